This design comes from an exercise in tuning for small area, a short achievable clock period and few clock cycles per item on the open sky130 flow, not from production work.
In this exercise RTL edits were held to simulation tests only and were not proved equivalent to the original.
Runs are listed by start time; runs that overlapped did not see each other's results, and the first one shown may already differ from the original design.
Not every run is shown, and edits may drop behaviour that the tests do not exercise.
Power and IR drop assume default switching activity.

==> design.v <==
`timescale 1ns/1ps
package core_pkg;
  localparam int xlen      = 32;
  localparam int reg_idx_w = 5;
  localparam int imem_depth  = 64;
  localparam int imem_addr_w = 6;
  typedef logic [xlen-1:0]      word_t;
  typedef logic [reg_idx_w-1:0] reg_idx_t;
  localparam logic [6:0] opc_op     = 7'b0110011;
  localparam logic [6:0] opc_op_imm = 7'b0010011;
  localparam logic [2:0] f3_add_sub = 3'b000;
  localparam logic [2:0] f3_xor     = 3'b100;
  localparam logic [2:0] f3_or      = 3'b110;
  localparam logic [2:0] f3_and     = 3'b111;
  typedef enum logic [2:0] {
    alu_add,
    alu_sub,
    alu_and,
    alu_or,
    alu_xor
  } alu_op_e;
  typedef struct packed {
    logic       is_reg;
    logic       funct7_5;
    logic [2:0] funct3;
  } alu_fn_t;
  typedef struct packed {
    word_t pc;
    word_t instr;
  } fetch_pl_t;
  typedef struct packed {
    word_t    opnd_a;
    word_t    opnd_b;
    alu_fn_t  fn;
    reg_idx_t rd;
    logic     reg_write;
  } exec_pl_t;
  typedef struct packed {
    reg_idx_t rd;
    word_t    result;
    logic     reg_write;
  } wb_pl_t;
  localparam int fetch_pl_w = 2 * xlen;
  localparam int exec_pl_w  = 2 * xlen + 5 + reg_idx_w + 1;
  localparam int wb_pl_w    = reg_idx_w + xlen + 1;
endpackage
`timescale 1ns/1ps
module instr_mem (
  input  logic                                clk,
  input  logic                                rst,
  input  logic                                we,
  input  logic [core_pkg::imem_addr_w-1:0]    waddr,
  input  core_pkg::word_t                     wdata,
  input  logic [core_pkg::imem_addr_w-1:0]    raddr,
  output core_pkg::word_t                     rdata
);
  core_pkg::word_t mem [core_pkg::imem_depth];
  always_ff @(posedge clk)
  begin
    if (rst)
    begin
      for (int i = 0; i < core_pkg::imem_depth; i++)
      begin
        mem[i] <= '0;
      end
    end
    else if (we)
    begin
      mem[waddr] <= wdata;
    end
  end
  assign rdata = mem[raddr];
endmodule
`timescale 1ns/1ps
module fetch_unit (
  input  logic                             clk,
  input  logic                             rst,
  input  logic                             run,
  input  logic                             stall,
  output logic [core_pkg::imem_addr_w-1:0] imem_addr,
  input  core_pkg::word_t                  imem_data,
  output logic                             out_valid,
  output core_pkg::fetch_pl_t              out_pl
);
  core_pkg::word_t pc;
  core_pkg::word_t pc_next;
  always_comb
  begin
    pc_next = pc + core_pkg::word_t'(4);
    if (pc_next == core_pkg::word_t'(core_pkg::imem_depth * 4))
      pc_next = '0;
  end
  always_ff @(posedge clk)
  begin
    if (rst)
      pc <= '0;
    else if (run && !stall)
      pc <= pc_next;
  end
  assign imem_addr = pc[core_pkg::imem_addr_w+1:2];
  assign out_valid    = run;
  assign out_pl.pc    = pc;
  assign out_pl.instr = imem_data;
endmodule
`timescale 1ns/1ps
module pipe_reg #(
  parameter int width = 1
) (
  input  logic     clk,
  input  logic     rst,
  input  logic     hold,
  input  logic     bubble,
  input  logic     in_valid,
  input  logic [width-1:0] in_pl,
  output logic     out_valid,
  output logic [width-1:0] out_pl
);
  always_ff @(posedge clk)
  begin
    if (rst || bubble)
      out_valid <= 1'b0;
    else if (!hold)
      out_valid <= in_valid;
  end
  always_ff @(posedge clk)
  begin
    if (!hold)
      out_pl <= in_pl;
  end
endmodule
`timescale 1ns/1ps
module register_file (
  input  logic               clk,
  input  logic               rst,
  input  core_pkg::reg_idx_t rd_idx_1,
  input  core_pkg::reg_idx_t rd_idx_2,
  output core_pkg::word_t    rd_data_1,
  output core_pkg::word_t    rd_data_2,
  input  logic               wr_en,
  input  core_pkg::reg_idx_t wr_idx,
  input  core_pkg::word_t    wr_data
);
  core_pkg::word_t regs [2**core_pkg::reg_idx_w];
  always_ff @(posedge clk)
  begin
    if (rst)
    begin
      for (int i = 0; i < 2**core_pkg::reg_idx_w; i++)
      begin
        regs[i] <= '0;
      end
    end
    else if (wr_en && wr_idx != '0)
    begin
      regs[wr_idx] <= wr_data;
    end
  end
  always_comb
  begin
    if (rd_idx_1 == '0)
      rd_data_1 = '0;
    else if (wr_en && wr_idx == rd_idx_1)
      rd_data_1 = wr_data;
    else
      rd_data_1 = regs[rd_idx_1];
  end
  always_comb
  begin
    if (rd_idx_2 == '0)
      rd_data_2 = '0;
    else if (wr_en && wr_idx == rd_idx_2)
      rd_data_2 = wr_data;
    else
      rd_data_2 = regs[rd_idx_2];
  end
endmodule
`timescale 1ns/1ps
module decode_unit (
  input  logic                in_valid,
  input  core_pkg::fetch_pl_t in_pl,
  output core_pkg::reg_idx_t  rf_rd_idx_1,
  output core_pkg::reg_idx_t  rf_rd_idx_2,
  input  core_pkg::word_t     rf_rd_data_1,
  input  core_pkg::word_t     rf_rd_data_2,
  input  logic                ex_valid,
  input  core_pkg::reg_idx_t  ex_rd,
  input  logic                ex_reg_write,
  output logic                stall,
  output core_pkg::exec_pl_t  out_pl
);
  logic [6:0]         opcode;
  logic [2:0]         funct3;
  core_pkg::reg_idx_t rs1;
  core_pkg::reg_idx_t rs2;
  core_pkg::reg_idx_t rd;
  logic               is_reg;
  logic               is_imm;
  logic               funct_ok;
  core_pkg::word_t    imm;
  logic               hit_1;
  logic               hit_2;
  assign opcode = in_pl.instr[6:0];
  assign rd     = in_pl.instr[11:7];
  assign funct3 = in_pl.instr[14:12];
  assign rs1    = in_pl.instr[19:15];
  assign rs2    = in_pl.instr[24:20];
  assign is_reg = (opcode == core_pkg::opc_op);
  assign is_imm = (opcode == core_pkg::opc_op_imm);
  always_comb
  begin
    case (funct3)
      core_pkg::f3_add_sub,
      core_pkg::f3_xor,
      core_pkg::f3_or,
      core_pkg::f3_and: funct_ok = 1'b1;
      default:          funct_ok = 1'b0;
    endcase
  end
  assign imm = {{(core_pkg::xlen-12){in_pl.instr[31]}}, in_pl.instr[31:20]};
  assign rf_rd_idx_1 = rs1;
  assign rf_rd_idx_2 = rs2;
  always_comb
  begin
    out_pl.opnd_a      = rf_rd_data_1;
    out_pl.opnd_b      = is_imm ? imm : rf_rd_data_2;
    out_pl.fn.is_reg   = is_reg;
    out_pl.fn.funct7_5 = in_pl.instr[30];
    out_pl.fn.funct3   = funct3;
    out_pl.rd          = rd;
    out_pl.reg_write   = (is_reg || is_imm) && funct_ok;
  end
  assign hit_1 = (is_reg || is_imm) && (rs1 == ex_rd);
  assign hit_2 = is_reg && (rs2 == ex_rd);
  assign stall = in_valid && ex_valid && ex_reg_write && (ex_rd != '0) && (hit_1 || hit_2);
endmodule
`timescale 1ns/1ps
module alu (
  input  core_pkg::exec_pl_t in_pl,
  output core_pkg::wb_pl_t   out_pl
);
  core_pkg::alu_op_e op;
  core_pkg::word_t   result;
  always_comb
  begin
    case (in_pl.fn.funct3)
      core_pkg::f3_add_sub:
        op = (in_pl.fn.is_reg && in_pl.fn.funct7_5) ? core_pkg::alu_sub : core_pkg::alu_add;
      core_pkg::f3_xor: op = core_pkg::alu_xor;
      core_pkg::f3_or:  op = core_pkg::alu_or;
      core_pkg::f3_and: op = core_pkg::alu_and;
      default:          op = core_pkg::alu_add;
    endcase
  end
  always_comb
  begin
    case (op)
      core_pkg::alu_add: result = in_pl.opnd_a + in_pl.opnd_b;
      core_pkg::alu_sub: result = in_pl.opnd_a - in_pl.opnd_b;
      core_pkg::alu_and: result = in_pl.opnd_a & in_pl.opnd_b;
      core_pkg::alu_or:  result = in_pl.opnd_a | in_pl.opnd_b;
      core_pkg::alu_xor: result = in_pl.opnd_a ^ in_pl.opnd_b;
      default:           result = '0;
    endcase
  end
  assign out_pl.rd        = in_pl.rd;
  assign out_pl.result    = result;
  assign out_pl.reg_write = in_pl.reg_write;
endmodule
`timescale 1ns/1ps
module core_top (
  input  logic                             clk,
  input  logic                             rst,
  input  logic                             run,
  input  logic                             prog_we,
  input  logic [core_pkg::imem_addr_w-1:0] prog_addr,
  input  core_pkg::word_t                  prog_data,
  output logic                             wb_valid,
  output core_pkg::reg_idx_t               wb_idx,
  output core_pkg::word_t                  wb_data
);
  logic [core_pkg::imem_addr_w-1:0] imem_addr;
  core_pkg::word_t                  imem_data;
  logic                             stall;
  logic                             if_valid, fd_valid, de_valid, ew_valid;
  core_pkg::fetch_pl_t              if_pl, fd_pl;
  core_pkg::exec_pl_t               id_pl, de_pl;
  core_pkg::wb_pl_t                 ex_pl, ew_pl;
  core_pkg::reg_idx_t               rf_rd_idx_1, rf_rd_idx_2, rf_wr_idx;
  core_pkg::word_t                  rf_rd_data_1, rf_rd_data_2, rf_wr_data;
  logic                             rf_wr_en;
  instr_mem u_imem (.clk(clk), .rst(rst), .we(prog_we && !run), .waddr(prog_addr),
                    .wdata(prog_data), .raddr(imem_addr), .rdata(imem_data));
  fetch_unit u_fetch (.clk(clk), .rst(rst), .run(run), .stall(stall), .imem_addr(imem_addr),
                      .imem_data(imem_data), .out_valid(if_valid), .out_pl(if_pl));
  pipe_reg #(.width(core_pkg::fetch_pl_w)) fd (.clk(clk), .rst(rst), .hold(stall),
    .bubble(1'b0), .in_valid(if_valid), .in_pl(if_pl), .out_valid(fd_valid), .out_pl(fd_pl));
  register_file u_rf (.clk(clk), .rst(rst), .rd_idx_1(rf_rd_idx_1), .rd_idx_2(rf_rd_idx_2),
                     .rd_data_1(rf_rd_data_1), .rd_data_2(rf_rd_data_2), .wr_en(rf_wr_en),
                     .wr_idx(rf_wr_idx), .wr_data(rf_wr_data));
  decode_unit u_decode (.in_valid(fd_valid), .in_pl(fd_pl), .rf_rd_idx_1(rf_rd_idx_1),
                        .rf_rd_idx_2(rf_rd_idx_2), .rf_rd_data_1(rf_rd_data_1),
                        .rf_rd_data_2(rf_rd_data_2),
                        .ex_valid(de_valid), .ex_rd(de_pl.rd), .ex_reg_write(de_pl.reg_write),
                        .stall(stall), .out_pl(id_pl));
  pipe_reg #(.width(core_pkg::exec_pl_w)) de (.clk(clk), .rst(rst), .hold(1'b0),
    .bubble(stall), .in_valid(fd_valid), .in_pl(id_pl), .out_valid(de_valid), .out_pl(de_pl));
  alu u_alu (.in_pl(de_pl), .out_pl(ex_pl));
  pipe_reg #(.width(core_pkg::wb_pl_w)) ew (.clk(clk), .rst(rst), .hold(1'b0),
    .bubble(1'b0), .in_valid(de_valid), .in_pl(ex_pl), .out_valid(ew_valid), .out_pl(ew_pl));
  assign rf_wr_en   = ew_valid && ew_pl.reg_write;
  assign rf_wr_idx  = ew_pl.rd;
  assign rf_wr_data = ew_pl.result;
  assign wb_valid = ew_valid && ew_pl.reg_write && (ew_pl.rd != '0);
  assign wb_idx   = ew_pl.rd;
  assign wb_data  = ew_pl.result;
endmodule
==> run.sh <==
#!/bin/bash
# synth_recipe.tcl (not shown) runs the flow's synth.tcl, then flattens the netlist and writes it again
# the make line also repeats each setting of config.mk as NAME=value (left out here)
make -C /OpenROAD-flow-scripts/flow DESIGN_CONFIG=/design/flow/config.mk WORK_HOME=/design/flow/orfs CLKGATE_MAP_FILE= SYNTH_SCRIPT=/design/flow/synth_recipe.tcl finish
==> config.mk <==
export PLATFORM = sky130hd
export DESIGN_NAME = core_top
export DESIGN_NICKNAME = core_top
export VERILOG_FILES = /design/flow/design.v
export SDC_FILE = /design/flow/constraint.sdc
export NUM_CORES = 4
export LEC_CHECK = 0
export CAP_MARGIN = 20
export CORE_MARGIN = 2
export CORE_UTILIZATION = 40
export PLACE_DENSITY = 0.6
export SLEW_MARGIN = 20
==> constraint.sdc <==
create_clock -name core_clock -period 7.0 [get_ports {clk}]
set_input_delay 1.4000 -clock core_clock [delete_from_list [all_inputs] [get_ports {clk}]]
set_output_delay 1.4000 -clock core_clock [all_outputs]
set_load 0.01 [all_outputs]
==> metrics list, run 1 <==
- Post-CTS clock slew at the launch and capture registers of the worst setup and hold paths: 0.06 ns
- The layer flagged by global routing as most heavily used is met2.
* Global-route wire length before repair: approximately 700000 microns
* Register Area: 96200 sq um
- Hold is met by 0.343 ns.
- Weighted congestion at the end of routability-driven global placement: 0.874
* Synthesis-to-layout area growth: 12.2%
- CTS Hold Bufs: 0
* Fillers: 34.1k
- Syn Area/Cell: 15.2 sq um
- Area fraction of the dominant cell type after synthesis: 0.590
- Clock Skew: 0.0983 ns
* Final Non-Filler Cells: approximately 16k
- Post-Synthesis Cells: 10.4k
- Post-layout nets: 10.3k
- Worst-path maximum fanout: 11
- Number of routed nets with antenna violations: 0
* Width of the chip: 632 microns
- Leakage Power: 0.0608 uW
- STA classifies the critical path startpoint as a register.
- The tree built by TritonCTS fans out to 3250 sinks.
- The critical path is of the register to output port type.
- Total grt overflow: 0
* Final Max Tran Viols: 0
* Switching Share: 0.290
- Area taken by multi-input logic gates: approximately 60000 sq um
- In the final timing run, aggregate negative setup slack is 0 ns.
- Vias: 92.7k
* Estimated wirelength of the detail-placed design: approximately 300000 microns
- Worst endpoint required time: 5.60 ns
* Type of the tightest min-delay check: register to register
- In this run the standard cell core region covers approximately 390000 sq um.
- For this configuration, the core starts out at a cell density of 0.402.
- Root buffer selected by CTS: sky130_fd_sc_hd__clkbuf_16
- Dividing the detail-routed wire length by the instance count gives around 32 microns.
* Cell area after technology mapping: 158000 sq um
- Sequential share of power: 0.448
* Total internal power: roughly 37000 uW
- Of the synthesized area, sequential elements account for 0.609.
- For this design the ratio of total power to cell area is 290 nW/um^2.
- Total number of yosys warnings: 8
- Total of max-cap violations: 0
* Initial antenna violation count: 40
- Post-synth top area cell: sky130_fd_sc_hd__edfxtp_1
- Counting flops with an async set or reset pin after synthesis yields a share of 0.
- Clock buffer count from CTS: between 300 and 400
* Pre-antenna DRT Iters: 5
* Number of cells upsized or downsized after cts: 0
* Die outline area: 400000 sq um
- The most used flip-flop cell after synthesis is sky130_fd_sc_hd__edfxtp_1.
* GRT met3 Usage: 0.0423
- Counting instances, the worst hold path has a depth of 0.
- In the final layout, the share of cells above drive strength 1 is 0.222.
* Largest net degree at the start of global routing: ~120
- Total setup violations reported at the end of the flow: 0
* Transition at the pin with the smallest max-transition slack: 1.22 ns
- Part of the power in the clock network: 0.363
- Headroom to the max-slew limit came out at 0.187.
- Buffers on Ports: 79
- After layout, the minimum clock period comes to 5.19 ns.
* Worst R2R Path Depth: 6
- For this run, global-route usage on met2 was measured as 0.406.
- Total of flip-flops plus latches after synthesis: 3250
- The clock passes through at most 4 buffers.
- After synthesis, the cell types taking the most area are sky130_fd_sc_hd__edfxtp_1, sky130_fd_sc_hd__mux4_2, sky130_fd_sc_hd__and2_1.
- Across every metal layer, demand over resource in global routing totals 0.250.
- Count of routing violations after the opening detailed-route iteration: 12.4k
- Signal arrival time at the worst endpoint: 3.79 ns
- TritonCTS clock tree: built
* Residual DRC count: 0
* Peak ir drop on the vdd network: 0.000239 V
- Combinational share of power: 0.189
* Crit share post-route: 0.742
* Vias per std cell: about 5.9
- The via count of the first global-routing pass was 93.2k.
- In the global route stage, met1 resource usage came out at 0.327.
- Timing would allow up to around 190 MHz.
* Final Hold Violating Endpoints: 0
* NetSw: between 10000 and 15000 uW
- During I/O placement, the number of pins put on the boundary was 80.
- Buffer count from post-CTS setup fixing: 0
- Skew-Pair Late Insertion Delay: 0.98 ns
- Measured along the y axis, the die boundary spans 632 microns.
- H-tree levels: 5
- Run status: complete, no violations
- Placement Rows: 230
* Sort of element at the end of the critical path: output port
* Unrepaired setup endpoints after global routing: no
- Counting tap cells, the placed design contains a total of 15.0k instances.
- Yosys mapped a number of flops with a built-in enable equal to roughly 3.1k.
- Netlist cell types: 74
- Wires add up to between 500000 and 600000 microns.
per-layer routing:
| layer | vias up | wire length, microns |
|---|---|---|
| li1 | 38300 | - |
| met1 | 48800 | 193000 |
| met2 | 4656 | 242000 |
| met3 | 913 | 43900 |
| met4 | 16 | 27500 |
| met5 | - | 95 |
final cells by class:
cell class | count | share of cell area
flip-flops and latches | 3250 | 0.543
multi-input cells | 6018 | 0.331
clock buffers | 437 | 0.0532
well taps | 5220 | 0.0369
repair buffers | 445 | 0.0229
clock inverters | 213 | 0.0112
inverters | 82 | 0.00178
diodes | 17 | 0.000240
cells in the mapped netlist, types with 8 or more instances:
library cell and number:
sky130_fd_sc_hd__nor4_1 11, sky130_fd_sc_hd__nor3_1 23, sky130_fd_sc_hd__mux4_2 1144, sky130_fd_sc_hd__and4_1 9, sky130_fd_sc_hd__mux2_2 49, sky130_fd_sc_hd__inv_1 82
sky130_fd_sc_hd__clkbuf_1 836, sky130_fd_sc_hd__o21ai_0 283, sky130_fd_sc_hd__a21o_1 12, sky130_fd_sc_hd__a22oi_1 35, sky130_fd_sc_hd__nor2b_1 8, sky130_fd_sc_hd__xor2_1 30
sky130_fd_sc_hd__nand2b_1 17, sky130_fd_sc_hd__a31oi_1 15, sky130_fd_sc_hd__nand3_1 36, sky130_fd_sc_hd__mux2i_1 217, sky130_fd_sc_hd__dfxtp_1 146, sky130_fd_sc_hd__or3_1 17
sky130_fd_sc_hd__edfxtp_1 3104, sky130_fd_sc_hd__nor2_1 258, sky130_fd_sc_hd__and3_1 21, sky130_fd_sc_hd__buf_4 55, sky130_fd_sc_hd__a221oi_1 52, sky130_fd_sc_hd__and2_1 3071
sky130_fd_sc_hd__ha_1 97, sky130_fd_sc_hd__a22o_1 11, sky130_fd_sc_hd__o2111ai_1 10, sky130_fd_sc_hd__xnor2_1 70, sky130_fd_sc_hd__buf_2 100, sky130_fd_sc_hd__nand4_1 22
sky130_fd_sc_hd__buf_1 95, sky130_fd_sc_hd__o221ai_1 13, sky130_fd_sc_hd__o21a_1 9, sky130_fd_sc_hd__nand2_1 147, sky130_fd_sc_hd__nand3b_1 9, sky130_fd_sc_hd__o22ai_1 29
sky130_fd_sc_hd__o31ai_1 9, sky130_fd_sc_hd__a21oi_1 113, sky130_fd_sc_hd__o211ai_1 16, sky130_fd_sc_hd__a211oi_1 54
stage by stage:
step,setup WS (ns),instance area [sq um],power [uW],util
2_1_floorplan,1.84,158000,29000,-
3_3_place_gp,1.42,165000,33000,0.420
3_5_place_dp,1.68,166000,33100,0.422
4_1_cts,1.80,177000,51600,0.451
5_1_grt,1.57,177000,52900,0.451
6_report,1.81,177000,51500,0.451
path summary, 6_finish.rpt:
kind,from,endpoint,slack (ns)
worst min-delay path,fd.out_pl[8]$_DFFE_PN_,de.out_pl[2]$_DFF_P_,0.34
worst max register to register,ew.out_pl[37]$_DFF_P_,u_rf.regs[31][19]$_SDFFCE_PN0P_,1.94
worst max-delay path,ew.out_pl[37]$_DFF_P_,wb_valid,1.81
worst min register to register,fd.out_pl[8]$_DFFE_PN_,de.out_pl[2]$_DFF_P_,0.34
critical path: stages, from the launching register on:
cell                              delay (ns)
sky130_fd_sc_hd__dfxtp_1                0.63
sky130_fd_sc_hd__or3_1                  0.62
sky130_fd_sc_hd__nor3_1                 0.23
sky130_fd_sc_hd__nor2_1                 0.73
sky130_fd_sc_hd__clkdlybuf4s50_1        0.69
cell usage in the layout (no fill, tap or decap), types with 97 or more instances in the layout:
cell	instances
sky130_fd_sc_hd__mux4_2	1144
sky130_fd_sc_hd__nor2_1	160
sky130_fd_sc_hd__nand2_1	144
sky130_fd_sc_hd__mux2i_1	217
sky130_fd_sc_hd__and2_1	3071
sky130_fd_sc_hd__ha_1	97
sky130_fd_sc_hd__a21oi_1	112
sky130_fd_sc_hd__edfxtp_1	3104
sky130_fd_sc_hd__o21ai_0	186
sky130_fd_sc_hd__clkbuf_16	364
sky130_fd_sc_hd__buf_4	330
sky130_fd_sc_hd__dfxtp_1	138
power groups by stage:
stage | combinational (uW) | clock, uW | sequential [uW]
after global routing | 10200 | 19600 | 23100
after global placement | 9580 | 0 | 23400
after detailed placement | 9660 | 0 | 23500
final | 9720 | 18700 | 23100
after floorplan | 5820 | 0 | 23200
after CTS | 9690 | 18900 | 23100
flip-flops by register name, indices dropped and copies added, names as in the netlist:
name,flops
u_imem.mem,2048
u_rf.regs,1024
de.out_pl,75
ew.out_pl,38
fd.out_pl,32
u_fetch.pc,30
de.out_valid,1
ew.out_valid,1
fd.out_valid,1
cells by family after synthesis:
logic type / after synthesis / synth area share
other: 1 / 0.0000238
XOR/XNOR: 100 / 0.00555
adder cells (fa/ha/maj): 98 / 0.00781
buffers and inverters: 1171 / 0.0301
flip-flops: 3250 / 0.609
multiplexers: 1410 / 0.180
AND/OR/NAND/NOR: 3674 / 0.139
AO/OA/AOI/OAI: 704 / 0.0279
Testbench counts, summed over its fixed seeds: cycles 6,984, items 4,000.
==> inputs of run 2 (changes only) <==
==> design.v (replaced) <==
`timescale 1ns/1ps
package core_pkg;
  localparam int xlen      = 32;
  localparam int reg_idx_w = 5;
  localparam int nregs     = 32;
  localparam int imem_depth  = 64;
  localparam int imem_addr_w = 6;
  localparam logic [6:0] opc_op     = 7'b0110011;
  localparam logic [6:0] opc_op_imm = 7'b0010011;
  localparam int iw_w = 25;
  localparam logic [1:0] op_add = 2'd0;
  localparam logic [1:0] op_xor = 2'd1;
  localparam logic [1:0] op_or  = 2'd2;
  localparam logic [1:0] op_and = 2'd3;
endpackage
`timescale 1ns/1ps
module instr_mem (
  input  logic                             clk,
  input  logic                             rst,
  input  logic                             we,
  input  logic [core_pkg::imem_addr_w-1:0] waddr,
  input  logic [31:0]                      wdata,
  input  logic [core_pkg::imem_depth-1:0]  rsel,
  output logic [core_pkg::iw_w-1:0]        rdata,
  output logic [core_pkg::imem_depth-1:0]  wvalid
);
  logic [core_pkg::iw_w-1:0] mem [core_pkg::imem_depth];
  logic [core_pkg::iw_w-1:0] pword;
  logic                      is_reg, is_imm, f3_ok, writes;
  logic [1:0]                op;
  assign is_reg = (wdata[6:0] == core_pkg::opc_op);
  assign is_imm = (wdata[6:0] == core_pkg::opc_op_imm);
  assign f3_ok  = (wdata[13:12] == 2'b00) || (wdata[14:13] == 2'b11);
  assign writes = (is_reg || is_imm) && f3_ok;
  always_comb
  begin
    case (wdata[14:12])
      3'b100:  op = core_pkg::op_xor;
      3'b110:  op = core_pkg::op_or;
      3'b111:  op = core_pkg::op_and;
      default: op = core_pkg::op_add;
    endcase
  end
  assign pword = {op, is_imm, wdata[31:20], wdata[19:15],
                  (writes && !rst) ? wdata[11:7] : 5'd0};
  always_ff @(posedge clk)
  begin
    for (int i = 0; i < core_pkg::imem_depth; i++)
    begin
      if (rst || (we && waddr == core_pkg::imem_addr_w'(i)))
        mem[i] <= pword;
    end
  end
  always_comb
  begin
    rdata = '0;
    for (int i = 0; i < core_pkg::imem_depth; i++)
    begin
      rdata = rdata | (mem[i] & {core_pkg::iw_w{rsel[i]}});
    end
  end
  always_comb
  begin
    for (int i = 0; i < core_pkg::imem_depth; i++)
    begin
      wvalid[i] = (mem[i][4:0] != 5'd0);
    end
  end
endmodule
`timescale 1ns/1ps
module fetch_unit (
  input  logic                            clk,
  input  logic                            rst,
  input  logic                            adv,
  input  logic [core_pkg::imem_depth-1:0] wvalid,
  output logic [core_pkg::imem_depth-1:0] rsel
);
  localparam int n = core_pkg::imem_depth;
  logic [n-1:0] therm;
  logic [n-1:0] cand, pre_c, pre_v;
  assign rsel  = therm & ~(therm << 1);
  assign cand  = wvalid & (therm << 1);
  always_comb
  begin
    pre_c = cand;
    pre_v = wvalid;
    for (int s = 1; s < n; s = s * 2)
    begin
      pre_c = pre_c | (pre_c << s);
      pre_v = pre_v | (pre_v << s);
    end
  end
  always_ff @(posedge clk)
  begin
    if (rst)
      therm <= '1;
    else if (adv)
      therm <= pre_c[n-1] ? pre_c : pre_v;
  end
endmodule
`timescale 1ns/1ps
module pipe_reg #(
  parameter int width = 1
) (
  input  logic             clk,
  input  logic             rst,
  input  logic             in_valid,
  input  logic [width-1:0] in_pl,
  output logic             out_valid,
  output logic [width-1:0] out_pl
);
  always_ff @(posedge clk)
  begin
    if (rst)
      out_valid <= 1'b0;
    else
      out_valid <= in_valid;
  end
  always_ff @(posedge clk)
  begin
    out_pl <= in_pl;
  end
endmodule
`timescale 1ns/1ps
module register_file (
  input  logic                           clk,
  input  logic                           rst,
  input  logic [core_pkg::nregs-1:1]     rsel_1,
  input  logic [core_pkg::nregs-1:1]     rsel_2,
  output logic [core_pkg::xlen-1:0]      rd_data_1,
  output logic [core_pkg::xlen-1:0]      rd_data_2,
  input  logic                           wr_en,
  input  logic [core_pkg::reg_idx_w-1:0] wr_idx,
  input  logic [core_pkg::xlen-1:0]      wr_data
);
  logic [core_pkg::xlen-1:0] regs [1:core_pkg::nregs-1];
  logic [core_pkg::xlen-1:0] wd;
  assign wd = rst ? '0 : wr_data;
  always_ff @(posedge clk)
  begin
    for (int i = 1; i < core_pkg::nregs; i++)
    begin
      if (rst || (wr_en && wr_idx == core_pkg::reg_idx_w'(i)))
        regs[i] <= wd;
    end
  end
  always_comb
  begin
    rd_data_1 = '0;
    rd_data_2 = '0;
    for (int i = 1; i < core_pkg::nregs; i++)
    begin
      rd_data_1 = rd_data_1 | (regs[i] & {core_pkg::xlen{rsel_1[i]}});
      rd_data_2 = rd_data_2 | (regs[i] & {core_pkg::xlen{rsel_2[i]}});
    end
  end
endmodule
`timescale 1ns/1ps
module decode_unit (
  input  logic [core_pkg::iw_w-1:0]      word,
  input  logic [core_pkg::reg_idx_w-1:0] d_rd,
  input  logic                           d_valid,
  input  logic [core_pkg::reg_idx_w-1:0] e_rd,
  input  logic                           e_valid,
  output logic                           writes,
  output logic [core_pkg::reg_idx_w-1:0] rd,
  output logic [core_pkg::nregs-1:1]     rsel_1,
  output logic [core_pkg::nregs-1:1]     rsel_2,
  output logic [11:0]                    imm,
  output logic                           is_imm,
  output logic [1:0]                     op,
  output logic                           sub,
  output logic                           fwd_e_1,
  output logic                           fwd_w_1,
  output logic                           fwd_e_2,
  output logic                           fwd_w_2
);
  logic [core_pkg::reg_idx_w-1:0] rs1, rs2;
  assign rd     = word[4:0];
  assign rs1    = word[9:5];
  assign imm    = word[21:10];
  assign rs2    = word[14:10];
  assign is_imm = word[22];
  assign op     = word[24:23];
  assign writes = (rd != 5'd0);
  assign sub    = !is_imm && (op == core_pkg::op_add) && word[20];
  always_comb
  begin
    for (int i = 1; i < core_pkg::nregs; i++)
    begin
      rsel_1[i] = (rs1 == core_pkg::reg_idx_w'(i));
      rsel_2[i] = (rs2 == core_pkg::reg_idx_w'(i));
    end
  end
  assign fwd_e_1 = d_valid && (rs1 == d_rd);
  assign fwd_w_1 = e_valid && (rs1 == e_rd);
  assign fwd_e_2 = !is_imm && d_valid && (rs2 == d_rd);
  assign fwd_w_2 = !is_imm && e_valid && (rs2 == e_rd);
endmodule
`timescale 1ns/1ps
module alu (
  input  logic [core_pkg::xlen-1:0] a,
  input  logic [core_pkg::xlen-1:0] b,
  input  logic                      sub,
  input  logic [1:0]                op,
  output logic [core_pkg::xlen-1:0] result
);
  always_comb
  begin
    case (op)
      core_pkg::op_xor: result = a ^ b;
      core_pkg::op_or:  result = a | b;
      core_pkg::op_and: result = a & b;
      default:          result = sub ? a - b : a + b;
    endcase
  end
endmodule
`timescale 1ns/1ps
module core_top (
  input  logic                             clk,
  input  logic                             rst,
  input  logic                             run,
  input  logic                             prog_we,
  input  logic [core_pkg::imem_addr_w-1:0] prog_addr,
  input  logic [31:0]                      prog_data,
  output logic                             wb_valid,
  output logic [core_pkg::reg_idx_w-1:0]   wb_idx,
  output logic [core_pkg::xlen-1:0]        wb_data
);
  localparam int rw  = core_pkg::reg_idx_w;
  localparam int nr  = core_pkg::nregs;
  localparam int xl  = core_pkg::xlen;
  localparam int dw  = rw + 2 * (nr - 1) + 12 + 1 + 2 + 1 + 4;
  localparam int ew  = 2 * xl + 1 + 2 + rw;
  localparam int ww  = rw + xl;
  logic [core_pkg::imem_depth-1:0] rsel, wvalid;
  logic [core_pkg::iw_w-1:0]       fword;
  logic              f_writes, f_is_imm, f_sub;
  logic [rw-1:0]     f_rd;
  logic [nr-1:1]     f_rsel_1, f_rsel_2;
  logic [11:0]       f_imm;
  logic [1:0]        f_op;
  logic [3:0]        f_fwd;
  logic              d_valid, d_is_imm, d_sub;
  logic [rw-1:0]     d_rd;
  logic [nr-1:1]     d_rsel_1, d_rsel_2;
  logic [11:0]       d_imm;
  logic [1:0]        d_op;
  logic [3:0]        d_fwd;
  logic [xl-1:0]     rf_1, rf_2, d_a, d_b;
  logic              e_valid, e_sub;
  logic [1:0]        e_op;
  logic [rw-1:0]     e_rd;
  logic [xl-1:0]     e_a, e_b, e_res;
  logic              w_valid;
  logic [rw-1:0]     w_rd;
  logic [xl-1:0]     w_data;
  instr_mem u_imem (.clk(clk), .rst(rst), .we(prog_we && !run), .waddr(prog_addr),
                    .wdata(prog_data), .rsel(rsel), .rdata(fword), .wvalid(wvalid));
  fetch_unit u_fetch (.clk(clk), .rst(rst), .adv(run), .wvalid(wvalid), .rsel(rsel));
  decode_unit u_dec (.word(fword), .d_rd(d_rd), .d_valid(d_valid), .e_rd(e_rd),
                     .e_valid(e_valid), .writes(f_writes), .rd(f_rd), .rsel_1(f_rsel_1),
                     .rsel_2(f_rsel_2), .imm(f_imm), .is_imm(f_is_imm), .op(f_op),
                     .sub(f_sub), .fwd_e_1(f_fwd[0]), .fwd_w_1(f_fwd[1]),
                     .fwd_e_2(f_fwd[2]), .fwd_w_2(f_fwd[3]));
  pipe_reg #(.width(dw)) u_fd (.clk(clk), .rst(rst), .in_valid(run && f_writes),
    .in_pl({f_rd, f_rsel_1, f_rsel_2, f_imm, f_is_imm, f_op, f_sub, f_fwd}),
    .out_valid(d_valid),
    .out_pl({d_rd, d_rsel_1, d_rsel_2, d_imm, d_is_imm, d_op, d_sub, d_fwd}));
  register_file u_rf (.clk(clk), .rst(rst), .rsel_1(d_rsel_1), .rsel_2(d_rsel_2),
                      .rd_data_1(rf_1), .rd_data_2(rf_2), .wr_en(w_valid),
                      .wr_idx(w_rd), .wr_data(w_data));
  always_comb
  begin
    if (d_fwd[0])
      d_a = e_res;
    else if (d_fwd[1])
      d_a = w_data;
    else
      d_a = rf_1;
    if (d_fwd[2])
      d_b = e_res;
    else if (d_is_imm)
      d_b = {{(xl-12){d_imm[11]}}, d_imm};
    else if (d_fwd[3])
      d_b = w_data;
    else
      d_b = rf_2;
  end
  pipe_reg #(.width(ew)) u_de (.clk(clk), .rst(rst), .in_valid(d_valid),
    .in_pl({d_a, d_b, d_sub, d_op, d_rd}), .out_valid(e_valid),
    .out_pl({e_a, e_b, e_sub, e_op, e_rd}));
  alu u_alu (.a(e_a), .b(e_b), .sub(e_sub), .op(e_op), .result(e_res));
  pipe_reg #(.width(ww)) u_ew (.clk(clk), .rst(rst), .in_valid(e_valid),
    .in_pl({e_rd, e_res}), .out_valid(w_valid), .out_pl({w_rd, w_data}));
  assign wb_valid = w_valid;
  assign wb_idx   = w_rd;
  assign wb_data  = w_data;
endmodule
==> run 2 against run 1 <==
  * Critical path depth rose by 13
  * Routed wire length grew 5.9%
  * Synthesized cell count is 29% lower
  * Clock skew down 0.012 ns
  * Sequential share of layout area rose by 9.5 points
  * Clock power down 13%
  * Cell count is 26% lower
  * Die area down 28%
  * Combinational power fell by 41%
  * Area after synthesis decreased by 28%
  * First-iteration DRC count up 60%
  * Count of clock-buffer cells in the layout shrank 56
  * Critical path type is now register to register
==> metrics list, run 2 <==
* Run status: complete, no violations (unchanged)
- Total negative slack for setup checks: 0 ns (unchanged)
* Width of the chip: 536 microns (was 632 microns)
* Peak ir drop on the vdd network: 0.000248 V (was 0.000239 V)
- Top cells by area, synth: sky130_fd_sc_hd__edfxtp_1, sky130_fd_sc_hd__a22oi_1, sky130_fd_sc_hd__dfxtp_1 (was sky130_fd_sc_hd__edfxtp_1, sky130_fd_sc_hd__mux4_2, sky130_fd_sc_hd__and2_1)
* Vias per std cell: 7.38 (was 5.91)
- The wire length of the first global-routing pass was 704000 microns (was 711000 microns).
- Worst flop-to-flop path endpoint: u_de.out_pl[38]$_DFF_P_ (was u_rf.regs[31][19]$_SDFFCE_PN0P_)
- Initial cell density of the core: 0.402 (about the same)
- Instance area after placement: 121000 sq um (was 166000 sq um)
- The largest net degree at the start of global routing is 65 (was 124).
- The weighted congestion at the end of routability-driven global placement is 1.02 (was 0.874).
* Critical Path Source Type: register (unchanged)
- Count leader, synth: sky130_fd_sc_hd__edfxtp_1 (unchanged)
- The number of gates resized after CTS is 0 (unchanged).
- Leakage Power: 0.0443 uW (was 0.0608 uW)
- Hold Path End: u_de.out_pl[5]$_DFF_P_ (was de.out_pl[2]$_DFF_P_)
* Estimated wirelength of the detail-placed design: 310000 microns (was 307000 microns)
- Total number of yosys warnings: 11 (was 8)
- Commonest cells after routing, fill and taps aside: sky130_fd_sc_hd__edfxtp_1, sky130_fd_sc_hd__a22oi_1, sky130_fd_sc_hd__a221oi_1 (was sky130_fd_sc_hd__edfxtp_1, sky130_fd_sc_hd__and2_1, sky130_fd_sc_hd__mux4_2)
- Total of flip-flops plus latches after synthesis: 2855 (was 3250)
* Clock period minus final worst setup slack: 4.66 ns (was 5.19 ns)
- Unrepaired setup endpoints after global routing: no (unchanged)
- The overall global routing resource usage is 0.362 (was 0.250).
- Post-synth top area cell: sky130_fd_sc_hd__edfxtp_1 (unchanged)
- Signal arrival time at the worst endpoint: 5.41 ns (was 3.79 ns)
- The overall via count from detail_route is 85.8k (was 92.7k).
- Area of all placed cells without fillers: 131000 sq um (was 177000 sq um)
* Fillers: 24.2k (was 34.1k)
- Post-synthesis sequential area ratio: 0.734 (was 0.609)
* Register-to-register setup slack: 2.34 ns (was 1.94 ns)
* HP Start: u_fd.out_pl[5]$_DFF_P_ (was fd.out_pl[8]$_DFFE_PN_)
* Cells along the critical path: inv_1, ha_1, nand3_1, nor3b_1, and2_1, a41oi_1, xnor2_1, ha_1, nand3_1, nor2_1, nand4_1, o21ai_0, a21oi_1, o311ai_0, xor2_1, nand2_1, a31oi_1 (was or3_1, nor3_1, nor2_1, clkdlybuf4s50_1)
- Synthesis-to-layout area growth: 15.3% (was 12.2%)
- The remaining global-route overflow came to 0 (unchanged).
- The worst path required time was 7.76 ns (was 5.60 ns).
- The number of flip-flops under the largest register name was 1600 (was 2048).
* Total core area: 282000 sq um (was 393000 sq um)
- Residual DRC count: 0 (unchanged)
- The number of standard cells after synthesis was 7405 (was 10.4k).
- The number of input and output port buffers inserted is 79 (unchanged).
- The setup skew after layout came to 0.0867 ns (was 0.0983 ns).
- The netlist area before placement is 113000 sq um (was 158000 sq um).
- The total number of clock tree sinks was 2855 (was 3250).
* Worst-path maximum fanout: 6 (was 11)
- Initial antenna violation count: 42 (was 40)
* Final routed wirelength across all metal layers: 536000 microns (was 506000 microns)
- The register bank with the most flops was u_imem.mem (unchanged).
* Num ports: 80 (unchanged)
* Drt wl/cell: 46.1 microns (was 32.3 microns)
- Clock buffer count from CTS: 304 (was 358)
- The count of final hold-check violations came to 0 (unchanged).
- H-tree levels: 5 (unchanged)
- Fraction of final layout cells with drive strength greater than 1: 0.137 (was 0.222)
* Syn Area/Cell: 15.3 sq um (was 15.2 sq um)
- The via count of the first global-routing pass came to 79.6k (was 93.2k).
* Number of synthesized flops with an enable pin: 2592 (was 3104)
* Most used flip-flop cell after synthesis: sky130_fd_sc_hd__edfxtp_1 (unchanged)
* Root buffer selected by CTS: sky130_fd_sc_hd__clkbuf_16 (unchanged)
- Number of routed nets with antenna violations: 0 (unchanged)
* Skew-Pair Late Insertion Delay: 0.92 ns (was 0.98 ns)
- The type of the worst setup path is register to register (was register to output port).
* Power per cell area: 343 nW/um^2 (was 290 nW/um^2)
- The length of the first detailed-routing pass in iterations is 10 (was 5).
- The share of the synthesized area in the top cell type came to 0.688 (was 0.590).
* Worst hold stages: 0 (unchanged)
* Post-layout nets: 7766 (was 10.3k)
- The worst-case headroom to the max-slew limit came to 0.108 (was 0.187).
- Most common library cell in the layout ignoring fill and taps: sky130_fd_sc_hd__edfxtp_1 (unchanged)
- Type of the tightest min-delay check: register to register (unchanged)
- Most frequent cells after synthesis: sky130_fd_sc_hd__edfxtp_1, sky130_fd_sc_hd__a22oi_1, sky130_fd_sc_hd__a221oi_1, sky130_fd_sc_hd__a22o_1, sky130_fd_sc_hd__clkbuf_1 (was sky130_fd_sc_hd__edfxtp_1, sky130_fd_sc_hd__and2_1, sky130_fd_sc_hd__mux4_2, sky130_fd_sc_hd__clkbuf_1, sky130_fd_sc_hd__o21ai_0)
- The violation count after the first detailed-route iteration is 19.8k (was 12.4k).
- The number of unique standard cell types used by synthesis came to 83 (was 74).
- The highest cell delay on the worst timing path came to 0.63 ns (was 0.73 ns).
- The overall die height is 536 microns (was 632 microns).
* Placement Rows: 195 (was 230)
* TritonCTS clock tree: built (unchanged)
* Crit share post-route: 0.665 (was 0.742)
- The core occupancy in the finished layout was 0.463 (was 0.451).
- The power after layout is 44800 uW (was 51500 uW).
- Biggest registers after layout: u_imem.mem: 1600 flops, u_rf.regs: 992 flops, u_fd.out_pl: 87 flops (was u_imem.mem: 2048 flops, u_rf.regs: 1024 flops, de.out_pl: 75 flops).
- Maximum operating frequency: 215 MHz (was 193 MHz)
* Worst reg2reg startpoint: u_de.out_pl[8]$_DFF_P_ (was ew.out_pl[37]$_DFF_P_)
* Total of max-cap violations: 0 (unchanged)
* Final Max Tran Viols: 0 (unchanged)
- Buffers from clock root to sink, at most: 4 (unchanged)
- Die outline area: 287000 sq um (was 400000 sq um)
* Sort of element at the end of the critical path: register (was output port)
- Transition at the pin with the smallest max-transition slack: 1.34 ns (was 1.22 ns)
- Post-CTS clock slew at the launch and capture registers of the worst setup and hold paths: 0.06 ns (about the same)
- Total setup violations reported at the end of the flow: 0 (unchanged)
- Proportion of register bits with asynchronous set or reset after synthesis: 0 (unchanged)
* Cell type of the slowest stage on the worst timing path: sky130_fd_sc_hd__o21ai_0 (was sky130_fd_sc_hd__nor2_1)
- Buffer count from post-CTS setup fixing: 0 (unchanged)
* Worst R2R Path Depth: 17 (was 6)
* CTS Hold Bufs: 0 (unchanged)
run 2: cell count changes after synthesis, moves of 241 or more:
cell,change
sky130_fd_sc_hd__a221oi_1,+396
sky130_fd_sc_hd__a22o_1,+434
sky130_fd_sc_hd__a22oi_1,+845
sky130_fd_sc_hd__and2_1,-3051
sky130_fd_sc_hd__clkbuf_1,-431
sky130_fd_sc_hd__edfxtp_1,-512
sky130_fd_sc_hd__mux4_2,-1124
sky130_fd_sc_hd__nand4_1,+241
run 2: critical path: cells and delay by family (launching register included):
family / cells / cell delay (ns)
and+or+nand+nor: 7 / 1.42
AOI/OAI and AO/OA: 5 / 1.76
adders and majority gates: 2 / 0.60
buffers and inverters: 1 / 0.10
DFF: 1 / 0.34
xor gates and xnor gates: 2 / 0.35
run 2: how the worst max path moves through the flow:
stage	cells after the start	endpoint	from
floorplan	3	u_rf.regs[19][0]$_DFFE_PP_	u_ew.out_pl[32]$_DFF_P_
global placement	17	u_de.out_pl[70]$_DFF_P_	u_de.out_pl[8]$_DFF_P_
detailed placement	17	u_de.out_pl[38]$_DFF_P_	u_de.out_pl[8]$_DFF_P_
CTS	16	u_de.out_pl[38]$_DFF_P_	u_de.out_pl[13]$_DFF_P_
global route	16	u_de.out_pl[38]$_DFF_P_	u_de.out_pl[13]$_DFF_P_
finish	17	u_de.out_pl[38]$_DFF_P_	u_de.out_pl[8]$_DFF_P_
run 2: power by group:
group	switching (uW)	internal (uW)	leakage, uW
clock network	6960	9360	0.00481
registers	1670	21100	0.0279
logic	3930	1780	0.0116
total	12500	32300	0.0443
run 2: through the flow:
| stage | instances | hold WS (ns) | setup WS [ns] |
|---|---|---|---|
| final | 11600 | 0.327 | 2.34 |
| after global routing | 11600 | 0.336 | 1.75 |
| after CTS | 11600 | 0.328 | 2.35 |
| after detailed placement | 11100 | 0.314 | 2.38 |
| after global placement | 11100 | 0.311 | 2.28 |
| after floorplan | 7405 | 0.310 | 2.35 |
run 2: area by class of cell:
class,count,area [sq um],area share
flip-flops and latches,2855,83300,0.638
clock inverters,160,1730,0.0133
diodes,17,42.5,0.000326
inverters,134,508,0.00389
well taps,3743,4680,0.0359
clock buffers,381,8100,0.0621
multi-input cells,3938,29000,0.222
repair buffers,394,3220,0.0247
run 2: cells by family after synthesis:
| logic type | Yosys count | share of synthesized area |
|---|---|---|
| flip-flops | 2855 | 0.734 |
| AND/OR/NAND/NOR | 1400 | 0.0648 |
| buffers and inverters | 612 | 0.0205 |
| AO/OA/AOI/OAI | 2327 | 0.158 |
| XOR/XNOR | 73 | 0.00565 |
| adder cells (fa/ha/maj) | 97 | 0.0108 |
| multiplexers | 41 | 0.00589 |
run 2: routing by layer:
metal  global-route usage  wire length, microns  up-vias
met2                0.516                221000     9819
met3                0.146                 92300     2477
met4                0.260                 49700       36
met1                0.445                173000    42200
met5                    0                   242        -
li1                     -                     -    31200
Testbench counts for the RTL of run 2, summed over its fixed seeds: cycles 4,537, items 4,000.
==> inputs of run 3 (changes only) <==
==> design.v (replaced) <==
`timescale 1ns/1ps
package core_pkg;
  localparam int xlen      = 32;
  localparam int reg_idx_w = 5;
  localparam int nregs     = 32;
  localparam int imem_depth  = 64;
  localparam int imem_addr_w = 6;
  localparam logic [6:0] opc_op     = 7'b0110011;
  localparam logic [6:0] opc_op_imm = 7'b0010011;
  localparam int iw_w = 25;
  localparam logic [1:0] op_add = 2'd0;
  localparam logic [1:0] op_xor = 2'd1;
  localparam logic [1:0] op_or  = 2'd2;
  localparam logic [1:0] op_and = 2'd3;
endpackage
`timescale 1ns/1ps
module instr_mem (
  input  logic                             clk,
  input  logic                             rst,
  input  logic                             we,
  input  logic [core_pkg::imem_addr_w-1:0] waddr,
  input  logic [31:0]                      wdata,
  input  logic [core_pkg::imem_depth-1:0]  rsel,
  output logic [core_pkg::iw_w-1:0]        rdata,
  output logic [core_pkg::imem_depth-1:0]  wvalid
);
  logic [core_pkg::iw_w-1:0]        mem [core_pkg::imem_depth];
  logic [core_pkg::iw_w-1:0]        pword, ld_word;
  logic [core_pkg::imem_depth-1:0]  ld_en;
  logic                             is_reg, is_imm, f3_ok, writes;
  logic [1:0]                       op;
  assign is_reg = (wdata[6:0] == core_pkg::opc_op);
  assign is_imm = (wdata[6:0] == core_pkg::opc_op_imm);
  assign f3_ok  = (wdata[13:12] == 2'b00) || (wdata[14:13] == 2'b11);
  assign writes = (is_reg || is_imm) && f3_ok && (wdata[11:7] != 5'd0);
  always_comb
  begin
    case (wdata[14:12])
      3'b100:  op = core_pkg::op_xor;
      3'b110:  op = core_pkg::op_or;
      3'b111:  op = core_pkg::op_and;
      default: op = core_pkg::op_add;
    endcase
  end
  assign pword = {op, is_imm, wdata[31:20], wdata[19:15],
                  (writes && !rst) ? wdata[11:7] : 5'd0};
  always_ff @(posedge clk)
  begin
    ld_word <= pword;
    for (int i = 0; i < core_pkg::imem_depth; i++)
    begin
      ld_en[i] <= rst || (we && waddr == core_pkg::imem_addr_w'(i));
    end
  end
  always_ff @(posedge clk)
  begin
    for (int i = 0; i < core_pkg::imem_depth; i++)
    begin
      if (ld_en[i])
        mem[i] <= ld_word;
    end
  end
  always_comb
  begin
    for (int i = 0; i < core_pkg::imem_depth; i++)
    begin
      wvalid[i] = (mem[i][4:0] != 5'd0);
    end
  end
  always_comb
  begin
    rdata = '0;
    for (int i = 0; i < core_pkg::imem_depth; i++)
    begin
      rdata = rdata | (mem[i] & {core_pkg::iw_w{rsel[i]}});
    end
  end
endmodule
`timescale 1ns/1ps
module fetch_unit (
  input  logic                            clk,
  input  logic                            rst,
  input  logic                            adv,
  input  logic [core_pkg::imem_depth-1:0] wvalid,
  output logic [core_pkg::imem_depth-1:0] rsel,
  output logic                            rvalid
);
  localparam int n   = core_pkg::imem_depth;
  localparam int win = 5;
  logic [n-1:0] ptr, nxt, nv;
  logic         run_nv;
  assign nv     = ~wvalid;
  assign rsel   = ptr;
  assign rvalid = |(ptr & wvalid);
  always_comb
  begin
    for (int i = 0; i < n; i++)
    begin
      nxt[i]  = 1'b0;
      run_nv  = 1'b1;
      for (int k = 1; k <= win; k++)
      begin
        if (k == win)
          nxt[i] = nxt[i] | (ptr[(i+n-k)%n] & run_nv);
        else
          nxt[i] = nxt[i] | (ptr[(i+n-k)%n] & run_nv & wvalid[i]);
        run_nv = run_nv & nv[(i+n-k)%n];
      end
    end
  end
  always_ff @(posedge clk)
  begin
    if (rst)
      ptr <= n'(1);
    else if (adv)
      ptr <= nxt;
  end
endmodule
`timescale 1ns/1ps
module pipe_reg #(
  parameter int width = 1
) (
  input  logic             clk,
  input  logic             rst,
  input  logic             in_valid,
  input  logic [width-1:0] in_pl,
  output logic             out_valid,
  output logic [width-1:0] out_pl
);
  always_ff @(posedge clk)
  begin
    if (rst)
      out_valid <= 1'b0;
    else
      out_valid <= in_valid;
  end
  always_ff @(posedge clk)
  begin
    out_pl <= in_pl;
  end
endmodule
`timescale 1ns/1ps
module register_file (
  input  logic                           clk,
  input  logic                           rst,
  input  logic [core_pkg::nregs-1:1]     rsel_1,
  input  logic [core_pkg::nregs-1:1]     rsel_2,
  output logic [core_pkg::xlen-1:0]      rd_data_1,
  output logic [core_pkg::xlen-1:0]      rd_data_2,
  input  logic                           wr_en,
  input  logic [core_pkg::reg_idx_w-1:0] wr_idx,
  input  logic [core_pkg::xlen-1:0]      wr_data
);
  logic [core_pkg::xlen-1:0] regs [1:core_pkg::nregs-1];
  logic [core_pkg::xlen-1:0] wd;
  assign wd = rst ? '0 : wr_data;
  always_ff @(posedge clk)
  begin
    for (int i = 1; i < core_pkg::nregs; i++)
    begin
      if (rst || (wr_en && wr_idx == core_pkg::reg_idx_w'(i)))
        regs[i] <= wd;
    end
  end
  always_comb
  begin
    rd_data_1 = '0;
    rd_data_2 = '0;
    for (int i = 1; i < core_pkg::nregs; i++)
    begin
      rd_data_1 = rd_data_1 | (regs[i] & {core_pkg::xlen{rsel_1[i]}});
      rd_data_2 = rd_data_2 | (regs[i] & {core_pkg::xlen{rsel_2[i]}});
    end
  end
endmodule
`timescale 1ns/1ps
module decode_unit (
  input  logic [core_pkg::iw_w-1:0]      word,
  input  logic [core_pkg::xlen-1:0]      rf_1,
  input  logic [core_pkg::xlen-1:0]      rf_2,
  input  logic                           x1_valid,
  input  logic [core_pkg::reg_idx_w-1:0] x1_rd,
  input  logic [core_pkg::xlen/2-1:0]    x1_lo,
  input  logic                           x2_valid,
  input  logic [core_pkg::reg_idx_w-1:0] x2_rd,
  input  logic [core_pkg::xlen/2-1:0]    x2_lo,
  input  logic [core_pkg::xlen/2-1:0]    x2_hi,
  input  logic                           w_valid,
  input  logic [core_pkg::reg_idx_w-1:0] w_rd,
  input  logic [core_pkg::xlen-1:0]      w_data,
  output logic [core_pkg::reg_idx_w-1:0] rd,
  output logic [core_pkg::xlen-1:0]      opnd_a,
  output logic [core_pkg::xlen-1:0]      opnd_b,
  output logic                           sub,
  output logic [3:0]                     sel,
  output logic                           hi_a,
  output logic                           hi_b
);
  localparam int xl = core_pkg::xlen;
  localparam int hw = core_pkg::xlen / 2;
  logic [core_pkg::reg_idx_w-1:0] rs1, rs2;
  logic [11:0]   imm;
  logic          is_imm;
  logic [1:0]    op;
  logic          f1_1, f2_1, fw_1, f1_2, f2_2, fw_2;
  logic [xl-1:0] b;
  assign rd     = word[4:0];
  assign rs1    = word[9:5];
  assign imm    = word[21:10];
  assign rs2    = word[14:10];
  assign is_imm = word[22];
  assign op     = word[24:23];
  assign sub    = !is_imm && (op == core_pkg::op_add) && word[20];
  always_comb
  begin
    sel = '0;
    sel[op] = 1'b1;
  end
  assign f1_1 = x1_valid && (rs1 == x1_rd);
  assign f2_1 = x2_valid && (rs1 == x2_rd);
  assign fw_1 = w_valid && (rs1 == w_rd);
  assign f1_2 = x1_valid && (rs2 == x1_rd);
  assign f2_2 = x2_valid && (rs2 == x2_rd);
  assign fw_2 = w_valid && (rs2 == w_rd);
  assign hi_a = f1_1;
  assign hi_b = !is_imm && f1_2;
  always_comb
  begin
    if (f1_1)
      opnd_a[hw-1:0] = x1_lo;
    else if (f2_1)
      opnd_a[hw-1:0] = x2_lo;
    else if (fw_1)
      opnd_a[hw-1:0] = w_data[hw-1:0];
    else
      opnd_a[hw-1:0] = rf_1[hw-1:0];
    if (f2_1)
      opnd_a[xl-1:hw] = x2_hi;
    else if (fw_1)
      opnd_a[xl-1:hw] = w_data[xl-1:hw];
    else
      opnd_a[xl-1:hw] = rf_1[xl-1:hw];
    if (is_imm)
      b = {{(xl-12){imm[11]}}, imm};
    else
    begin
      if (f1_2)
        b[hw-1:0] = x1_lo;
      else if (f2_2)
        b[hw-1:0] = x2_lo;
      else if (fw_2)
        b[hw-1:0] = w_data[hw-1:0];
      else
        b[hw-1:0] = rf_2[hw-1:0];
      if (f2_2)
        b[xl-1:hw] = x2_hi;
      else if (fw_2)
        b[xl-1:hw] = w_data[xl-1:hw];
      else
        b[xl-1:hw] = rf_2[xl-1:hw];
    end
    opnd_b = b ^ {xl{sub}};
  end
endmodule
`timescale 1ns/1ps
module alu #(
  parameter int w = 16
) (
  input  logic [w-1:0] a,
  input  logic [w-1:0] b,
  input  logic         cin,
  input  logic [3:0]   sel,
  output logic [w-1:0] result,
  output logic         cout
);
  localparam int n = w + 1;
  logic [w-1:0] p0, g0, sum;
  logic [n-1:0] gg, pp;
  assign p0 = a ^ b;
  assign g0 = a & b;
  always_comb
  begin
    gg = {g0, cin};
    pp = {p0, 1'b0};
    for (int d = 1; d < n; d = d * 2)
    begin
      for (int i = n - 1; i >= d; i--)
      begin
        gg[i] = gg[i] | (pp[i] & gg[i-d]);
        pp[i] = pp[i] & pp[i-d];
      end
    end
  end
  assign sum  = p0 ^ gg[w-1:0];
  assign cout = gg[w];
  assign result = ({w{sel[0]}} & sum)
                | ({w{sel[1]}} & p0)
                | ({w{sel[2]}} & (a | b))
                | ({w{sel[3]}} & g0);
endmodule
`timescale 1ns/1ps
module core_top (
  input  logic                             clk,
  input  logic                             rst,
  input  logic                             run,
  input  logic                             prog_we,
  input  logic [core_pkg::imem_addr_w-1:0] prog_addr,
  input  logic [31:0]                      prog_data,
  output logic                             wb_valid,
  output logic [core_pkg::reg_idx_w-1:0]   wb_idx,
  output logic [core_pkg::xlen-1:0]        wb_data
);
  localparam int rw = core_pkg::reg_idx_w;
  localparam int nr = core_pkg::nregs;
  localparam int xl = core_pkg::xlen;
  localparam int hw = core_pkg::xlen / 2;
  localparam int iw = core_pkg::iw_w;
  localparam int dw = iw + 2 * (nr - 1);
  localparam int e1w = 2 * xl + 1 + 4 + rw + 2;
  localparam int e2w = hw + 1 + 2 * hw + 4 + rw;
  localparam int ww = rw + xl;
  logic [core_pkg::imem_depth-1:0] rsel, wvalid;
  logic [iw-1:0]   f_word, d_word;
  logic            f_valid, d_valid;
  logic [nr-1:1]   f_rsel_1, f_rsel_2, d_rsel_1, d_rsel_2;
  logic            rst_q, run_q;
  logic [rw-1:0]   d_rd;
  logic [xl-1:0]   rf_1, rf_2, d_a, d_b;
  logic            d_sub, d_hi_a, d_hi_b;
  logic [3:0]      d_sel;
  logic            x1_valid, x1_sub, x1_hi_a, x1_hi_b, x1_c;
  logic [3:0]      x1_sel;
  logic [rw-1:0]   x1_rd;
  logic [xl-1:0]   x1_a, x1_b;
  logic [hw-1:0]   x1_lo, x1_a_hi, x1_b_hi;
  logic            x2_valid, x2_c, x2_cout;
  logic [3:0]      x2_sel;
  logic [rw-1:0]   x2_rd;
  logic [hw-1:0]   x2_lo, x2_a, x2_b, x2_hi;
  logic            w_valid, o_valid;
  logic [rw-1:0]   w_rd, o_rd;
  logic [xl-1:0]   w_data, o_data;
  always_ff @(posedge clk)
  begin
    rst_q <= rst;
    run_q <= run;
  end
  instr_mem u_imem (.clk(clk), .rst(rst), .we(prog_we && !run),
                    .waddr(prog_addr), .wdata(prog_data), .rsel(rsel), .rdata(f_word),
                    .wvalid(wvalid));
  fetch_unit u_fetch (.clk(clk), .rst(rst_q), .adv(run_q), .wvalid(wvalid), .rsel(rsel),
                      .rvalid(f_valid));
  always_comb
  begin
    for (int i = 1; i < nr; i++)
    begin
      f_rsel_1[i] = (f_word[9:5] == rw'(i));
      f_rsel_2[i] = (f_word[14:10] == rw'(i));
    end
  end
  pipe_reg #(.width(dw)) u_fd (.clk(clk), .rst(rst_q), .in_valid(run_q && f_valid),
    .in_pl({f_word, f_rsel_1, f_rsel_2}), .out_valid(d_valid),
    .out_pl({d_word, d_rsel_1, d_rsel_2}));
  register_file u_rf (.clk(clk), .rst(rst_q), .rsel_1(d_rsel_1), .rsel_2(d_rsel_2),
                      .rd_data_1(rf_1), .rd_data_2(rf_2), .wr_en(w_valid),
                      .wr_idx(w_rd), .wr_data(w_data));
  decode_unit u_dec (.word(d_word), .rf_1(rf_1), .rf_2(rf_2),
                     .x1_valid(x1_valid), .x1_rd(x1_rd), .x1_lo(x1_lo),
                     .x2_valid(x2_valid), .x2_rd(x2_rd), .x2_lo(x2_lo), .x2_hi(x2_hi),
                     .w_valid(w_valid), .w_rd(w_rd), .w_data(w_data), .rd(d_rd),
                     .opnd_a(d_a), .opnd_b(d_b), .sub(d_sub), .sel(d_sel),
                     .hi_a(d_hi_a), .hi_b(d_hi_b));
  pipe_reg #(.width(e1w)) u_de (.clk(clk), .rst(rst_q), .in_valid(d_valid),
    .in_pl({d_a, d_b, d_sub, d_sel, d_rd, d_hi_a, d_hi_b}), .out_valid(x1_valid),
    .out_pl({x1_a, x1_b, x1_sub, x1_sel, x1_rd, x1_hi_a, x1_hi_b}));
  alu #(.w(hw)) u_alu_lo (.a(x1_a[hw-1:0]), .b(x1_b[hw-1:0]), .cin(x1_sub), .sel(x1_sel),
                          .result(x1_lo), .cout(x1_c));
  assign x1_a_hi = x1_hi_a ? x2_hi : x1_a[xl-1:hw];
  assign x1_b_hi = x1_hi_b ? (x2_hi ^ {hw{x1_sub}}) : x1_b[xl-1:hw];
  pipe_reg #(.width(e2w)) u_e12 (.clk(clk), .rst(rst_q), .in_valid(x1_valid),
    .in_pl({x1_lo, x1_c, x1_a_hi, x1_b_hi, x1_sel, x1_rd}), .out_valid(x2_valid),
    .out_pl({x2_lo, x2_c, x2_a, x2_b, x2_sel, x2_rd}));
  alu #(.w(hw)) u_alu_hi (.a(x2_a), .b(x2_b), .cin(x2_c), .sel(x2_sel),
                          .result(x2_hi), .cout(x2_cout));
  always_ff @(posedge clk)
  begin
    if (rst_q)
      w_valid <= 1'b0;
    else
      w_valid <= x2_valid;
    if (x2_valid)
    begin
      w_rd   <= x2_rd;
      w_data <= {x2_hi, x2_lo};
    end
  end
  pipe_reg #(.width(ww)) u_ew (.clk(clk), .rst(rst || rst_q), .in_valid(x2_valid),
    .in_pl({x2_rd, x2_hi, x2_lo}), .out_valid(o_valid), .out_pl({o_rd, o_data}));
  assign wb_valid = o_valid;
  assign wb_idx   = o_rd;
  assign wb_data  = o_data;
endmodule
--- a/config.mk
+++ b/config.mk
@@ -7,6 +7,7 @@
 export LEC_CHECK = 0
 export CAP_MARGIN = 20
 export CORE_MARGIN = 2
-export CORE_UTILIZATION = 40
+export CORE_UTILIZATION = 45
 export PLACE_DENSITY = 0.6
+export SETUP_SLACK_MARGIN = 4.2
 export SLEW_MARGIN = 20
==> run 3 against run 2 <==
  * Still clean on timing, DRC and antenna
  * Critical path depth decreased by 7
  * Cell count is 0.52% higher
  * Register-to-register slack better by 1.6 ns
  * Sequential power down 4%
  * Core utilization is 6.6 points higher
  * Power down 6.5%
  * Combinational power down 49%
  * Sequential cell count is 192 higher
==> metrics list, run 3 <==
* Most used flip-flop cell after synthesis: sky130_fd_sc_hd__edfxtp_1 (unchanged)
* Vertical die dimension: 516 microns (was 536 microns)
* Power per cell area: 305 nW/um^2 (was 343 nW/um^2)
* H-tree levels: 5 (unchanged)
- The count of unresolved DRC violations after routing came to 0 (unchanged).
- Pre-antenna DRT Iters: 14 (was 10)
- The netlist area before placement is 118000 sq um (was 113000 sq um).
* Final routed wirelength across all metal layers: 541000 microns (was 536000 microns)
- The share of synthesized registers carrying an async set or reset is 0 (unchanged).
* Total global routing track utilization: 0.395 (was 0.362)
- Post-CTS clock slew at the launch and capture registers of the worst setup and hold paths: 0.07 ns (was 0.06 ns)
* Area fraction of the dominant cell type after synthesis: 0.670 (was 0.688)
- Clock Skew: 0.0503 ns (was 0.0867 ns)
* Transition at the pin with the smallest max-transition slack: 1.26 ns (was 1.34 ns)
- The endpoint kind of the worst setup timing path is a register (unchanged).
* Critical Path Source Type: register (unchanged)
- Count of buffering cells on the critical path with inverters included: 2 (was 1)
* Syn Area/Cell: 15.5 sq um (was 15.3 sq um)
- The data arrival time of the critical path is 3.85 ns (was 5.41 ns).
* Worst-path maximum fanout: 24 (was 6)
* Drt wl/cell: 46.3 microns (was 46.1 microns)
- The TritonCTS clock tree is built (unchanged).
- Worst R2R Path Depth: 10 (was 17)
- Most frequent cells after synthesis: sky130_fd_sc_hd__edfxtp_1, sky130_fd_sc_hd__a221oi_1, sky130_fd_sc_hd__a22o_1, sky130_fd_sc_hd__dfxtp_1, sky130_fd_sc_hd__clkbuf_1 (was sky130_fd_sc_hd__edfxtp_1, sky130_fd_sc_hd__a22oi_1, sky130_fd_sc_hd__a221oi_1, sky130_fd_sc_hd__a22o_1, sky130_fd_sc_hd__clkbuf_1).
* Worst hold stages: 0 (unchanged)
- The initial antenna violation count is 31 (was 42).
* Total grt overflow: 0 (unchanged)
- Unrepaired setup endpoints after global routing: yes (was no)
* Num ports: 80 (unchanged)
* Setup CP Type: register to register (unchanged)
- Largest net degree at the start of global routing: 68 (was 65)
- Total negative slack for setup checks: 0 ns (unchanged)
- Root buffer selected by CTS: sky130_fd_sc_hd__clkbuf_16 (unchanged)
- The number of flip-flops under the largest register name is 1600 (unchanged).
* Total of max-cap violations: 0 (unchanged)
* Total of flip-flops plus latches after synthesis: 3047 (was 2855)
- Cells along the critical path: buf_12, a22o_1, a221oi_1, nand4_1, nor3_2, buf_4, o31a_1, nor2_1, a211o_1, o211a_1 (was inv_1, ha_1, nand3_1, nor3b_1, and2_1, a41oi_1, xnor2_1, ha_1, nand3_1, nor2_1, nand4_1, o21ai_0, a21oi_1, o311ai_0, xor2_1, nand2_1, a31oi_1).
- Number of routed nets with antenna violations: 0 (unchanged)
* Fraction of final layout cells with drive strength greater than 1: 0.176 (was 0.137)
- The final-report setup violation count came to 0 (unchanged).
* Crit path setup slack, layout: 3.91 ns (was 2.34 ns)
* Headroom to the max-slew limit: 0.159 (was 0.108)
* Leakage Power: 0.0473 uW (was 0.0443 uW)
- The number of input and output port buffers inserted was 79 (unchanged).
- The number of vias per cell was 7.60 (was 7.38).
* Commonest cells after routing, fill and taps aside: sky130_fd_sc_hd__edfxtp_1, sky130_fd_sc_hd__a22o_1, sky130_fd_sc_hd__a221oi_1 (was sky130_fd_sc_hd__edfxtp_1, sky130_fd_sc_hd__a22oi_1, sky130_fd_sc_hd__a221oi_1)
- Count of routing violations after the opening detailed-route iteration: 21.7k (was 19.8k)
- The total number of clock tree sinks came to 3047 (was 2855).
- End-of-flow core utilization: 0.529 (was 0.463)
* Total number of yosys warnings: 12 (was 11)
- Estimated wirelength of the detail-placed design: 287000 microns (was 310000 microns)
* Die outline area: 266000 sq um (was 287000 sq um)
- The critical path's top delay family is simple AND/OR/NAND/NOR gates (was compound AO/OA/AOI/OAI gates).
- The maximum number of buffers from clock root to sink came to 4 (unchanged).
- The number of unique standard cell types used by synthesis was 68 (was 83).
- The path class of the lowest-slack min-delay path is register to register (unchanged).
* Post-Synthesis Cells: 7595 (was 7405)
- Skew-Pair Late Insertion Delay: 0.92 ns (about the same)
- Peak ir drop on the vdd network: 0.000353 V (was 0.000248 V)
- Clock buffer count from CTS: 309 (was 304)
- The shortest clock period the worst path allows after layout came to 3.09 ns (was 4.66 ns).
- Width of the chip: 516 microns (was 536 microns)
- CTS Hold Bufs: 0 (unchanged)
- Post-layout nets: 8022 (was 7766)
- The number of standard-cell rows in the floorplan came to 187 (was 195).
- Initial cell density of the core: 0.453 (was 0.402)
- Worst path depth: 10 (was 17)
- Worst stage delay on the critical path: 0.66 ns (was 0.63 ns)
* Count leader, synth: sky130_fd_sc_hd__edfxtp_1 (unchanged)
- The register bank with the most flops is u_imem.mem (unchanged).
- Worst endpoint required time: 7.76 ns (about the same)
- The core area is 260000 sq um (was 282000 sq um).
- Post-synth top area cell: sky130_fd_sc_hd__edfxtp_1 (unchanged)
- Vias in the first global route: 81.5k (was 79.6k)
- Most common library cell in the layout ignoring fill and taps: sky130_fd_sc_hd__edfxtp_1 (unchanged)
- The part of the Yosys area used for sequential elements came to 0.741 (was 0.734).
- The pre-CTS setup slack was 3.49 ns (was 2.38 ns).
* Crit share post-route: 0.441 (was 0.665)
- Worst Hold Slack: 0.332 ns (was 0.327 ns)
- The wire length of the first global-routing pass was 709000 microns (was 704000 microns).
* Cell type of the slowest stage on the worst timing path: sky130_fd_sc_hd__nand4_1 (was sky130_fd_sc_hd__o21ai_0)
- The overall via count from detail_route is 88.7k (was 85.8k).
- The highest attainable clock frequency was 324 MHz (was 215 MHz).
- Biggest registers after layout: u_imem.mem: 1600 flops, u_rf.regs: 992 flops, u_fd.out_pl: 87 flops (unchanged)
- The setup slack of the worst register-to-register path came to 3.91 ns (was 2.34 ns).
* Run status: complete, no violations (unchanged)
* Weighted congestion at the end of routability-driven global placement: 1.05 (was 1.02)
- The count of final hold-check violations came to 0 (unchanged).
- Final Max Tran Viols: 0 (unchanged)
- Number of synthesized flops with an enable pin: 2629 (was 2592)
* Synthesis-to-layout area growth: 16.7% (was 15.3%)
- Top cells by area, synth: sky130_fd_sc_hd__edfxtp_1, sky130_fd_sc_hd__dfxtp_1, sky130_fd_sc_hd__a221oi_1 (was sky130_fd_sc_hd__edfxtp_1, sky130_fd_sc_hd__a22oi_1, sky130_fd_sc_hd__dfxtp_1).
-- run 3: logic make-up after synthesis --
| group | after synthesis | share of synthesized area |
|---|---|---|
| fa+ha+maj | 66 | 0.00714 |
| compound gates | 2456 | 0.169 |
| simple gates | 1236 | 0.0524 |
| buf+inv | 678 | 0.0217 |
| flops | 3047 | 0.741 |
| mux | 46 | 0.00411 |
| xor+xnor | 66 | 0.00491 |
-- run 3: routing by layer --
| layer | up-vias | global-route usage | part of all wire |
|---|---|---|---|
| met1 | 43600 | 0.483 | 0.32 |
| met4 | 18 | 0.294 | 0.10 |
| met3 | 2807 | 0.146 | 0.17 |
| li1 | 32300 | - | - |
| met5 | - | 0.000548 | 0.00028 |
| met2 | 9989 | 0.570 | 0.41 |
-- run 3: area by class of cell --
cell class              instances  area, sq um
fillers                     20900       122000
flip-flops and latches       3047        87900
multi-input cells            3871        29500
clock buffers                 404         8630
repair buffers                510         4890
well taps                    3496         4370
clock inverters               150         1570
inverters                     175          657
diodes                         29         72.6
-- run 3: per-stage QoR --
step,power [uW],std cells,cell area (sq um)
2_1_floorplan,23100,7595,118000
3_3_place_gp,24800,10900,124000
3_5_place_dp,24900,10900,124000
4_1_cts,41500,11600,136000
5_1_grt,42500,11700,137000
6_report,41900,11700,138000
-- run 3: report_power, final --
group          switching, uW  total [uW]  internal [uW]
Clock                   7200       17000           9810
Sequential               990       22000          21000
Combinational           2070        2900            838
Total                  10300       41900          31600
-- run 3: what timing repair did --
action                                  4_1_cts  5_1_grt
setup buffers                                77       74
gates cloned                                  6        5
gates resized for setup                     427      200
endpoints found under the hold margin         0        0
endpoints found under the setup margin      558      303
pin swaps                                    51       73
-- run 3: final timing paths --
kind	startpoint	end
min reg2reg	u_fd.out_pl[65]$_DFF_P_	u_de.out_pl[5]$_DFF_P_
min	u_fd.out_pl[65]$_DFF_P_	u_de.out_pl[5]$_DFF_P_
max reg2reg	u_fd.out_pl[12]$_DFF_P_	u_de.out_pl[25]$_DFF_P_
max	u_fd.out_pl[12]$_DFF_P_	u_de.out_pl[25]$_DFF_P_
Testbench counts for the RTL of run 3, summed over its fixed seeds: cycles 4,553, items 4,000.
==> inputs of run 4 (changes only) <==
--- a/design.v
+++ b/design.v
@@ -25,8 +25,7 @@
   output logic [core_pkg::imem_depth-1:0]  wvalid
 );
   logic [core_pkg::iw_w-1:0]        mem [core_pkg::imem_depth];
-  logic [core_pkg::iw_w-1:0]        pword, ld_word;
-  logic [core_pkg::imem_depth-1:0]  ld_en;
+  logic [core_pkg::iw_w-1:0]        pword;
   logic                             is_reg, is_imm, f3_ok, writes;
   logic [1:0]                       op;
   assign is_reg = (wdata[6:0] == core_pkg::opc_op);
@@ -42,29 +41,15 @@
       default: op = core_pkg::op_add;
     endcase
   end
-  assign pword = {op, is_imm, wdata[31:20], wdata[19:15],
-                  (writes && !rst) ? wdata[11:7] : 5'd0};
+  assign pword = {op, is_imm, wdata[31:20], wdata[19:15], wdata[11:7]};
   always_ff @(posedge clk)
   begin
-    ld_word <= pword;
     for (int i = 0; i < core_pkg::imem_depth; i++)
     begin
-      ld_en[i] <= rst || (we && waddr == core_pkg::imem_addr_w'(i));
-    end
-  end
-  always_ff @(posedge clk)
-  begin
-    for (int i = 0; i < core_pkg::imem_depth; i++)
-    begin
-      if (ld_en[i])
-        mem[i] <= ld_word;
-    end
-  end
-  always_comb
-  begin
-    for (int i = 0; i < core_pkg::imem_depth; i++)
-    begin
-      wvalid[i] = (mem[i][4:0] != 5'd0);
+      if (we && waddr == core_pkg::imem_addr_w'(i))
+        mem[i] <= pword;
+      if (rst || (we && waddr == core_pkg::imem_addr_w'(i)))
+        wvalid[i] <= writes && !rst;
     end
   end
   always_comb
--- a/config.mk
+++ b/config.mk
@@ -9,5 +9,5 @@
 export CORE_MARGIN = 2
 export CORE_UTILIZATION = 45
 export PLACE_DENSITY = 0.6
-export SETUP_SLACK_MARGIN = 4.2
+export SETUP_SLACK_MARGIN = 4.3
 export SLEW_MARGIN = 20
==> run 4 against run 3 <==
  * Still clean
  * First-iteration DRC count is 0.94% lower
  * Worst setup slack improved by 0.25 ns
  * Critical path depth shrank 2
  * Sequential cell count down 25
  * Via count is 0.82% higher
  * Synthesized cell count down 1.7%
==> metrics list, run 4 <==
- The violation count after the first detailed-route iteration was 21.5k (was 21.7k).
- The number of synthesized flops with an enable pin was 2693 (was 2629).
- Total core area: 260000 sq um (about the same)
- Signal arrival time at the worst endpoint: 3.62 ns (was 3.85 ns)
- The wire length of the first global-routing pass came to 711000 microns (was 709000 microns).
* Number of clock sinks: 3022 (was 3047)
- The overall die height is 515 microns (was 516 microns).
- The highest attainable clock frequency is 353 MHz (was 324 MHz).
- The final-report setup violation count came to 0 (unchanged).
* Crit path setup slack, layout: 4.16 ns (was 3.91 ns)
- The maximum fanout encountered on the critical timing path was 32 (was 24).
* Proportion of register bits with asynchronous set or reset after synthesis: 0 (unchanged)
- The overall via count from detail_route is 89.5k (was 88.7k).
- Post-layout nets: 8036 (was 8022)
- Final Hold Violating Endpoints: 0 (unchanged)
- The per-cell routed wire length is 47.3 microns (was 46.3 microns).
* Crit share post-route: 0.405 (was 0.441)
- Worst setup slack before clock tree synthesis: 2.46 ns (was 3.49 ns)
* Total number of yosys warnings: 12 (unchanged)
- Syn Area/Cell: 15.8 sq um (was 15.5 sq um)
- Final Non-Filler Cells: 11.6k (was 11.7k)
- Skew-Pair Late Insertion Delay: 0.96 ns (was 0.92 ns)
- The total of fill cells in the finished design is 20.3k (was 20.9k).
* Placement Rows: 187 (unchanged)
- The final-layout setup total negative slack came to 0 ns (unchanged).
- The worst-case vdd ir drop came to 0.000307 V (was 0.000353 V).
- Vias per std cell: 7.71 (was 7.60)
- The weighted congestion at the end of routability-driven global placement is 0.958 (was 1.05).
* Synthesis-to-layout area growth: 19.4% (was 16.7%)
* Most used flip-flop cell after synthesis: sky130_fd_sc_hd__edfxtp_1 (unchanged)
* Worst endpoint required time: 7.78 ns (was 7.76 ns)
- The clock slew at the register clock pins of the worst setup and hold paths came to 0.06 ns (was 0.07 ns).
- Run status: complete, no violations (unchanged)
- The largest net degree at the start of global routing came to 88 (was 68).
- Number of cells after detailed placement: 10.7k (was 10.9k)
* Most frequent cells after synthesis: sky130_fd_sc_hd__edfxtp_1, sky130_fd_sc_hd__a221oi_1, sky130_fd_sc_hd__a22o_1, sky130_fd_sc_hd__clkbuf_1, sky130_fd_sc_hd__nor2_1 (was sky130_fd_sc_hd__edfxtp_1, sky130_fd_sc_hd__a221oi_1, sky130_fd_sc_hd__a22o_1, sky130_fd_sc_hd__dfxtp_1, sky130_fd_sc_hd__clkbuf_1)
- The post-DP HPWL is 288000 microns (was 287000 microns).
* Pre-antenna DRT Iters: 14 (unchanged)
- Final routed wirelength across all metal layers: 549000 microns (was 541000 microns)
* Instance area after placement: 124000 sq um (about the same)
- The number of unique standard cell types used by synthesis came to 85 (was 68).
* Total grt overflow: 0 (unchanged)
- The total leakage power was 0.0467 uW (was 0.0473 uW).
- The initial antenna violation count came to 38 (was 31).
- Vias in the first global route: 82.1k (was 81.5k)
- The share of the synthesized area in the top cell type came to 0.688 (was 0.670).
- The part of the Yosys area used for sequential elements is 0.744 (was 0.741).
- The netlist area before placement was 118000 sq um (about the same).
- The final non-filler cell area came to 140000 sq um (was 138000 sq um).
- Sort of element at the end of the critical path: register (unchanged)
- The path class of the lowest-slack min-delay path is register to register (unchanged).
- Width of the chip: 515 microns (was 516 microns)
- Max FFs per register: 1600 (unchanged)
* Number of routed nets with antenna violations: 0 (unchanged)
* Clock Skew: 0.0694 ns (was 0.0503 ns)
- The power after layout is 40100 uW (was 41900 uW).
* Commonest cells after routing, fill and taps aside: sky130_fd_sc_hd__edfxtp_1, sky130_fd_sc_hd__a22o_1, sky130_fd_sc_hd__a221oi_1 (unchanged)
- Transition at the pin with the smallest max-transition slack: 1.16 ns (was 1.26 ns)
- Unrepaired setup endpoints after global routing: yes (unchanged)
- The number of H-tree branching levels was 5 (unchanged).
* Clock period minus final worst setup slack: 2.84 ns (was 3.09 ns)
- The type of element launching the critical path is a register (unchanged).
- The type of the worst setup path was register to register (unchanged).
- Num ports: 80 (unchanged)
- The count of hold-fix buffers inserted at cts was 0 (unchanged).
- Post-Synthesis Cells: 7464 (was 7595)
- Buffers on Ports: 79 (unchanged)
* Residual DRC count: 0 (unchanged)
- Total of flip-flops plus latches after synthesis: 3022 (was 3047)
- The worst-case headroom to the max-slew limit came to 0.226 (was 0.159).
- Total global routing track utilization: 0.396 (was 0.395)
- Most common library cell in the layout ignoring fill and taps: sky130_fd_sc_hd__edfxtp_1 (unchanged)
- Count leader, synth: sky130_fd_sc_hd__edfxtp_1 (unchanged)
- The max-capacitance violation count is 0 (unchanged).
- The TritonCTS clock tree is built (unchanged).
* Fraction of final layout cells with drive strength greater than 1: 0.212 (was 0.176)
- Power per cell area: 286 nW/um^2 (was 305 nW/um^2)
- Die outline area: 265000 sq um (was 266000 sq um)
* Initial cell density of the core: 0.453 (about the same)
- Post-synth top area cell: sky130_fd_sc_hd__edfxtp_1 (unchanged)
- Root buffer selected by CTS: sky130_fd_sc_hd__clkbuf_16 (unchanged)
- The final count of pins violating max slew was 0 (unchanged).
* Buffers from clock root to sink, at most: 4 (unchanged)
- Biggest registers after layout: u_imem.mem: 1600 flops, u_rf.regs: 992 flops, u_fd.out_pl: 87 flops (unchanged)
- Largest register by flop count: u_imem.mem (unchanged)
* Clock buffer count from CTS: 317 (was 309)
* Top cells by area, synth: sky130_fd_sc_hd__edfxtp_1, sky130_fd_sc_hd__a221oi_1, sky130_fd_sc_hd__dfxtp_1 (was sky130_fd_sc_hd__edfxtp_1, sky130_fd_sc_hd__dfxtp_1, sky130_fd_sc_hd__a221oi_1)
==> run 4: cell families after synthesis <==
group	count (synthesis)	synth area share
and+or+nand+nor	1185	0.0509
AOI/OAI and AO/OA	2430	0.168
buffers and inverters	657	0.0218
xor gates and xnor gates	70	0.00521
muxes	34	0.00303
DFF	3022	0.744
adders and majority gates	66	0.00715
==> run 4: routing by layer <==
| layer | track usage | up-vias | share of wire |
|---|---|---|---|
| li1 | - | 32200 | - |
| met1 | 0.478 | 43600 | 0.31 |
| met2 | 0.559 | 10700 | 0.40 |
| met3 | 0.170 | 2940 | 0.18 |
| met4 | 0.300 | 31 | 0.10 |
| met5 | 0.00146 | - | 0.00068 |
==> run 4: worst paths after layout <==
| path | from | endpoint | slack, ns | depth (start not counted) |
|---|---|---|---|---|
| max | u_fd.out_pl[49]$_DFF_P_ | u_de.out_pl[71]$_DFF_P_ | 4.16 | 8 |
| min | u_fd.out_pl[63]$_DFF_P_ | u_de.out_pl[3]$_DFF_P_ | 0.33 | 0 |
| max reg2reg | u_fd.out_pl[49]$_DFF_P_ | u_de.out_pl[71]$_DFF_P_ | 4.16 | 8 |
| min reg2reg | u_fd.out_pl[63]$_DFF_P_ | u_de.out_pl[3]$_DFF_P_ | 0.33 | 0 |
==> run 4: report_power, final <==
group | switching, uW | internal (uW) | total (uW)
clock | 7190 | 9540 | 16700
combinational | 1960 | 835 | 2800
sequential | 515 | 20100 | 20600
==> run 4: layout make-up <==
| type | count | area (sq um) | area share |
|---|---|---|---|
| Antenna cell | 24 | 60.1 | 0.000428 |
| Clock buffer | 398 | 8470 | 0.0604 |
| Clock inverter | 170 | 1550 | 0.0111 |
| Inverter | 138 | 518 | 0.00369 |
| Multi-Input combinational cell | 3789 | 30200 | 0.215 |
| Sequential cell | 3022 | 87900 | 0.627 |
| Tap cell | 3402 | 4260 | 0.0303 |
| Timing Repair Buffer | 660 | 7350 | 0.0524 |
==> run 4: timing repair <==
| item | CTS | global route |
|---|---|---|
| resized for setup | 689 | 263 |
| setup endpoints to repair | 2154 | 565 |
| pin swaps | 93 | 78 |
| gates cloned | 8 | 10 |
| setup buffers | 150 | 145 |
==> run 4: worst max-delay path: stages (launching register included) <==
cell                       delay, ns
sky130_fd_sc_hd__dfxtp_2        0.32
sky130_fd_sc_hd__buf_6          0.30
sky130_fd_sc_hd__a22o_1         0.31
sky130_fd_sc_hd__a221oi_1       0.38
sky130_fd_sc_hd__nand4_1        0.23
sky130_fd_sc_hd__nor3_4         0.68
sky130_fd_sc_hd__nand2_1        0.16
sky130_fd_sc_hd__o211ai_1       0.13
sky130_fd_sc_hd__o21ai_0        0.11
==> run 4: metrics by stage <==
| step | hold slack (ns) | utilization |
|---|---|---|
| 3_3_place_gp | 0.310 | 0.476 |
| 4_1_cts | 0.329 | 0.529 |
| 5_1_grt | 0.332 | 0.540 |
| 3_5_place_dp | 0.315 | 0.477 |
| 6_report | 0.327 | 0.540 |
| 2_1_floorplan | 0.310 | - |
Testbench counts for the RTL of run 4, summed over its fixed seeds: cycles 4,553, items 4,000.

-- static timing again, ports no longer ideal --
No port has a modelled driver above. Below, the same layouts with a new extraction and two added sets of constraints. Step 1 assumes that a clkbuf_16 drives the clock port and a buf_2 every other input. Step 2 adds t to the input delays and takes it off the output delays; t is the mean of the earliest and latest rising clock arrival at the registers after step 1. Input paths then give back, and output paths get back, about the clock's delay inside the block. Slacks: no drivers / after step 1 / after step 2; pairs: no drivers / after step 1.
run	t, ns	slack for setup (ns)	worst setup path after step 2
run 1	1.044	1.808 / 1.693 / 1.582	input to register
run 2	0.981	2.344 / 2.344 / 2.302	input to register
run 3	0.997	3.911 / 3.911 / 3.705	input to register
run 4	1.014	4.165 / 4.093 / 3.354	input to register
After both steps setup and hold are still met in every run listed. For run 4, which loses most, drivers alone change the setup slack by -0.072 ns; drivers and shift together by -0.811 ns.
